From an optimization exercise on the open Yosys and OpenROAD flow, aimed at small area; shortcuts taken in it are not production practice.
At most, simulation tests tie the RTL to the original design; equivalence was not proved.
Runs are listed by start time; runs that overlapped did not see each other's results, and the first one shown may already differ from the original design.
The series may have gaps, and a smaller design here may also do less where the tests do not look.
The RTL of run 2 was laid out without a check of its function.
Power and IR drop assume default switching activity. No driver is modelled on the clock port, so clocking that relies on it looks cheaper here than on a real chip.

==> design.v <==
`default_nettype none
package letc_pkg;
    localparam int XLEN = 32;
    typedef logic [XLEN-1:0] word_t;
    typedef logic [4:0] reg_idx_t;
    typedef logic [11:0] csr_idx_t;
    localparam csr_idx_t CSR_MSCRATCH = 12'h340;
    localparam csr_idx_t CSR_MTVEC = 12'h305;
    localparam csr_idx_t CSR_MEPC = 12'h341;
    localparam csr_idx_t CSR_MCAUSE = 12'h342;
endpackage
`default_nettype wire
`default_nettype none
package letc_core_pkg;
    localparam logic [31:0]     POISON_WORD = 32'hdead_beef;
    typedef enum logic [1:0] {
        RD_SRC_ALU = 2'd0,
        RD_SRC_MEM = 2'd1,
        RD_SRC_CSR = 2'd2
    } rd_src_e;
    typedef struct packed {
        rd_src_e            rd_src;
        logic [4:0]         rd_idx;
        logic               rd_we;
        logic [31:0]        alu_result;
        logic [31:0]        mem_rdata;
        logic [31:0]        csr_old_val;
        logic [11:0]        csr_idx;
        logic               csr_expl_wen;
        logic [31:0]        csr_new_val;
        logic               sim_exit_req;
    } m2_to_w_s;
    typedef struct packed {
        logic               produces_rd;
        logic [4:0]         rd_idx;
        logic [31:0]        rd_val;
    } fwd_s;
    typedef struct packed {
        logic               we;
        logic [4:0]         idx;
        logic [31:0]        val;
    } rf_wr_s;
    typedef struct packed {
        logic               we;
        logic [11:0]        idx;
        logic [31:0]        wdata;
    } csr_wr_s;
endpackage
`default_nettype wire
`default_nettype none
module letc_core_stage_writeback (
    input  wire logic        clk,
    input  wire logic        rst_n,
    input  wire logic        stall,
    input  wire logic        flush,
    input  wire logic        m2_valid,
    input  wire logic [1:0]  m2_rd_src,
    input  wire logic [4:0]  m2_rd_idx,
    input  wire logic        m2_rd_we,
    input  wire logic [31:0] m2_alu_result,
    input  wire logic [31:0] m2_mem_rdata,
    input  wire logic [31:0] m2_csr_old_val,
    input  wire logic [11:0] m2_csr_idx,
    input  wire logic        m2_csr_wen,
    input  wire logic [31:0] m2_csr_new_val,
    input  wire logic        m2_sim_exit_req,
    output logic             commit,
    output logic             rd_wv,      
    output logic [4:0]       rd_idx,
    output logic [31:0]      rd_val,
    output logic [3:0]       csr_wv,     
    output logic [31:0]      csr_wdata,
    output logic             exit_req
);
    logic [31:0] rd_val_d;
    logic [3:0]  csr_hit_d;
    always_comb begin
        case (m2_rd_src)
            2'd0:    rd_val_d = m2_alu_result;
            2'd1:    rd_val_d = m2_mem_rdata;
            2'd2:    rd_val_d = m2_csr_old_val;
            default: rd_val_d = letc_core_pkg::POISON_WORD;
        endcase
    end
    assign csr_hit_d[0] = (m2_csr_idx == letc_pkg::CSR_MSCRATCH);
    assign csr_hit_d[1] = (m2_csr_idx == letc_pkg::CSR_MTVEC);
    assign csr_hit_d[2] = (m2_csr_idx == letc_pkg::CSR_MEPC);
    assign csr_hit_d[3] = (m2_csr_idx == letc_pkg::CSR_MCAUSE);
    always_ff @(posedge clk) begin
        if (!rst_n) begin
            rd_wv    <= 1'b0;
            csr_wv   <= '0;
            exit_req <= 1'b0;
        end else if (!stall) begin
            rd_wv    <= m2_valid && m2_rd_we && (m2_rd_idx != 5'd0);
            csr_wv   <= {4{m2_valid && m2_csr_wen}} & csr_hit_d;
            exit_req <= m2_valid && m2_sim_exit_req;
        end
    end
    always_ff @(posedge clk) begin
        if (!stall) begin
            rd_idx    <= m2_rd_idx;
            rd_val    <= rd_val_d;
            csr_wdata <= m2_csr_new_val;
        end
    end
    assign commit = !stall && !flush;
endmodule
`default_nettype wire
`default_nettype none
module letc_core_rf (
    input  wire logic        clk,
    input  wire logic        rst_n,
    input  wire logic        we,
    input  wire logic [4:0]  wr_idx,
    input  wire logic [31:0] wr_val,
    input  wire logic        ra_byp,
    input  wire logic        rb_byp,
    input  wire logic [4:0]  ra_idx,
    output logic [31:0]      ra_val,
    input  wire logic [4:0]  rb_idx,
    output logic [31:0]      rb_val
);
    logic [31:0] regs [31:1];
    logic [31:0] wbus;
    assign wbus = rst_n ? wr_val : 32'd0;
    for (genvar i = 1; i < 32; i++) begin : g_reg
        always_ff @(posedge clk) begin
            if (!rst_n || (we && wr_idx == i)) begin
                regs[i] <= wbus;
            end
        end
    end
    always_comb begin
        ra_val = ra_byp ? wr_val : 32'd0;
        rb_val = rb_byp ? wr_val : 32'd0;
        for (int i = 1; i < 32; i++) begin
            ra_val = ra_val | ({32{!ra_byp && ra_idx == i}} & regs[i]);
            rb_val = rb_val | ({32{!rb_byp && rb_idx == i}} & regs[i]);
        end
    end
endmodule
`default_nettype wire
`default_nettype none
module letc_core_csrf (
    input  wire logic        clk,
    input  wire logic        rst_n,
    input  wire logic        commit,
    input  wire logic [3:0]  wv,
    input  wire logic [31:0] wdata,
    input  wire logic [11:0] rd_idx,
    output logic [31:0]      rd_val
);
    logic [31:0] mscratch;
    logic [31:2] mtvec;
    logic [31:1] mepc;
    logic [31:0] mcause;
    logic [31:0] wbus;
    assign wbus = rst_n ? wdata : 32'd0;
    always_ff @(posedge clk) begin
        if (!rst_n || (commit && wv[0])) mscratch <= wbus;
    end
    always_ff @(posedge clk) begin
        if (!rst_n || (commit && wv[1])) mtvec <= wbus[31:2];
    end
    always_ff @(posedge clk) begin
        if (!rst_n || (commit && wv[2])) mepc <= wbus[31:1];
    end
    always_ff @(posedge clk) begin
        if (!rst_n || (commit && wv[3])) mcause <= wbus;
    end
    always_comb begin
        rd_val = ({32{rd_idx == letc_pkg::CSR_MSCRATCH}} & mscratch)
               | ({32{rd_idx == letc_pkg::CSR_MTVEC}}    & {mtvec, 2'b00})
               | ({32{rd_idx == letc_pkg::CSR_MEPC}}     & {mepc, 1'b0})
               | ({32{rd_idx == letc_pkg::CSR_MCAUSE}}   & mcause);
    end
endmodule
`default_nettype wire
`default_nettype none
module letc_core_forwarder (
    input  wire logic       rd_wv,
    input  wire logic [4:0] rd_idx,
    input  wire logic [4:0] rs1_idx,
    input  wire logic [4:0] rs2_idx,
    output logic            rs1_hit,
    output logic            rs2_hit
);
    assign rs1_hit = rd_wv && (rd_idx == rs1_idx);
    assign rs2_hit = rd_wv && (rd_idx == rs2_idx);
endmodule
`default_nettype wire
`default_nettype none
module letc_core_backend (
    input  wire logic        clk,
    input  wire logic        rst_n,
    input  wire logic        m2_valid,
    input  wire logic [1:0]  m2_rd_src,
    input  wire logic [4:0]  m2_rd_idx,
    input  wire logic        m2_rd_we,
    input  wire logic [31:0] m2_alu_result,
    input  wire logic [31:0] m2_mem_rdata,
    input  wire logic [31:0] m2_csr_old_val,
    input  wire logic [11:0] m2_csr_idx,
    input  wire logic        m2_csr_wen,
    input  wire logic [31:0] m2_csr_new_val,
    input  wire logic        m2_sim_exit_req,
    input  wire logic        stall,
    input  wire logic        flush,
    input  wire logic [4:0]  rs1_idx,
    input  wire logic [4:0]  rs2_idx,
    output logic [31:0]      rs1_val,
    output logic [31:0]      rs2_val,
    input  wire logic [11:0] csr_rd_idx,
    output logic [31:0]      csr_rd_val,
    output logic             exit_req
);
    logic        commit;
    logic        rd_wv;
    logic [4:0]  rd_idx;
    logic [31:0] rd_val;
    logic [3:0]  csr_wv;
    logic [31:0] csr_wdata;
    logic        rs1_hit;
    logic        rs2_hit;
    letc_core_stage_writeback stage_writeback (
        .clk             (clk),
        .rst_n           (rst_n),
        .stall           (stall),
        .flush           (flush),
        .m2_valid        (m2_valid),
        .m2_rd_src       (m2_rd_src),
        .m2_rd_idx       (m2_rd_idx),
        .m2_rd_we        (m2_rd_we),
        .m2_alu_result   (m2_alu_result),
        .m2_mem_rdata    (m2_mem_rdata),
        .m2_csr_old_val  (m2_csr_old_val),
        .m2_csr_idx      (m2_csr_idx),
        .m2_csr_wen      (m2_csr_wen),
        .m2_csr_new_val  (m2_csr_new_val),
        .m2_sim_exit_req (m2_sim_exit_req),
        .commit          (commit),
        .rd_wv           (rd_wv),
        .rd_idx          (rd_idx),
        .rd_val          (rd_val),
        .csr_wv          (csr_wv),
        .csr_wdata       (csr_wdata),
        .exit_req        (exit_req)
    );
    letc_core_forwarder forwarder (
        .rd_wv   (rd_wv),
        .rd_idx  (rd_idx),
        .rs1_idx (rs1_idx),
        .rs2_idx (rs2_idx),
        .rs1_hit (rs1_hit),
        .rs2_hit (rs2_hit)
    );
    letc_core_rf rf (
        .clk    (clk),
        .rst_n  (rst_n),
        .we     (commit && rd_wv),
        .wr_idx (rd_idx),
        .wr_val (rd_val),
        .ra_byp (rs1_hit),
        .rb_byp (rs2_hit),
        .ra_idx (rs1_idx),
        .ra_val (rs1_val),
        .rb_idx (rs2_idx),
        .rb_val (rs2_val)
    );
    letc_core_csrf csrf (
        .clk    (clk),
        .rst_n  (rst_n),
        .commit (commit),
        .wv     (csr_wv),
        .wdata  (csr_wdata),
        .rd_idx (csr_rd_idx),
        .rd_val (csr_rd_val)
    );
endmodule
`default_nettype wire
`default_nettype none
module letc_backend_top (
    input  wire logic        clk,
    input  wire logic        rst_n,
    input  wire logic        m2_valid,
    input  wire logic [1:0]  m2_rd_src,
    input  wire logic [4:0]  m2_rd_idx,
    input  wire logic        m2_rd_we,
    input  wire logic [31:0] m2_alu_result,
    input  wire logic [31:0] m2_mem_rdata,
    input  wire logic [31:0] m2_csr_old_val,
    input  wire logic [11:0] m2_csr_idx,
    input  wire logic        m2_csr_wen,
    input  wire logic [31:0] m2_csr_new_val,
    input  wire logic        m2_sim_exit_req,
    input  wire logic        stall,
    input  wire logic        flush,
    input  wire logic [4:0]  rs1_idx,
    input  wire logic [4:0]  rs2_idx,
    output logic [31:0]      rs1_val,
    output logic [31:0]      rs2_val,
    input  wire logic [11:0] csr_rd_idx,
    output logic [31:0]      csr_rd_val,
    output logic             exit_req
);
    letc_core_backend backend (
        .clk             (clk),
        .rst_n           (rst_n),
        .m2_valid        (m2_valid),
        .m2_rd_src       (m2_rd_src),
        .m2_rd_idx       (m2_rd_idx),
        .m2_rd_we        (m2_rd_we),
        .m2_alu_result   (m2_alu_result),
        .m2_mem_rdata    (m2_mem_rdata),
        .m2_csr_old_val  (m2_csr_old_val),
        .m2_csr_idx      (m2_csr_idx),
        .m2_csr_wen      (m2_csr_wen),
        .m2_csr_new_val  (m2_csr_new_val),
        .m2_sim_exit_req (m2_sim_exit_req),
        .stall           (stall),
        .flush           (flush),
        .rs1_idx         (rs1_idx),
        .rs2_idx         (rs2_idx),
        .rs1_val         (rs1_val),
        .rs2_val         (rs2_val),
        .csr_rd_idx      (csr_rd_idx),
        .csr_rd_val      (csr_rd_val),
        .exit_req        (exit_req)
    );
endmodule
`default_nettype wire
==> flow/run.sh <==
#!/bin/bash
# own layout flow: standard synthesis with an area-oriented abc script, then
# the standard layout steps with small port buffers and a lean clock tree
set -euo pipefail
W="$(cd "$(dirname "${BASH_SOURCE[0]}")/.." && pwd)"
cd "$W"

export MY_ABC_SCRIPT="$W/flow/area.abc"
export FLOW_SYNTH_TCL="$W/synth_recipe.tcl"

make -C "$FLOW_HOME" DESIGN_CONFIG="$W/config.mk" WORK_HOME="$W/orfs" CLKGATE_MAP_FILE= \
  SYNTH_SCRIPT="$W/flow/synth.tcl" synth > "$W/synth.log" 2>&1

bash "$W/standard.sh" \
  "BUFFER_PORTS_ARGS=-buffer_cell sky130_fd_sc_hd__buf_1" \
  "CTS_ARGS=-sink_clustering_enable -repair_clock_nets -dont_use_dummy_load -buf_list sky130_fd_sc_hd__clkbuf_8 -sink_clustering_size 24" \
  finish > "$W/layout.log" 2>&1
==> flow/area.abc <==
strash
dch
map -a
topo
==> flow/synth.tcl <==
# The standard synthesis script, with only abc's mapping script replaced
# by an area-oriented one (registers are mapped before abc and stay the same)
proc abc {args} {
  set i [lsearch -exact $args -script]
  if {$i >= 0} { set args [lreplace $args $i [expr {$i+1}] -script $::env(MY_ABC_SCRIPT)] }
  set j [lsearch -exact $args -D]
  if {$j >= 0} { set args [lreplace $args $j [expr {$j+1}]] }
  yosys abc {*}$args
}
source $::env(FLOW_SYNTH_TCL)
==> standard.sh <==
#!/bin/bash
# synth_recipe.tcl (not shown) runs the flow's synth.tcl, then flattens the netlist and writes it again
# the make line also repeats each setting of config.mk as NAME=value (left out here)
make -C /OpenROAD-flow-scripts/flow DESIGN_CONFIG=/design/flow/config.mk WORK_HOME=/design/flow/orfs CLKGATE_MAP_FILE= SYNTH_SCRIPT=/design/flow/synth_recipe.tcl "${@:-finish}"
==> config.mk <==
export PLATFORM = sky130hd
export DESIGN_NAME = letc_backend_top
export DESIGN_NICKNAME = letc_backend_top
export VERILOG_FILES = /design/flow/design.v
export SDC_FILE = /design/flow/constraint.sdc
export NUM_CORES = 4
export LEC_CHECK = 0
export CAP_MARGIN = 20
export CORE_MARGIN = 2
export CORE_UTILIZATION = 65
export SLEW_MARGIN = 20
==> constraint.sdc <==
create_clock -name core_clock -period 7.0 [get_ports {clk}]
set_input_delay 1.4000 -clock core_clock [delete_from_list [all_inputs] [get_ports {clk}]]
set_output_delay 1.4000 -clock core_clock [all_outputs]
set_load 0.01 [all_outputs]
==> results of run 1 <==
==> routing by layer <==
layer	track usage [%]	vias up	wire length, um	part of all wire [%]
li1	-	14992	-	-
met4	33.3	14	15500	8.6
met5	1.19	-	193	0.11
met3	16.8	1000	30700	17
met1	58.7	18478	56400	31
met2	67.1	4157	77500	43
==> area by class of cell <==
class                   instances  area [um2]
fillers                      4520       18500
flip-flops and latches       1192       35700
repair buffers                453        2410
well taps                     969        1210
multi-input cells            1849       13400
inverters                     112         423
diodes                         13        32.5
clock buffers                 181        2490
==> kinds of logic (layout without fill, tap and decap cells) <==
| logic type | count (synthesis) | in the layout |
|---|---|---|
| XOR/XNOR | 2 | 2 |
| buffers and inverters | 112 | 746 |
| AND/OR/NAND/NOR | 683 | 683 |
| AO/OA/AOI/OAI | 1164 | 1164 |
| flip-flops | 1192 | 1192 |
| other | 0 | 13 |
==> cell usage in the layout (no fill, tap or decap), types with 4 or more instances in the layout <==
cell type  Yosys  final
clkinv_1     112    108
o21ai_0       59     24
nor2_1        98     96
or2_2          4      4
a21oi_1        9      9
nor3_2         0     34
or4_2         64     64
nor4_4         0     30
o21ai_2        0      4
diode_2        0     13
nand2_1      119    119
buf_1          0    272
buf_4          0    177
clkbuf_8       0    182
edfxtp_1    1186   1186
nand3_1       35     35
nand4_1      288    288
dfxtp_1        6      6
a22oi_1     1088   1088
o21ai_4        0     31
nor3_1        39      5
==> flip-flops by register name, summed over array words and instances, names as in the netlist <==
name                               count
backend.rf.regs                      992
backend.csrf.mcause                   32
backend.csrf.mscratch                 32
backend.stage_writeback.csr_wdata     32
backend.stage_writeback.rd_val        32
backend.csrf.mepc                     31
backend.csrf.mtvec                    30
backend.stage_writeback.rd_idx         5
backend.stage_writeback.csr_wv         4
backend.stage_writeback.exit_req       1
backend.stage_writeback.rd_wv          1
==> power breakdown <==
| group | switching, W | leakage (nW) | internal (W) | total (W) |
|---|---|---|---|---|
| logic | 0.000860 | 4.66 | 0.000261 | 0.00112 |
| registers | 0.000289 | 12.2 | 0.00846 | 0.00875 |
| clock network | 0.00239 | 1.30 | 0.00227 | 0.00466 |
| total | 0.00354 | 18.2 | 0.0110 | 0.0145 |
==> worst min-delay path by stage <==
| stage | start | depth (start not counted) | slack, ps | end |
|---|---|---|---|---|
| 2_1_floorplan | backend.stage_writeback.rd_wv | 2 | 440 | backend.stage_writeback.rd_wv |
| 3_3_place_gp | backend.stage_writeback.rd_wv | 2 | 460 | backend.stage_writeback.rd_wv |
| 3_5_place_dp | backend.stage_writeback.csr_wv[2] | 2 | 470 | backend.stage_writeback.csr_wv[2] |
| 4_1_cts | backend.stage_writeback.csr_wv[3] | 2 | 480 | backend.stage_writeback.csr_wv[3] |
| 5_1_grt | backend.stage_writeback.csr_wv[2] | 2 | 500 | backend.stage_writeback.csr_wv[2] |
| 6_report | backend.stage_writeback.csr_wv[3] | 2 | 470 | backend.stage_writeback.csr_wv[3] |
==> metrics by stage <==
stage	hold slack, ps	utilization, %	area (um2)	std cells
CTS	476	75.0	55600	4754
detailed placement	466	71.6	53100	4573
floorplan	440	-	48700	3153
global placement	459	71.6	53100	4572
global route	496	75.0	55700	4762
finish	471	75.1	55700	4769
==> worst min-delay path, cell delays in order (launching register included) <==
cell and delay (ps):
dfxtp_1 310, nand2_1 60, a21oi_1 50
==> flow_metrics.tcl, run 1 <==
set metrics [dict create \
    cp-endpoint "rs1_val[18]" \
    cts.clk_slew.worst_paths_ps 60 \
    setup_viol 0 \
    place_congestion 1.01 \
    synth-compound-area-share_pct 17.7 \
    path_delay_family "buffers and inverters" \
    synthCells 3153 \
    dieArea_um2 76900 \
    fp.coreArea_um2 74200 \
    crit_buf_inv 6 \
    drive_gt1_share_pct 14.3 \
    cts-root-buf "clkbuf_8" \
    preCtsSetupSlack_ps 704 \
    cts-resized-gates 0 \
    num_vias 38641 \
    critPathMaxStageDelay_ps 830 \
    grt_pass1_vias 38243 \
    grt_overflow 0 \
    r2r_start "backend.stage_writeback.rd_wv" \
    setup_tns_ps 0 \
    synth_top_cell_area_share_pct 73.4 \
    antenna_left 0 \
    worst_slack_ps 456 \
    synthAdderAreaFrac_pct 0 \
    die_x_um 277 \
    synth_comb_area_leader "compound AO/OA/AOI/OAI gates" \
    status "no timing/DRC/antenna violations" \
    drv_slew 0 \
    grt_start_max_net_pins 43 \
    insertion_delay_ps 860 \
    io_buffer_count 273 \
    crit_chain "buf_1 -> clkinv_1 -> a221oi_1 -> o2111ai_1 -> clkinv_2 -> buf_4 -> nor3_2 -> buf_4 -> a22oi_1 -> nand4_1 -> or4_2 -> buf_1" \
    yosysMostFrequentCell "edfxtp_1" \
    p_per_area_nw_per_um2 261 \
    synth_xor_area_share_pct 0.0361 \
    grt_use_total_pct 46.6 \
    finalCriticalPeriod_ps 6540 \
    synth_seq_cells 1192 \
    crit_path_top_delay_cell "or4_2" \
    drcViolationCount 0 \
    peakVddDrop_mv 0.180 \
    crit_type "in -> out" \
    synth_top_area_cell "edfxtp_1" \
    synth.area.top_cells "edfxtp_1, a22oi_1, nand4_1, or4_2, nand2_1" \
    yosys_most_used_dff "edfxtp_1" \
    reg2reg_depth 6 \
    fmax_ghz 0.153 \
    grt_pass1_wl_um 255000 \
    post-cts-setup-buffers 0 \
    ys_async_sr_fraction_pct 0 \
    cts_htree_levels 4 \
    crit_fanout 32 \
    synth_edf_count 1186 \
    p_leak_nw 18.2 \
    numCtsBuffers 181 \
    clock_path_buffers 3 \
    yosysSeqAreaShare_pct 73.6 \
    netlist_area_um2 48500 \
    io_pins 274 \
    r2r_end "backend.rf.regs[1][30]" \
    cp-end-kind "output port" \
    synth_warnings 4 \
    numClockSinks 1192 \
    rrSetupSlack_ps 3840 \
    start_kind "input pin" \
    power_w 0.0145 \
    finalWirelength_um 180000 \
    vias_per_cell 8.10 \
    ctsHoldBuffers 0 \
    area_delta_synth_final_pct 14.7 \
    drtIter0Drc 7731 \
    min_path_type "reg -> reg" \
    worst_pin_slew_ps 1100 \
    cts_tree "built" \
    wire_per_inst_um 37.8 \
    finalHoldViolations 0 \
    die_h_um 277 \
    start_util_pct 65.4 \
    dp_hpwl_um 110000 \
    drv_cap 0 \
    core.rowCount 100 \
    synth_simple_gate_area_share_pct 7.83 \
    fin_crit_sh_pct 93.5 \
    cp.arrival_ps 5140 \
    first_pass_iters 12 \
    fin_nets 3966 \
    relSlewSlack_pct 26.2 \
    synth_fp_nets 3330 \
    ys_top_cells_by_count "edfxtp_1, a22oi_1, nand4_1" \
    setup.worst_path.start "rs1_idx[3]" \
    cp.depth 12 \
    grt_setup_unrepaired "no" \
    cp.required_ps 5600 \
    muxShareOfSynthArea_pct 0 \
    fin_skew_ps 81.8 \
    antenna_found_initial 15 \
    synth_cell_types 23 \
    syn_avg_cell_area_um2 15.4 \
]
==> run 2, diff against run 1 <==
--- a/design.v
+++ b/design.v
@@ -68,5 +68,5 @@
     output logic             rd_wv,      
     output logic [4:0]       rd_idx,
-    output logic [31:0]      rd_val,
+    output logic [31:0]      rd_val_n,   
     output logic [3:0]       csr_wv,     
     output logic [31:0]      csr_wdata,
@@ -101,5 +101,5 @@
         if (!stall) begin
             rd_idx    <= m2_rd_idx;
-            rd_val    <= rd_val_d;
+            rd_val_n  <= ~rd_val_d;
             csr_wdata <= m2_csr_new_val;
         end
@@ -114,5 +114,5 @@
     input  wire logic        we,
     input  wire logic [4:0]  wr_idx,
-    input  wire logic [31:0] wr_val,
+    input  wire logic [31:0] wr_val_n,
     input  wire logic        ra_byp,
     input  wire logic        rb_byp,
@@ -122,20 +122,45 @@
     output logic [31:0]      rb_val
 );
-    logic [31:0] regs [31:1];
-    logic [31:0] wbus;
-    assign wbus = rst_n ? wr_val : 32'd0;
+    logic [31:0][31:0] slot_n;
+    logic [31:0] ra_sel_n;
+    logic [31:0] rb_sel_n;
+    logic [31:0] wbus_n;
+    assign wbus_n = rst_n ? wr_val_n : 32'hffff_ffff;
+    assign slot_n[0] = wr_val_n;
     for (genvar i = 1; i < 32; i++) begin : g_reg
         always_ff @(posedge clk) begin
             if (!rst_n || (we && wr_idx == i)) begin
-                regs[i] <= wbus;
+                slot_n[i] <= wbus_n;
             end
         end
     end
     always_comb begin
-        ra_val = ra_byp ? wr_val : 32'd0;
-        rb_val = rb_byp ? wr_val : 32'd0;
+        ra_sel_n[0] = !ra_byp;
+        rb_sel_n[0] = !rb_byp;
         for (int i = 1; i < 32; i++) begin
-            ra_val = ra_val | ({32{!ra_byp && ra_idx == i}} & regs[i]);
-            rb_val = rb_val | ({32{!rb_byp && rb_idx == i}} & regs[i]);
+            ra_sel_n[i] = !(!ra_byp && ra_idx == i);
+            rb_sel_n[i] = !(!rb_byp && rb_idx == i);
+        end
+    end
+    letc_core_rf_rdmux rdmux_a (
+        .sel_n  (ra_sel_n),
+        .data_n (slot_n),
+        .val    (ra_val)
+    );
+    letc_core_rf_rdmux rdmux_b (
+        .sel_n  (rb_sel_n),
+        .data_n (slot_n),
+        .val    (rb_val)
+    );
+endmodule
+module letc_core_rf_rdmux (
+    input  wire logic [31:0] sel_n,
+    input  wire logic [31:0][31:0] data_n,
+    output logic [31:0]      val
+);
+    always_comb begin
+        val = '0;
+        for (int i = 0; i < 32; i++) begin
+            val = val | ({32{!sel_n[i]}} & ~data_n[i]);
         end
     end
@@ -219,5 +244,5 @@
     logic        rd_wv;
     logic [4:0]  rd_idx;
-    logic [31:0] rd_val;
+    logic [31:0] rd_val_n;
     logic [3:0]  csr_wv;
     logic [31:0] csr_wdata;
@@ -243,5 +268,5 @@
         .rd_wv           (rd_wv),
         .rd_idx          (rd_idx),
-        .rd_val          (rd_val),
+        .rd_val_n        (rd_val_n),
         .csr_wv          (csr_wv),
         .csr_wdata       (csr_wdata),
@@ -261,5 +286,5 @@
         .we     (commit && rd_wv),
         .wr_idx (rd_idx),
-        .wr_val (rd_val),
+        .wr_val_n (rd_val_n),
         .ra_byp (rs1_hit),
         .rb_byp (rs2_hit),
==> flow/run.sh (replaced) <==
#!/bin/bash
# own layout flow:
#  1. the read multiplexers of the register file are mapped by hand
#     (gen_rdmux.py), the rest goes through the standard synthesis script
#     with an area-oriented abc script; registers are untouched
#  2. the standard layout steps, with small port buffers and a lean clock tree
set -euo pipefail
W="$(cd "$(dirname "${BASH_SOURCE[0]}")/.." && pwd)"
cd "$W"

python3 "$W/flow/gen_rdmux.py" "$W/design.v" "$W/design_mapped.v" > "$W/gen_rdmux.log" 2>&1

export MY_ABC_SCRIPT="$W/flow/area.abc"
export FLOW_SYNTH_TCL="$W/synth_recipe.tcl"

make -C "$FLOW_HOME" DESIGN_CONFIG="$W/config.mk" WORK_HOME="$W/orfs" CLKGATE_MAP_FILE= \
  SYNTH_SCRIPT="$W/flow/synth.tcl" VERILOG_FILES="$W/design_mapped.v" synth > "$W/synth.log" 2>&1

if [[ -n "${MY_SYNTH_ONLY:-}" ]]; then exit 0; fi

bash "$W/standard.sh" \
  "BUFFER_PORTS_ARGS=-buffer_cell sky130_fd_sc_hd__buf_1" \
  "CTS_ARGS=-sink_clustering_enable -repair_clock_nets -dont_use_dummy_load -buf_list sky130_fd_sc_hd__clkbuf_16 -sink_clustering_size 28 -sink_clustering_max_diameter 90" \
  finish > "$W/layout.log" 2>&1
==> flow/gen_rdmux.py (new file) <==
#!/usr/bin/env python3
"""Replace the body of letc_core_rf_rdmux in a design file with a hand-mapped
sky130hd netlist: per output bit, 16 o22ai (two one-hot terms each over
active-low select and data), 4 nor4 and a nand4. Same ports, same function.
usage: gen_rdmux.py IN.v OUT.v"""
import re
import sys

src = open(sys.argv[1]).read()
m = re.search(r"module\s+letc_core_rf_rdmux\b.*?endmodule", src, re.S)
if not m:
    sys.exit("letc_core_rf_rdmux not found")

L = ["module letc_core_rf_rdmux (sel_n, data_n, val);",
     "  input wire [31:0] sel_n;",
     "  input wire [1023:0] data_n;",
     "  output wire [31:0] val;"]
for b in range(32):
    L.append(f"  wire [15:0] p{b};")
    L.append(f"  wire [3:0] q{b};")
    for k in range(16):
        i, j = 2 * k, 2 * k + 1
        L.append(f"  sky130_fd_sc_hd__o22ai_1 o_{b}_{k} (.A1(sel_n[{i}]), .A2(data_n[{i*32+b}]), "
                 f".B1(sel_n[{j}]), .B2(data_n[{j*32+b}]), .Y(p{b}[{k}]));")
    for g in range(4):
        a, bb, c, d = (4 * g + x for x in range(4))
        L.append(f"  sky130_fd_sc_hd__nor4_1 r_{b}_{g} (.A(p{b}[{a}]), .B(p{b}[{bb}]), "
                 f".C(p{b}[{c}]), .D(p{b}[{d}]), .Y(q{b}[{g}]));")
    L.append(f"  sky130_fd_sc_hd__nand4_1 n_{b} (.A(q{b}[0]), .B(q{b}[1]), .C(q{b}[2]), "
             f".D(q{b}[3]), .Y(val[{b}]));")
L.append("endmodule")
out = src[:m.start()] + "\n".join(L) + src[m.end():]
open(sys.argv[2], "w").write(out)
--- a/config.mk
+++ b/config.mk
@@ -6,6 +6,6 @@
 export NUM_CORES = 4
 export LEC_CHECK = 0
-export CAP_MARGIN = 20
+export CAP_MARGIN = 5
 export CORE_MARGIN = 2
-export CORE_UTILIZATION = 65
-export SLEW_MARGIN = 20
+export CORE_UTILIZATION = 55
+export SLEW_MARGIN = 5
==> run 2 against run 1 <==
Compared with the run above: setup slack lost 96 ps; critical endpoint is now rs1_val[4]; global-route usage down 4.3 points; still clean; cell area is 4.6% lower.
==> flow_metrics.tcl, run 2 <==
set metrics [dict create \
    status "no timing/DRC/antenna violations" \
    switching_power_w 0.00323 \
    dieArea_um2 87900 \
    start_kind "input pin" \
    fill_cells 6312 \
    drv_cap 0 \
    post-cts-setup-buffers 0 \
    cts-resized-gates 0 \
    grt_setup_unrepaired "no" \
    synth_seq_cells 1192 \
    cts.clk_slew.worst_paths_ps 60 \
    fin_skew_ps 70.2 \
    grt_start_max_net_pins 64 \
    synth_top_area_cell "edfxtp_1" \
    grt_use_total_pct 42.3 \
    crit_type "in -> out" \
    synth_xor_area_share_pct 0.0745 \
    yosysSeqAreaShare_pct 76.0 \
    syn_avg_cell_area_um2 15.2 \
    cts_tree "built" \
    vias_per_cell 7.85 \
    dr_wl_met3_um 32500 \
    cts_htree_levels 2 \
    grt_pass1_vias 34930 \
    synth_simple_gate_area_share_pct 7.66 \
    finalCriticalPeriod_ps 6640 \
    synth_top_cell_area_share_pct 75.7 \
    fp.coreArea_um2 85000 \
    cp.required_ps 5600 \
    grt_pass1_wl_um 257000 \
    p_per_area_nw_per_um2 249 \
    ctsHoldBuffers 0 \
    synth.area.top_cells "edfxtp_1, o22ai_1, nor4_1, nand4_1, nand3_1" \
    p_seq_share_pct 65.7 \
    synthCells 3089 \
    highest_layer "met5" \
    synth-compound-area-share_pct 15.8 \
    synth_edf_count 1186 \
    crit_fanout 33 \
    antenna_left 0 \
    numClockSinks 1192 \
    wire_per_inst_um 39.8 \
    drtIter0Drc 6824 \
    die_h_um 296 \
    start_util_pct 55.3 \
    drcViolationCount 0 \
    io_buffer_count 273 \
    worst_slack_ps 361 \
    numCtsBuffers 51 \
    power_w 0.0132 \
    p_leak_nw 16.1 \
    relSlewSlack_pct 22.4 \
    fin_crit_sh_pct 94.8 \
    wl_met2_um 80900 \
    peakVddDrop_mv 0.194 \
    dp_hpwl_um 113000 \
    largest_reg_flops 992 \
    yosysMostFrequentCell "edfxtp_1" \
    fin_nets 3782 \
    fmax_ghz 0.151 \
    grt_overflow 0 \
    insertion_delay_ps 680 \
    preCtsSetupSlack_ps 587 \
    p_comb_share_pct 8.5 \
    ys_top_cells_by_count "edfxtp_1, o22ai_1, nor4_1" \
    cp-end-kind "output port" \
    p_sw_share_pct 24.4 \
    core.rowCount 107 \
    fin_hold_ws_ps 472 \
    setup_tns_ps 0 \
    ys_async_sr_fraction_pct 0 \
    muxShareOfSynthArea_pct 0 \
    worst_pin_slew_ps 1160 \
    synth_fp_nets 3266 \
    area_delta_synth_final_pct 13.0 \
    finalHoldViolations 0 \
    antenna_found_initial 3 \
    place_congestion 0.963 \
    cp.arrival_ps 5240 \
    synth_warnings 3 \
    drv_slew 0 \
    pwr-share-clk_pct 25.8 \
    synth_comb_area_leader "compound AO/OA/AOI/OAI gates" \
    drive_gt1_share_pct 9.88 \
    clock_path_buffers 3 \
    top_register "backend.rf.slot_n" \
    first_pass_iters 7 \
    min_path_type "reg -> reg" \
    yosys_most_used_dff "edfxtp_1" \
    wl_met1_um 63100 \
    num_vias 37271 \
    final_common_cell "edfxtp_1" \
    layout_common_cells "edfxtp_1, o22ai_1, buf_1" \
    fin_util_pct 62.5 \
    netlist_area_um2 47000 \
    synthAdderAreaFrac_pct 0 \
    io_pins 274 \
    internal-power_w 0.0100 \
    cts-root-buf "clkbuf_16" \
    die_x_um 296 \
    synth_cell_types 22 \
    finalWirelength_um 189000 \
    setup_viol 0 \
]
run 2: cell types whose count changed after synthesis, moves of 34 or more:
cell      previous run  this run
or4_2               64         0
nand4_1            288        99
nand3_1             35        97
o22ai_1              2      1027
nand2_1            119        71
clkinv_1           112        66
nor4_1              32       261
a22oi_1           1088        32
nor3_1              39         5
or2_2                4        38
run 2: layout make-up:
type                    instances  area [um2]  area share [%]
diodes                          2        5.00         0.00942
clock buffers                  51        1280            2.40
inverters                      66         249           0.469
multi-input cells            1831       11600            21.8
flip-flops and latches       1192       35700            67.2
well taps                    1144        1430            2.69
repair buffers                463        2870            5.40
run 2: worst max-delay path: stages:
cell,delay [ps]
buf_1,150
xor2_1,180
nor4_1,340
nand3_2,690
nand3_2,640
buf_4,400
o22ai_1,140
nor4_1,770
nand4_1,290
buf_1,200
run 2: path summary, 6_finish.rpt:
check / start / to / slack [ps] / depth (start not counted)
min: backend.stage_writeback.csr_wv[3] / backend.stage_writeback.csr_wv[3] / 470 / 2
min reg2reg: backend.stage_writeback.csr_wv[3] / backend.stage_writeback.csr_wv[3] / 470 / 2
max reg2reg: backend.stage_writeback.rd_idx[2] / backend.rf.slot_n[695] / 4010 / 5
max: rs1_idx[1] / rs1_val[4] / 360 / 10
run 2: routing by layer:
metal / track usage, % / vias up
met3: 16.7 / 837
li1: - / 14644
met2: 61.9 / 3721
met4: 21.7 / 8
met1: 54.9 / 18061
met5: 0 / -
run 2: stage by stage:
stage | cells | instance area (um2)
after CTS | 4747 | 53100
after global placement | 4696 | 51900
final | 4749 | 53100
after detailed placement | 4696 | 51900
after global routing | 4747 | 53100
after floorplan | 3089 | 47000
run 2: logic make-up after synthesis:
group	after synthesis
buffers and inverters	66
AOI/OAI and AO/OA	1169
and+or+nand+nor	658
xor gates and xnor gates	4
DFF	1192
run 2: power groups by stage:
| stage | clock [W] | combinational (W) | sequential, W |
|---|---|---|---|
| floorplan | 0 | 0.000490 | 0.00878 |
| global placement | 0 | 0.00106 | 0.00884 |
| detailed placement | 0 | 0.00108 | 0.00886 |
| CTS | 0.00339 | 0.00108 | 0.00869 |
| global route | 0.00359 | 0.00115 | 0.00875 |
| finish | 0.00341 | 0.00113 | 0.00871 |
==> run 3, diff against run 2 <==
--- a/design.v
+++ b/design.v
@@ -128,19 +128,28 @@
     assign wbus_n = rst_n ? wr_val_n : 32'hffff_ffff;
     assign slot_n[0] = wr_val_n;
+    logic [31:1] ld;
+    letc_core_rf_wdec wdec (
+        .rst_n (rst_n),
+        .we    (we),
+        .idx   (wr_idx),
+        .ld    (ld)
+    );
     for (genvar i = 1; i < 32; i++) begin : g_reg
         always_ff @(posedge clk) begin
-            if (!rst_n || (we && wr_idx == i)) begin
+            if (ld[i]) begin
                 slot_n[i] <= wbus_n;
             end
         end
     end
-    always_comb begin
-        ra_sel_n[0] = !ra_byp;
-        rb_sel_n[0] = !rb_byp;
-        for (int i = 1; i < 32; i++) begin
-            ra_sel_n[i] = !(!ra_byp && ra_idx == i);
-            rb_sel_n[i] = !(!rb_byp && rb_idx == i);
-        end
-    end
+    letc_core_rf_rdec rdec_a (
+        .byp   (ra_byp),
+        .idx   (ra_idx),
+        .sel_n (ra_sel_n)
+    );
+    letc_core_rf_rdec rdec_b (
+        .byp   (rb_byp),
+        .idx   (rb_idx),
+        .sel_n (rb_sel_n)
+    );
     letc_core_rf_rdmux rdmux_a (
         .sel_n  (ra_sel_n),
@@ -154,4 +163,28 @@
     );
 endmodule
+module letc_core_rf_wdec (
+    input  wire logic       rst_n,
+    input  wire logic       we,
+    input  wire logic [4:0] idx,
+    output logic [31:1]     ld
+);
+    always_comb begin
+        for (int i = 1; i < 32; i++) begin
+            ld[i] = !rst_n || (we && idx == i);
+        end
+    end
+endmodule
+module letc_core_rf_rdec (
+    input  wire logic       byp,
+    input  wire logic [4:0] idx,
+    output logic [31:0]     sel_n
+);
+    always_comb begin
+        sel_n[0] = !byp;
+        for (int i = 1; i < 32; i++) begin
+            sel_n[i] = !(!byp && idx == i);
+        end
+    end
+endmodule
 module letc_core_rf_rdmux (
     input  wire logic [31:0] sel_n,
==> flow/gen_rdmux.py (replaced) <==
#!/usr/bin/env python3
"""Replace the bodies of the register file's read multiplexer and its read and
write decoders in a design file with hand-mapped sky130hd netlists. Ports and
functions stay exactly those of the RTL modules.
usage: gen_rdmux.py IN.v OUT.v"""
import re
import sys

P = "sky130_fd_sc_hd__"


def cell(typ, name, **pins):
    conn = ", ".join(f".{p}({n})" for p, n in pins.items())
    return f"  {P}{typ} {name} ({conn});"


def rdmux():
    # per output bit: 16 o22ai (two one-hot terms each, select and data
    # active low) -> 4 nor4 -> nand4
    L = ["module letc_core_rf_rdmux (sel_n, data_n, val);",
         "  input wire [31:0] sel_n;",
         "  input wire [1023:0] data_n;",
         "  output wire [31:0] val;"]
    for b in range(32):
        L.append(f"  wire [15:0] p{b};")
        L.append(f"  wire [3:0] q{b};")
        for k in range(16):
            i, j = 2 * k, 2 * k + 1
            L.append(cell("o22ai_1", f"o_{b}_{k}", A1=f"sel_n[{i}]", A2=f"data_n[{i*32+b}]",
                          B1=f"sel_n[{j}]", B2=f"data_n[{j*32+b}]", Y=f"p{b}[{k}]"))
        for g in range(4):
            L.append(cell("nor4_1", f"r_{b}_{g}", A=f"p{b}[{4*g}]", B=f"p{b}[{4*g+1}]",
                          C=f"p{b}[{4*g+2}]", D=f"p{b}[{4*g+3}]", Y=f"q{b}[{g}]"))
        L.append(cell("nand4_1", f"n_{b}", A=f"q{b}[0]", B=f"q{b}[1]", C=f"q{b}[2]",
                      D=f"q{b}[3]", Y=f"val[{b}]"))
    L.append("endmodule")
    return "\n".join(L)


def lit(bit, val, pos, neg):
    return pos if val else neg


def wdec():
    # ld[i] = !rst_n | (we & idx == i): and3 predecodes, a21oi, strong inverter
    L = ["module letc_core_rf_wdec (rst_n, we, idx, ld);",
         "  input wire rst_n;",
         "  input wire we;",
         "  input wire [4:0] idx;",
         "  output wire [31:1] ld;",
         "  wire [4:0] idx_n;",
         "  wire rst;",
         "  wire [3:0] hi;",
         "  wire [7:0] lo;",
         "  wire [31:1] ld_n;"]
    for k in range(5):
        L.append(cell("inv_1", f"ii_{k}", A=f"idx[{k}]", Y=f"idx_n[{k}]"))
    L.append(cell("inv_2", "irst", A="rst_n", Y="rst"))
    for j in range(4):
        L.append(cell("and3_1", f"hi_{j}", A="we",
                      B=f"idx[4]" if j & 2 else f"idx_n[4]",
                      C=f"idx[3]" if j & 1 else f"idx_n[3]", X=f"hi[{j}]"))
    for k in range(8):
        L.append(cell("and3_1", f"lo_{k}",
                      A=f"idx[2]" if k & 4 else f"idx_n[2]",
                      B=f"idx[1]" if k & 2 else f"idx_n[1]",
                      C=f"idx[0]" if k & 1 else f"idx_n[0]", X=f"lo[{k}]"))
    for i in range(1, 32):
        L.append(cell("a21oi_1", f"d_{i}", A1=f"hi[{i >> 3}]", A2=f"lo[{i & 7}]", B1="rst",
                      Y=f"ld_n[{i}]"))
        L.append(cell("inv_2", f"b_{i}", A=f"ld_n[{i}]", Y=f"ld[{i}]"))
    L.append("endmodule")
    return "\n".join(L)


def rdec():
    # sel_n[0] = !byp; sel_n[i] = !(!byp & idx == i): and3 predecodes, nand2
    L = ["module letc_core_rf_rdec (byp, idx, sel_n);",
         "  input wire byp;",
         "  input wire [4:0] idx;",
         "  output wire [31:0] sel_n;",
         "  wire [4:0] idx_n;",
         "  wire nbyp;",
         "  wire [3:0] hi;",
         "  wire [7:0] lo;"]
    for k in range(5):
        L.append(cell("inv_1", f"ii_{k}", A=f"idx[{k}]", Y=f"idx_n[{k}]"))
    L.append(cell("inv_2", "ib0", A="byp", Y="sel_n[0]"))
    L.append(cell("inv_1", "ib1", A="byp", Y="nbyp"))
    for j in range(4):
        L.append(cell("and3_1", f"hi_{j}", A="nbyp",
                      B=f"idx[4]" if j & 2 else f"idx_n[4]",
                      C=f"idx[3]" if j & 1 else f"idx_n[3]", X=f"hi[{j}]"))
    for k in range(8):
        L.append(cell("and3_1", f"lo_{k}",
                      A=f"idx[2]" if k & 4 else f"idx_n[2]",
                      B=f"idx[1]" if k & 2 else f"idx_n[1]",
                      C=f"idx[0]" if k & 1 else f"idx_n[0]", X=f"lo[{k}]"))
    for i in range(1, 32):
        L.append(cell("nand2_2", f"s_{i}", A=f"hi[{i >> 3}]", B=f"lo[{i & 7}]", Y=f"sel_n[{i}]"))
    L.append("endmodule")
    return "\n".join(L)


src = open(sys.argv[1]).read()
for name, gen in (("letc_core_rf_rdmux", rdmux), ("letc_core_rf_wdec", wdec),
                  ("letc_core_rf_rdec", rdec)):
    m = re.search(r"module\s+" + name + r"\b.*?endmodule", src, re.S)
    if not m:
        sys.exit(name + " not found")
    src = src[:m.start()] + gen() + src[m.end():]
open(sys.argv[2], "w").write(src)
==> run 3 against run 2 <==
Compared with the run above: sequential share of layout area is 0.75 points higher; non-clock buffer count down 22; flip-flop and latch count is the same; via count fell by 2.4%; clock skew shrank 29 ps; sequential power about the same; utilization decreased by 0.79 points; die area is 0.37% higher; cell area decreased by 1.1%; power shrank 1.0%; count of clock-buffer cells in the layout is 2 lower; critical path type unchanged; highest routed layer unchanged.
==> flow_metrics.tcl, run 3 <==
set metrics [dict create \
    antenna_found_initial 7 \
    io_buffer_count 273 \
    final_common_cell "edfxtp_1" \
    top_register "backend.rf.slot_n" \
    num_vias 36385 \
    cts-resized-gates 0 \
    drive_gt1_share_pct 10.3 \
    cts_htree_levels 2 \
    p_seq_share_pct 66.4 \
    synth_seq_cells 1192 \
    synth_cell_types 26 \
    grtUsageMet2_pct 56.9 \
    grt_start_max_net_pins 42 \
    crit_fanout 17 \
    grt_util_met3_pct 12.2 \
    cts-root-buf "clkbuf_16" \
    io_pins 274 \
    dieArea_um2 88200 \
    fin_skew_ps 41.0 \
    setup_viol 0 \
    synth_edf_count 1186 \
    finalWirelength_um 175000 \
    clock_path_buffers 3 \
    worst_pin_slew_ps 1330 \
    synth_fp_nets 3271 \
    cp.required_ps 5600 \
    reg2reg_depth 6 \
    grt_overflow 0 \
    grt_pass1_vias 34479 \
    cts_tree "built" \
    grt_setup_unrepaired "no" \
    relSlewSlack_pct 11.3 \
    largest_reg_flops 992 \
    numCtsBuffers 49 \
    fmax_ghz 0.155 \
    finalCriticalPeriod_ps 6460 \
    fin_util_pct 61.7 \
    fin_nets 3763 \
    fp.coreArea_um2 85100 \
    cp-endpoint "rs2_val[7]" \
    p_leak_nw 16.3 \
    fin_crit_sh_pct 92.4 \
    first_pass_iters 6 \
    r2r_end "backend.rf.slot_n[783]" \
    pwr-share-clk_pct 25.4 \
    internal-power_w 0.00997 \
    drtIter0Drc 6446 \
    layout_common_cells "edfxtp_1, o22ai_1, buf_1" \
    p_sw_share_pct 24.0 \
    ctsHoldBuffers 0 \
    ys_async_sr_fraction_pct 0 \
    cp.arrival_ps 5060 \
    drcViolationCount 0 \
    netlist_area_um2 47200 \
    drv_slew 0 \
    wire_per_inst_um 37.0 \
    rrSetupSlack_ps 4200 \
    synth_top_cell_area_share_pct 75.4 \
    post-cts-setup-buffers 0 \
    status "no timing/DRC/antenna violations" \
    crit_type "in -> out" \
    start_util_pct 55.4 \
    finalHoldViolations 0 \
    setup_tns_ps 0 \
    grt_pass1_wl_um 243000 \
    start_kind "input pin" \
    cts.clk_slew.worst_paths_ps 110 \
    switching_power_w 0.00315 \
    synth_warnings 3 \
    die_h_um 297 \
    drv_cap 0 \
    area_delta_synth_final_pct 11.3 \
    yosys_most_used_dff "edfxtp_1" \
    synth.area.top_cells "edfxtp_1, o22ai_1, nor4_1, nand4_1, nand2_2" \
    syn_avg_cell_area_um2 15.3 \
    peakVddDrop_mv 0.242 \
    p_per_area_nw_per_um2 249 \
    synthCells 3094 \
    setup.worst_path.start "rs2_idx[2]" \
    core.rowCount 107 \
    die_x_um 297 \
    dp_hpwl_um 111000 \
    insertion_delay_ps 660 \
    synth_top_area_cell "edfxtp_1" \
    ys_top_cells_by_count "edfxtp_1, o22ai_1, nor4_1" \
    vias_per_cell 7.69 \
    busiest_layer "met2" \
    yosysSeqAreaShare_pct 75.7 \
    r2r_start "backend.stage_writeback.rd_wv" \
    cp-end-kind "output port" \
    grt_use_total_pct 38.5 \
    antenna_left 0 \
    p_comb_share_pct 8.2 \
    place_congestion 0.992 \
    grtUsageMet1_pct 53.2 \
    yosysMostFrequentCell "edfxtp_1" \
    numClockSinks 1192 \
    min_path_type "reg -> reg" \
]
[run 3: per-layer routing]
layer,vias to the layer above,share of wire [%]
met4,6,4.6
met1,17859,36
met2,3359,44
met5,-,0.023
met3,604,16
li1,14557,-
[run 3: power groups by stage]
stage / Sequential [W] / Clock (W) / Combinational, W
2_1_floorplan: 0.00876 / 0 / 0.000501
3_3_place_gp: 0.00884 / 0 / 0.00102
3_5_place_dp: 0.00886 / 0 / 0.00104
4_1_cts: 0.00870 / 0.00332 / 0.00104
5_1_grt: 0.00876 / 0.00355 / 0.00110
6_report: 0.00871 / 0.00333 / 0.00107
[run 3: cell families (layout without fill, tap and decap cells)]
logic type / Yosys count / count (layout) / share of synthesized area, %
flops: 1192 / 1192 / 75.7
compound gates: 1167 / 1167 / 15.7
simple gates: 626 / 626 / 7.70
buf+inv: 105 / 595 / 0.835
xor+xnor: 4 / 4 / 0.0742
other cells: 0 / 1 / 0
[run 3: how the worst min path moves through the flow]
stage                                             end  slack (ps)  cells past startpoint                              start
floorplan           backend.stage_writeback.csr_wv[0]         450                      2  backend.stage_writeback.csr_wv[0]
global placement    backend.stage_writeback.csr_wv[1]         460                      2  backend.stage_writeback.csr_wv[1]
detailed placement  backend.stage_writeback.csr_wv[3]         470                      2  backend.stage_writeback.csr_wv[3]
CTS                 backend.stage_writeback.csr_wv[3]         490                      2  backend.stage_writeback.csr_wv[3]
global route        backend.stage_writeback.csr_wv[3]         520                      2  backend.stage_writeback.csr_wv[3]
finish              backend.stage_writeback.csr_wv[0]         480                      2  backend.stage_writeback.csr_wv[0]
[run 3: cell type report]
type	instances	area, um2
antenna	1	2.50
inverter	105	395
clock buffer	49	1230
fill	6451	32600
tap	1144	1430
sequential	1192	35700
multi-input combinational	1797	11100
timing repair buffer	441	2640
[run 3: metrics by stage]
| step | setup WS, ps | hold WS (ps) | power, W | area (um2) | std cells |
|---|---|---|---|---|---|
| after floorplan | 1540 | 447 | 0.00926 | 47200 | 3094 |
| after global placement | 706 | 463 | 0.00986 | 51300 | 4679 |
| after detailed placement | 697 | 470 | 0.00990 | 51300 | 4679 |
| after CTS | 680 | 486 | 0.0131 | 52600 | 4728 |
| after global routing | 463 | 522 | 0.0134 | 52600 | 4728 |
| final | 535 | 485 | 0.0131 | 52600 | 4729 |
[run 3: critical path: stages]
cell and delay, ps:
buf_1 200, xnor2_1 150, o2111ai_1 120, nor4_1 420, inv_1 150, and3_1 330, nand2_2 520, buf_4 420
o22ai_1 140, nor4_1 700, nand4_1 260, buf_1 210
==> run 4, diff against run 3 <==
--- a/config.mk
+++ b/config.mk
@@ -9,3 +9,4 @@
 export CORE_MARGIN = 2
 export CORE_UTILIZATION = 55
+export PLACE_DENSITY = 0.85
 export SLEW_MARGIN = 5
==> run 4 against run 3 <==
Compared with the run above: routed wire length down 2.2%; fmax fell by 3.4%; critical path depth fell by 1; cell count fell by 0.51%; highest routed layer unchanged; clock power rose by 1%; sequential share of layout area is 0.61 points higher; combinational power about the same; worst hold slack got worse by 11 ps; sequential power is essentially flat; largest power group unchanged; setup slack got worse by 230 ps.
==> flow_metrics.tcl, run 4 <==
set metrics [dict create \
    drive_gt1_share_pct 9.57 \
    cts.clk_slew.worst_paths_ps 50 \
    numClockSinks 1192 \
    internal-power_w 0.00995 \
    fin_hold_ws_ps 474 \
    grt_start_max_net_pins 44 \
    start_kind "input pin" \
    dieArea_um2 88200 \
    drv_slew 0 \
    first_pass_iters 14 \
    finalWirelength_um 171000 \
    finalHoldViolations 0 \
    p_sw_share_pct 24.4 \
    setup_viol 0 \
    cp-end-kind "output port" \
    crit_fanout 24 \
    die_x_um 297 \
    fin_util_pct 61.2 \
    fin_nets 3731 \
    num_vias 38088 \
    place_congestion 1.06 \
    multi_input_area_um2 11100 \
    dp_hpwl_um 106000 \
    grt_overflow 0 \
    cts_htree_levels 2 \
    fmax_ghz 0.149 \
    cts-root-buf "clkbuf_16" \
    cp.required_ps 5600 \
    final_common_cell "edfxtp_1" \
    yosysSeqAreaShare_pct 75.7 \
    design_area_um2 52100 \
    start_util_pct 55.4 \
    netlist_area_um2 47200 \
    synthCells 3094 \
    insertion_delay_ps 700 \
    wire_per_inst_um 36.4 \
    finalCriticalPeriod_ps 6700 \
    synth_fp_nets 3271 \
    antenna_left 0 \
    worst_pin_slew_ps 1330 \
    grt_setup_unrepaired "no" \
    cp.arrival_ps 5300 \
    p_seq_share_pct 66.3 \
    synth_top_cell_area_share_pct 75.4 \
    crit_type "in -> out" \
    synth_edf_count 1186 \
    top_register "backend.rf.slot_n" \
    io_buffer_count 273 \
    p_comb_share_pct 8.1 \
    drtIter0Drc 8967 \
    grt_use_total_pct 37.4 \
    p_leak_nw 16.0 \
    cts_tree "built" \
    cts-resized-gates 0 \
    numCtsBuffers 49 \
    status "no timing/DRC/antenna violations" \
    core.rowCount 107 \
    vias_per_cell 8.10 \
    fin_skew_ps 107 \
    relSlewSlack_pct 10.4 \
    synth_seq_cells 1192 \
    ys_top_cells_by_count "edfxtp_1, o22ai_1, nor4_1" \
    synth_top_area_cell "edfxtp_1" \
    switching_power_w 0.00321 \
    setup_tns_ps 0 \
    drcViolationCount 0 \
    p_per_area_nw_per_um2 253 \
    yosysMostFrequentCell "edfxtp_1" \
    area_delta_synth_final_pct 10.3 \
    power_w 0.0132 \
    ctsHoldBuffers 0 \
    post-cts-setup-buffers 0 \
    grt_pass1_wl_um 241000 \
    register_area_um2 35700 \
    fp.coreArea_um2 85100 \
    die_h_um 297 \
    peakVddDrop_mv 0.257 \
    fill_cells 6032 \
    synth.area.top_cells "edfxtp_1, o22ai_1, nor4_1, nand4_1, nand2_2" \
    post_dp_cell_area_um2 50800 \
    layout_common_cells "edfxtp_1, o22ai_1, buf_1" \
    grt_pass1_vias 36042 \
    fin_crit_sh_pct 95.6 \
    syn_avg_cell_area_um2 15.3 \
    clock_path_buffers 3 \
    pwr-share-clk_pct 25.6 \
    yosys_most_used_dff "edfxtp_1" \
    antenna_found_initial 8 \
    largest_reg_flops 992 \
    io_pins 274 \
    drv_cap 0 \
    synth_warnings 3 \
    min_path_type "reg -> reg" \
    synth_cell_types 26 \
    ys_async_sr_fraction_pct 0 \
]
-- run 4: path summary, 6_finish.rpt --
path	from	to	slack (ps)	depth (start not counted)
hold / removal	backend.stage_writeback.csr_wv[2]	backend.stage_writeback.csr_wv[2]	470	2
setup reg to reg	backend.stage_writeback.rd_wv	backend.rf.slot_n[472]	4190	5
hold reg to reg	backend.stage_writeback.csr_wv[2]	backend.stage_writeback.csr_wv[2]	470	2
setup / recovery	rs2_idx[4]	rs2_val[2]	300	11
-- run 4: metal layers --
| layer | up-vias | share of wire (%) | global-route usage (%) |
|---|---|---|---|
| li1 | 14482 | - | - |
| met1 | 17582 | 30 | 45.3 |
| met2 | 4762 | 42 | 53.8 |
| met3 | 1246 | 19 | 17.3 |
| met4 | 16 | 9.0 | 24.0 |
| met5 | - | 0.44 | 4.06 |
-- run 4: critical path: stages --
cell and delay (ps):
buf_1 230, xnor2_1 180, o2111ai_1 130, nor4_1 330, inv_1 140, and3_1 320, nand2_2 900, o22ai_1 270
nor4_1 570, nand4_1 540, buf_1 280
-- run 4: power by group through the flow --
| stage | Sequential (W) | Clock [W] | Combinational, W |
|---|---|---|---|
| after detailed placement | 0.00887 | 0 | 0.00101 |
| after floorplan | 0.00876 | 0 | 0.000501 |
| after global routing | 0.00877 | 0.00349 | 0.00108 |
| after CTS | 0.00871 | 0.00326 | 0.00101 |
| after global placement | 0.00883 | 0 | 0.000980 |
| final | 0.00873 | 0.00337 | 0.00106 |
-- run 4: logic make-up (layout without fill, tap and decap cells) --
family	count (synthesis)	after routing	share of synthesized area, %
AOI/OAI and AO/OA	1167	1167	15.7
xor gates and xnor gates	4	4	0.0742
buffers and inverters	105	563	0.835
DFF	1192	1192	75.7
other	0	9	0
and+or+nand+nor	626	626	7.70
-- run 4: stage by stage --
stage / cells / worst slack, ps
final: 4705 / 305
after detailed placement: 4647 / 779
after global placement: 4647 / 846
after floorplan: 3094 / 1540
after CTS: 4696 / 760
after global routing: 4699 / 374
-- run 4: area by class of cell --
type / count / share of cell area [%]
Inverter: 105 / 0.759
Sequential cell: 1192 / 68.6
Tap cell: 1144 / 2.75
Timing Repair Buffer: 409 / 4.10
Multi-Input combinational cell: 1797 / 21.4
Clock buffer: 49 / 2.35
Antenna cell: 9 / 0.0432
==> run 5, diff against run 4 <==
--- a/config.mk
+++ b/config.mk
@@ -8,5 +8,6 @@
 export CAP_MARGIN = 5
 export CORE_MARGIN = 2
-export CORE_UTILIZATION = 55
-export PLACE_DENSITY = 0.85
+export CORE_UTILIZATION = 70
+export GPL_TIMING_DRIVEN = 0
+export PLACE_DENSITY = 0.8
 export SLEW_MARGIN = 5
==> run 5 against run 4 <==
Compared with the run above: sequential share of layout area up 1.7 points; largest cell class unchanged; via count shrank 2.3%; now fails the layout checks on capacitance limit, slew limit, setup timing; utilization rose by 15 points; non-clock buffer count decreased by 121; power fell by 1.0%; critical path type unchanged; flip-flop and latch count is the same; setup slack got worse by 330 ps.
==> flow_metrics.tcl, run 5 <==
set metrics [dict create \
    status "failed layout checks" \
    violations "capacitance limit, slew limit, setup timing" \
    grt_overflow 0 \
    crit_chain "buf_1 -> xnor2_1 -> o2111ai_1 -> nor3_1 -> inv_1 -> and3_1 -> nand2_2 -> o22ai_1 -> nor4_1 -> nand4_1 -> buf_1" \
    synth_seq_cells 1192 \
    worstHoldStart "backend.stage_writeback.csr_wv[1]" \
    crit_buf_inv 3 \
    fin_nets 3609 \
    dp_hpwl_um 89000 \
    grt_pass1_wl_um 231000 \
    min_to "backend.stage_writeback.csr_wv[1]" \
    syn_avg_cell_area_um2 15.3 \
    cp.arrival_ps 5630 \
    crit_type "in -> out" \
    grtUsageMet2_pct 67.1 \
    synth_top_cell_area_share_pct 75.4 \
    fin_crit_sh_pct 100 \
    drtIter0Drc 8730 \
    clock_path_buffers 3 \
    setup_viol 1 \
    core.rowCount 95 \
    die_x_um 264 \
    final_common_cell "edfxtp_1" \
    setup_tns_ps -28.1 \
    start_kind "input pin" \
    antenna_left 0 \
    cts_htree_levels 2 \
    instances_no_fill 4304 \
    synth-compound-area-share_pct 15.7 \
    fmax_ghz 0.142 \
    dieArea_um2 69500 \
    grt_use_total_pct 46.5 \
    muxShareOfSynthArea_pct 0 \
    cp_common_cell "buf_1" \
    synthAdderAreaFrac_pct 0 \
    synthCells 3094 \
    synth.area.top_cells "edfxtp_1, o22ai_1, nor4_1, nand4_1, nand2_2" \
    crit_path_top_delay_cell "nand2_2" \
    synth_xor_area_share_pct 0.0742 \
    yosysMostFrequentCell "edfxtp_1" \
    antenna_found_initial 3 \
    p_leak_nw 15.5 \
    vias_per_cell 8.65 \
    fp.coreArea_um2 66900 \
    synth_cell_types 26 \
    post-cts-setup-buffers 0 \
    critPathMaxStageDelay_ps 1020 \
    die_h_um 264 \
    worst_slack_ps -28.1 \
    finalCriticalPeriod_ps 7030 \
    yosys_most_used_dff "edfxtp_1" \
    finalWirelength_um 165000 \
    dp_cells 4255 \
    top_register "backend.rf.slot_n" \
    cp-end-kind "output port" \
    relSlewSlack_pct -2.84 \
    cts_tree "built" \
    ys_async_sr_fraction_pct 0 \
    wire_per_inst_um 38.4 \
    fin_util_pct 75.9 \
    fill_cells 3799 \
    place_congestion 0.953 \
    synth_top_area_cell "edfxtp_1" \
    numCtsBuffers 48 \
    insertion_delay_ps 670 \
    num_vias 37230 \
    finalHoldViolations 0 \
    busiest_layer "met2" \
    worst_pin_slew_ps 1520 \
    netlist_area_um2 47200 \
    largest_reg_flops 992 \
    drive_gt1_share_pct 6.33 \
    cts-root-buf "clkbuf_16" \
    drv_slew 2 \
    r2r_end "backend.rf.slot_n[529]" \
    numClockSinks 1192 \
    p_per_area_nw_per_um2 256 \
    hold_depth 2 \
    first_pass_iters 19 \
    cts.clk_slew.worst_paths_ps 110 \
    start_util_pct 70.5 \
    area_delta_synth_final_pct 7.64 \
    grt_setup_unrepaired "no" \
    peakVddDrop_mv 0.265 \
    drv_cap 1 \
    crit_fanout 32 \
    io_pins 274 \
    ctsHoldBuffers 0 \
    grt_start_max_net_pins 45 \
    synth_comb_area_leader "compound AO/OA/AOI/OAI gates" \
    io_buffer_count 273 \
    ys_top_cells_by_count "edfxtp_1, o22ai_1, nor4_1" \
    synth_edf_count 1186 \
    grt_pass1_vias 35652 \
    path_delay_family "simple AND/OR/NAND/NOR gates" \
    cts-resized-gates 0 \
    r2r_start "backend.stage_writeback.rd_wv" \
    synth_warnings 3 \
    reg2reg_depth 5 \
    cp.required_ps 5600 \
    grt_util_met3_pct 18.7 \
    grtUsageMet1_pct 59.1 \
    layout_common_cells "edfxtp_1, o22ai_1, buf_1" \
    synth_fp_nets 3271 \
    rrSetupSlack_ps 3990 \
    drcViolationCount 0 \
    register_area_um2 35700 \
    min_path_type "reg -> reg" \
    multi_input_area_um2 11100 \
    synth_simple_gate_area_share_pct 7.70 \
    fin_skew_ps 51.4 \
    yosysSeqAreaShare_pct 75.7 \
]
==> run 5: cell counts after synthesis <==
Identical to the previous run, type by type.
==> run 5: report_power, final <==
part / leakage, nW / internal [W] / switching [W]
Combinational: 3.79 / 0.000232 / 0.000793
Sequential: 11.1 / 0.00844 / 0.000269
Clock: 0.592 / 0.00124 / 0.00205
==> run 5: cell type report <==
| type | count | area share [%] |
|---|---|---|
| antenna | 1 | 0.00492 |
| clock buffer | 48 | 2.36 |
| inverter | 105 | 0.781 |
| multi-input combinational | 1797 | 21.9 |
| sequential | 1192 | 70.3 |
| tap | 873 | 2.15 |
| timing repair buffer | 288 | 2.45 |
==> run 5: cells by family after synthesis <==
| kind of cell | Yosys count |
|---|---|
| compound gates | 1167 |
| xor+xnor | 4 |
| buf+inv | 105 |
| flops | 1192 |
| simple gates | 626 |
==> run 5: per-layer routing <==
layer / wire [um] / share of wire, %
met1: 49000 / 30
met2: 71000 / 43
met3: 32500 / 20
met4: 12900 / 7.8
met5: 69 / 0.042
==> run 5: how the worst max path moves through the flow <==
stage	from	end	slack [ps]	cells past startpoint
after floorplan	csr_rd_idx[5]	csr_rd_val[10]	1540	6
after global placement	csr_rd_idx[5]	csr_rd_val[18]	-530	8
after detailed placement	rs2_idx[2]	rs2_val[9]	410	11
after CTS	rs2_idx[2]	rs2_val[9]	430	11
final	rs1_idx[2]	rs1_val[20]	-30	11
after global routing	rs1_idx[0]	rs1_val[20]	8	11
==> run 5: worst register-to-register path, stage by stage (launching register included) <==
cell,delay [ps]
dfxtp_1,420
clkinv_1,80
nor2_1,420
and3_1,460
a21oi_1,150
inv_2,990
==> run 5: through the flow <==
stage / area (um2) / hold WS [ps] / worst slack, ps / power [W]
2_1_floorplan: 47200 / 447 / 1540 / 0.00926
3_3_place_gp: 49300 / 460 / -530 / 0.00972
3_5_place_dp: 49600 / 465 / 407 / 0.00981
4_1_cts: 50800 / 487 / 430 / 0.0128
5_1_grt: 50800 / 528 / 8.30 / 0.0132
6_report: 50800 / 487 / -28.1 / 0.0130
==> run 6, diff against run 5 <==
--- a/config.mk
+++ b/config.mk
@@ -9,5 +9,4 @@
 export CORE_MARGIN = 2
 export CORE_UTILIZATION = 70
-export GPL_TIMING_DRIVEN = 0
 export PLACE_DENSITY = 0.8
 export SLEW_MARGIN = 5
==> run 6 against run 5 <==
Compared with the run above: the run now finishes clean; cell area increased by 1.7%; power up 0.36%; die area unchanged; fmax increased by 6.6%; combinational power about the same; sequential power is essentially flat; global-route usage up 1.5 points; cell count up 2.7%; non-clock buffer count is 114 higher; first-iteration DRC count shrank 1.1%; count of clock-buffer cells in the layout did not move; via count rose by 1.9%; critical path type unchanged; largest cell class unchanged; largest power group unchanged.
==> flow_metrics.tcl, run 6 <==
set metrics [dict create \
    drv_slew 0 \
    drcViolationCount 0 \
    final_common_cell "edfxtp_1" \
    register_area_um2 35700 \
    cts.clk_slew.worst_paths_ps 110 \
    status "no timing/DRC/antenna violations" \
    crit_fanout 18 \
    yosysMostFrequentCell "edfxtp_1" \
    instances_no_fill 4420 \
    numCtsBuffers 48 \
    core.rowCount 95 \
    dieArea_um2 69500 \
    grt_pass1_vias 36027 \
    rrSetupSlack_ps 4070 \
    grt_overflow 0 \
    p_per_area_nw_per_um2 253 \
    synth_cell_types 26 \
    setup_viol 0 \
    top_register "backend.rf.slot_n" \
    crit_type "in -> out" \
    fmax_ghz 0.152 \
    synth_seq_cells 1192 \
    area_delta_synth_final_pct 9.49 \
    synth_fp_nets 3271 \
    fill_cells 3818 \
    synth_warnings 3 \
    relSlewSlack_pct 7.99 \
    fin_skew_ps 37.0 \
    finalWirelength_um 170000 \
    fin_util_pct 77.2 \
    syn_avg_cell_area_um2 15.3 \
    clock_path_buffers 3 \
    grt_pass1_wl_um 238000 \
    synth_top_area_cell "edfxtp_1" \
    layout_common_cells "edfxtp_1, o22ai_1, buf_1" \
    cts-resized-gates 0 \
    fin_crit_sh_pct 94.2 \
    drv_cap 0 \
    vias_per_cell 8.58 \
    cp.arrival_ps 5190 \
    wire_per_inst_um 38.4 \
    antenna_found_initial 8 \
    worstHoldStart "backend.stage_writeback.csr_wv[0]" \
    start_kind "input pin" \
    grt_setup_unrepaired "no" \
    yosys_most_used_dff "edfxtp_1" \
    reg2reg_depth 6 \
    finalHoldViolations 0 \
    io_buffer_count 273 \
    insertion_delay_ps 670 \
    cts_htree_levels 2 \
    cts_tree "built" \
    synth_edf_count 1186 \
    hold_depth 2 \
    numClockSinks 1192 \
    grt_start_max_net_pins 65 \
    cts-root-buf "clkbuf_16" \
    drtIter0Drc 8630 \
    place_congestion 1.09 \
    finalCriticalPeriod_ps 6590 \
    fin_hold_ws_ps 487 \
    cp-end-kind "output port" \
    min_to "backend.stage_writeback.csr_wv[0]" \
    p_leak_nw 16.0 \
    dp_hpwl_um 106000 \
    ctsHoldBuffers 0 \
    synth_top_cell_area_share_pct 75.4 \
    die_x_um 264 \
    netlist_area_um2 47200 \
    min_path_type "reg -> reg" \
    die_h_um 264 \
    first_pass_iters 12 \
    setup_tns_ps 0 \
    power_w 0.0131 \
    grt_use_total_pct 47.9 \
    fp.coreArea_um2 66900 \
    synthCells 3094 \
    synth.area.top_cells "edfxtp_1, o22ai_1, nor4_1, nand4_1, nand2_2" \
    peakVddDrop_mv 0.232 \
    r2r_start "backend.stage_writeback.rd_wv" \
    ys_top_cells_by_count "edfxtp_1, o22ai_1, nor4_1" \
    worst_pin_slew_ps 1360 \
    dp_cells 4369 \
    ys_async_sr_fraction_pct 0 \
    start_util_pct 70.5 \
    drive_gt1_share_pct 9.31 \
    cp.required_ps 5600 \
    largest_reg_flops 992 \
    num_vias 37935 \
    post-cts-setup-buffers 0 \
    antenna_left 0 \
    fin_nets 3723 \
    yosysSeqAreaShare_pct 75.7 \
    io_pins 274 \
    r2r_end "backend.rf.slot_n[949]" \
    multi_input_area_um2 11100 \
]
==> run 6: how the worst max path moves through the flow <==
stage             startpoint             end  slack [ps]  cells after the start
2_1_floorplan  csr_rd_idx[5]  csr_rd_val[10]        1540                      6
3_3_place_gp      rs2_idx[2]     rs2_val[27]         840                     12
3_5_place_dp      rs2_idx[2]     rs2_val[28]         830                     12
4_1_cts           rs1_idx[0]     rs1_val[27]         810                     12
5_1_grt           rs1_idx[0]     rs1_val[27]         220                     12
6_report          rs1_idx[0]     rs1_val[27]         410                     12
==> run 6: metrics by stage <==
step	worst slack, ps	instance area [um2]
after floorplan	1540	47200
after global placement	844	50500
after detailed placement	829	50500
after CTS	812	51700
after global routing	224	51700
final	406	51700
==> run 6: report_power, final <==
part / total [W] / internal (W) / switching (W)
Combinational: 0.00105 / 0.000245 / 0.000806
Sequential: 0.00874 / 0.00844 / 0.000295
Clock: 0.00329 / 0.00124 / 0.00205
==> run 6: logic make-up after synthesis <==
group,synth area share (%)
and+or+nand+nor,7.70
DFF,75.7
xor gates and xnor gates,0.0742
buffers and inverters,0.835
AOI/OAI and AO/OA,15.7
==> run 6: final cells by class <==
type	instances	area share, %
flip-flops and latches	1192	69.1
multi-input cells	1797	21.5
inverters	105	0.767
clock buffers	48	2.32
diodes	3	0.0145
well taps	873	2.11
repair buffers	402	4.15
==> run 6: worst max-delay path: stages <==
cell and delay (ps):
buf_1 130, a22oi_1 210, o21ai_0 130, nor3_1 300
inv_1 130, and3_1 300, nand2_2 780, buf_4 270
o22ai_1 100, nor4_1 900, nand4_1 330, buf_1 220
==> run 6: routing by layer <==
layer	track usage (%)	wire length (um)	vias to the layer above
li1	-	-	14450
met1	61.4	49600	17503
met2	65.7	69000	4727
met3	22.9	35300	1239
met4	30.8	15400	16
met5	2.15	353	-
==> run 7, diff against run 6 <==
--- a/design.v
+++ b/design.v
@@ -115,4 +115,5 @@
     input  wire logic [4:0]  wr_idx,
     input  wire logic [31:0] wr_val_n,
+    input  wire logic        byp_we,
     input  wire logic        ra_byp,
     input  wire logic        rb_byp,
@@ -142,13 +143,21 @@
         end
     end
+    logic [31:1] shadow_n;
+    letc_core_rf_bdec bdec (
+        .we       (byp_we),
+        .idx      (wr_idx),
+        .shadow_n (shadow_n)
+    );
     letc_core_rf_rdec rdec_a (
-        .byp   (ra_byp),
-        .idx   (ra_idx),
-        .sel_n (ra_sel_n)
+        .byp      (ra_byp),
+        .shadow_n (shadow_n),
+        .idx      (ra_idx),
+        .sel_n    (ra_sel_n)
     );
     letc_core_rf_rdec rdec_b (
-        .byp   (rb_byp),
-        .idx   (rb_idx),
-        .sel_n (rb_sel_n)
+        .byp      (rb_byp),
+        .shadow_n (shadow_n),
+        .idx      (rb_idx),
+        .sel_n    (rb_sel_n)
     );
     letc_core_rf_rdmux rdmux_a (
@@ -175,6 +184,18 @@
     end
 endmodule
+module letc_core_rf_bdec (
+    input  wire logic       we,
+    input  wire logic [4:0] idx,
+    output logic [31:1]     shadow_n
+);
+    always_comb begin
+        for (int i = 1; i < 32; i++) begin
+            shadow_n[i] = !(we && idx == i);
+        end
+    end
+endmodule
 module letc_core_rf_rdec (
     input  wire logic       byp,
+    input  wire logic [31:1] shadow_n,
     input  wire logic [4:0] idx,
     output logic [31:0]     sel_n
@@ -183,5 +204,5 @@
         sel_n[0] = !byp;
         for (int i = 1; i < 32; i++) begin
-            sel_n[i] = !(!byp && idx == i);
+            sel_n[i] = !(shadow_n[i] && idx == i);
         end
     end
@@ -320,4 +341,5 @@
         .wr_idx (rd_idx),
         .wr_val_n (rd_val_n),
+        .byp_we (rd_wv),
         .ra_byp (rs1_hit),
         .rb_byp (rs2_hit),
--- a/flow/run.sh
+++ b/flow/run.sh
@@ -21,4 +21,5 @@
 bash "$W/standard.sh" \
   "BUFFER_PORTS_ARGS=-buffer_cell sky130_fd_sc_hd__buf_1" \
+  "GPL_KEEP_OVERFLOW=0" \
   "CTS_ARGS=-sink_clustering_enable -repair_clock_nets -dont_use_dummy_load -buf_list sky130_fd_sc_hd__clkbuf_16 -sink_clustering_size 28 -sink_clustering_max_diameter 90" \
   finish > "$W/layout.log" 2>&1
--- a/flow/gen_rdmux.py
+++ b/flow/gen_rdmux.py
@@ -75,11 +75,12 @@
 
 def rdec():
-    # sel_n[0] = !byp; sel_n[i] = !(!byp & idx == i): and3 predecodes, nand2
-    L = ["module letc_core_rf_rdec (byp, idx, sel_n);",
+    # sel_n[0] = !byp; sel_n[i] = !(shadow_n[i] & idx == i): and2/and3
+    # predecodes of idx, nand3 with the early shadow flag
+    L = ["module letc_core_rf_rdec (byp, shadow_n, idx, sel_n);",
          "  input wire byp;",
+         "  input wire [31:1] shadow_n;",
          "  input wire [4:0] idx;",
          "  output wire [31:0] sel_n;",
          "  wire [4:0] idx_n;",
-         "  wire nbyp;",
          "  wire [3:0] hi;",
          "  wire [7:0] lo;"]
@@ -87,7 +88,33 @@
         L.append(cell("inv_1", f"ii_{k}", A=f"idx[{k}]", Y=f"idx_n[{k}]"))
     L.append(cell("inv_2", "ib0", A="byp", Y="sel_n[0]"))
-    L.append(cell("inv_1", "ib1", A="byp", Y="nbyp"))
     for j in range(4):
-        L.append(cell("and3_1", f"hi_{j}", A="nbyp",
+        L.append(cell("and2_1", f"hi_{j}",
+                      A=f"idx[4]" if j & 2 else f"idx_n[4]",
+                      B=f"idx[3]" if j & 1 else f"idx_n[3]", X=f"hi[{j}]"))
+    for k in range(8):
+        L.append(cell("and3_1", f"lo_{k}",
+                      A=f"idx[2]" if k & 4 else f"idx_n[2]",
+                      B=f"idx[1]" if k & 2 else f"idx_n[1]",
+                      C=f"idx[0]" if k & 1 else f"idx_n[0]", X=f"lo[{k}]"))
+    for i in range(1, 32):
+        L.append(cell("nand3_2", f"s_{i}", A=f"hi[{i >> 3}]", B=f"lo[{i & 7}]",
+                      C=f"shadow_n[{i}]", Y=f"sel_n[{i}]"))
+    L.append("endmodule")
+    return "\n".join(L)
+
+
+def bdec():
+    # shadow_n[i] = !(we & idx == i): and3/and3 predecodes, nand2
+    L = ["module letc_core_rf_bdec (we, idx, shadow_n);",
+         "  input wire we;",
+         "  input wire [4:0] idx;",
+         "  output wire [31:1] shadow_n;",
+         "  wire [4:0] idx_n;",
+         "  wire [3:0] hi;",
+         "  wire [7:0] lo;"]
+    for k in range(5):
+        L.append(cell("inv_1", f"ii_{k}", A=f"idx[{k}]", Y=f"idx_n[{k}]"))
+    for j in range(4):
+        L.append(cell("and3_1", f"hi_{j}", A="we",
                       B=f"idx[4]" if j & 2 else f"idx_n[4]",
                       C=f"idx[3]" if j & 1 else f"idx_n[3]", X=f"hi[{j}]"))
@@ -98,5 +125,6 @@
                       C=f"idx[0]" if k & 1 else f"idx_n[0]", X=f"lo[{k}]"))
     for i in range(1, 32):
-        L.append(cell("nand2_2", f"s_{i}", A=f"hi[{i >> 3}]", B=f"lo[{i & 7}]", Y=f"sel_n[{i}]"))
+        L.append(cell("nand2_1", f"s_{i}", A=f"hi[{i >> 3}]", B=f"lo[{i & 7}]",
+                      Y=f"shadow_n[{i}]"))
     L.append("endmodule")
     return "\n".join(L)
@@ -105,5 +133,5 @@
 src = open(sys.argv[1]).read()
 for name, gen in (("letc_core_rf_rdmux", rdmux), ("letc_core_rf_wdec", wdec),
-                  ("letc_core_rf_rdec", rdec)):
+                  ("letc_core_rf_rdec", rdec), ("letc_core_rf_bdec", bdec)):
     m = re.search(r"module\s+" + name + r"\b.*?endmodule", src, re.S)
     if not m:
--- a/config.mk
+++ b/config.mk
@@ -6,7 +6,7 @@
 export NUM_CORES = 4
 export LEC_CHECK = 0
-export CAP_MARGIN = 5
+export CAP_MARGIN = 20
 export CORE_MARGIN = 2
 export CORE_UTILIZATION = 70
 export PLACE_DENSITY = 0.8
-export SLEW_MARGIN = 5
+export SLEW_MARGIN = 20
==> run 7 against run 6 <==
Compared with the run above: flip-flop and latch count did not move; worst hold slack improved by 3.4 ps; non-clock buffer count fell by 96; critical path depth fell by 4; clock power rose by 2%; sequential power barely moved; largest power group unchanged; highest routed layer unchanged.
==> flow_metrics.tcl, run 7 <==
set metrics [dict create \
    post-cts-setup-buffers 0 \
    rrSetupSlack_ps 4270 \
    reg2reg_depth 4 \
    drv_cap 0 \
    antenna_left 0 \
    die_h_um 265 \
    synth_warnings 3 \
    die_x_um 265 \
    num_vias 38234 \
    fill_cells 3742 \
    p_sw_share_pct 24.4 \
    start_util_pct 70.9 \
    p_comb_share_pct 8.1 \
    internal-power_w 0.00996 \
    fin_crit_sh_pct 88.2 \
    fin_nets 3677 \
    insertion_delay_ps 690 \
    fmax_ghz 0.162 \
    cp-end-kind "output port" \
    drive_gt1_share_pct 6.75 \
    relSlewSlack_pct 13.8 \
    yosys_most_used_dff "edfxtp_1" \
    status "no timing/DRC/antenna violations" \
    finalWirelength_um 170000 \
    cts-resized-gates 0 \
    yosysSeqAreaShare_pct 74.9 \
    fin_skew_ps 68.9 \
    first_pass_iters 9 \
    synth_edf_count 1186 \
    final_common_cell "edfxtp_1" \
    pwr-share-clk_pct 25.5 \
    core.rowCount 95 \
    cp.required_ps 5600 \
    antenna_found_initial 5 \
    io_pins 274 \
    crit_type "in -> out" \
    p_seq_share_pct 66.4 \
    drtIter0Drc 9002 \
    min_to "backend.stage_writeback.csr_wv[0]" \
    drcViolationCount 0 \
    synth_fp_nets 3320 \
    area_delta_synth_final_pct 9.49 \
    top_register "backend.rf.slot_n" \
    peakVddDrop_mv 0.234 \
    r2r_end "backend.rf.slot_n[541]" \
    dieArea_um2 70200 \
    synthCells 3143 \
    grt_start_max_net_pins 71 \
    synth_cell_types 28 \
    p_per_area_nw_per_um2 252 \
    grt_overflow 0 \
    numCtsBuffers 49 \
    grt_use_total_pct 47.6 \
    setup_viol 0 \
    syn_avg_cell_area_um2 15.2 \
    synth_top_cell_area_share_pct 74.7 \
    fp.coreArea_um2 67300 \
    start_kind "input pin" \
    grt_setup_unrepaired "no" \
    worst_pin_slew_ps 1290 \
    cts_tree "built" \
    p_leak_nw 15.8 \
    numClockSinks 1192 \
    setup_tns_ps 0 \
    cts_htree_levels 2 \
    r2r_start "backend.stage_writeback.rd_idx[2]" \
    finalHoldViolations 0 \
    grt_pass1_vias 36042 \
    cts.clk_slew.worst_paths_ps 90 \
    wire_per_inst_um 38.9 \
    dp_hpwl_um 95300 \
    crit_fanout 32 \
    ys_top_cells_by_count "edfxtp_1, o22ai_1, nor4_1" \
    vias_per_cell 8.73 \
    switching_power_w 0.00320 \
    netlist_area_um2 47700 \
    hold_depth 2 \
    post_dp_cell_area_um2 50700 \
    yosysMostFrequentCell "edfxtp_1" \
    ctsHoldBuffers 0 \
    synth_seq_cells 1192 \
    ys_async_sr_fraction_pct 0 \
    design_area_um2 52200 \
    fin_util_pct 77.6 \
    cp.arrival_ps 4780 \
    finalCriticalPeriod_ps 6180 \
    io_buffer_count 273 \
    drv_slew 0 \
    largest_reg_flops 992 \
    synth.area.top_cells "edfxtp_1, o22ai_1, nor4_1, nand3_2, clkinv_1" \
    layout_common_cells "edfxtp_1, o22ai_1, buf_1" \
    grt_pass1_wl_um 238000 \
    min_path_type "reg -> reg" \
    place_congestion 0.906 \
    synth_top_area_cell "edfxtp_1" \
    cts-root-buf "clkbuf_16" \
    clock_path_buffers 3 \
    worstHoldStart "backend.stage_writeback.csr_wv[0]" \
]
[run 7: cell count changes in the layout (fill, tap and decap cells not counted), sizes merged, moves of 3 or more]
cell    before  now
and2         0    8
o221ai       0   30
nand4       95   65
and3        38   41
buf        402  306
diode        3    8
nand2      109   50
clkinv      54  118
nand3       36   71
[run 7: kinds of logic after synthesis]
family,share of synthesized area (%)
xor+xnor,0.0735
buf+inv,1.32
compound gates,16.1
simple gates,7.61
flops,74.9
[run 7: area by class of cell]
cell class              instances  area (um2)  area share [%]
flip-flops and latches       1192       35700            68.4
inverters                     168         662            1.27
well taps                     873        1090            2.09
multi-input cells            1783       11600            22.2
diodes                          8        20.0          0.0383
repair buffers                306        1870            3.58
clock buffers                  49        1230            2.35
[run 7: metrics by stage]
stage	setup WS (ps)	power (W)	cells	hold slack [ps]
after floorplan	2520	0.00927	3143	447
after global placement	493	0.00976	4289	462
after detailed placement	1260	0.00986	4312	471
after CTS	1260	0.0130	4361	483
after global routing	1010	0.0133	4373	496
final	824	0.0132	4379	490
[run 7: worst max-delay path by stage]
| stage | start | depth (start not counted) | endpoint | slack (ps) |
|---|---|---|---|---|
| 2_1_floorplan | flush | 2 | backend.csrf.mcause[0] | 2520 |
| 3_3_place_gp | stall | 3 | backend.csrf.mscratch[0] | 490 |
| 3_5_place_dp | rs1_idx[2] | 8 | rs1_val[8] | 1260 |
| 4_1_cts | rs1_idx[2] | 8 | rs1_val[8] | 1260 |
| 5_1_grt | rs2_idx[3] | 8 | rs2_val[17] | 1010 |
| 6_report | rs2_idx[3] | 8 | rs2_val[17] | 820 |
[run 7: critical path: stages]
cell and delay (ps):
buf_1 170, inv_1 70, and2_1 390, nand3_2 900
o22ai_1 260, nor4_1 1050, nand4_1 300, buf_1 230
[run 7: power by group through the flow]
stage                     logic (W)  registers (W)  clock network [W]
after floorplan            0.000512        0.00876                  0
after global placement     0.000925        0.00884                  0
after detailed placement   0.000986        0.00887                  0
after CTS                  0.000991        0.00871            0.00325
after global routing        0.00107        0.00877            0.00347
final                       0.00106        0.00874            0.00336
[run 7: metal layers]
| metal | global-route usage, % | routed length [um] | up-vias |
|---|---|---|---|
| met1 | 60.9 | 51900 | 17912 |
| met4 | 30.5 | 14000 | 11 |
| li1 | - | - | 14443 |
| met5 | 1.73 | 212 | - |
| met3 | 20.0 | 33200 | 1095 |
| met2 | 67.4 | 71200 | 4773 |
==> run 8, diff against run 7 <==
--- a/design.v
+++ b/design.v
@@ -249,10 +249,26 @@
         if (!rst_n || (commit && wv[3])) mcause <= wbus;
     end
-    always_comb begin
-        rd_val = ({32{rd_idx == letc_pkg::CSR_MSCRATCH}} & mscratch)
-               | ({32{rd_idx == letc_pkg::CSR_MTVEC}}    & {mtvec, 2'b00})
-               | ({32{rd_idx == letc_pkg::CSR_MEPC}}     & {mepc, 1'b0})
-               | ({32{rd_idx == letc_pkg::CSR_MCAUSE}}   & mcause);
-    end
+    letc_core_csrf_rdmux rdmux (
+        .sel      ({rd_idx == letc_pkg::CSR_MCAUSE, rd_idx == letc_pkg::CSR_MEPC,
+                    rd_idx == letc_pkg::CSR_MTVEC, rd_idx == letc_pkg::CSR_MSCRATCH}),
+        .mscratch (mscratch),
+        .mtvec    (mtvec),
+        .mepc     (mepc),
+        .mcause   (mcause),
+        .val      (rd_val)
+    );
+endmodule
+module letc_core_csrf_rdmux (
+    input  wire logic [3:0]  sel,        
+    input  wire logic [31:0] mscratch,
+    input  wire logic [31:2] mtvec,
+    input  wire logic [31:1] mepc,
+    input  wire logic [31:0] mcause,
+    output logic [31:0]      val
+);
+    assign val = ({32{sel[0]}} & mscratch)
+               | ({32{sel[1]}} & {mtvec, 2'b00})
+               | ({32{sel[2]}} & {mepc, 1'b0})
+               | ({32{sel[3]}} & mcause);
 endmodule
 `default_nettype wire
--- a/flow/gen_rdmux.py
+++ b/flow/gen_rdmux.py
@@ -69,5 +69,5 @@
         L.append(cell("a21oi_1", f"d_{i}", A1=f"hi[{i >> 3}]", A2=f"lo[{i & 7}]", B1="rst",
                       Y=f"ld_n[{i}]"))
-        L.append(cell("inv_2", f"b_{i}", A=f"ld_n[{i}]", Y=f"ld[{i}]"))
+        L.append(cell("inv_4", f"b_{i}", A=f"ld_n[{i}]", Y=f"ld[{i}]"))
     L.append("endmodule")
     return "\n".join(L)
@@ -76,5 +76,5 @@
 def rdec():
     # sel_n[0] = !byp; sel_n[i] = !(shadow_n[i] & idx == i): and2/and3
-    # predecodes of idx, nand3 with the early shadow flag
+    # predecodes of idx, and3 with the early shadow flag, strong inverter
     L = ["module letc_core_rf_rdec (byp, shadow_n, idx, sel_n);",
          "  input wire byp;",
@@ -87,5 +87,5 @@
     for k in range(5):
         L.append(cell("inv_1", f"ii_{k}", A=f"idx[{k}]", Y=f"idx_n[{k}]"))
-    L.append(cell("inv_2", "ib0", A="byp", Y="sel_n[0]"))
+    L.append(cell("inv_4", "ib0", A="byp", Y="sel_n[0]"))
     for j in range(4):
         L.append(cell("and2_1", f"hi_{j}",
@@ -97,7 +97,10 @@
                       B=f"idx[1]" if k & 2 else f"idx_n[1]",
                       C=f"idx[0]" if k & 1 else f"idx_n[0]", X=f"lo[{k}]"))
+    # each select line spans every bit slice: and3 into a strong inverter
+    L.append("  wire [31:1] sel;")
     for i in range(1, 32):
-        L.append(cell("nand3_2", f"s_{i}", A=f"hi[{i >> 3}]", B=f"lo[{i & 7}]",
-                      C=f"shadow_n[{i}]", Y=f"sel_n[{i}]"))
+        L.append(cell("and3_1", f"s_{i}", A=f"hi[{i >> 3}]", B=f"lo[{i & 7}]",
+                      C=f"shadow_n[{i}]", X=f"sel[{i}]"))
+        L.append(cell("inv_4", f"d_{i}", A=f"sel[{i}]", Y=f"sel_n[{i}]"))
     L.append("endmodule")
     return "\n".join(L)
@@ -131,7 +134,38 @@
 
 
+def csrmux():
+    # per bit: a22oi over the csrs present at that bit, nand to merge
+    L = ["module letc_core_csrf_rdmux (sel, mscratch, mtvec, mepc, mcause, val);",
+         "  input wire [3:0] sel;",
+         "  input wire [31:0] mscratch;",
+         "  input wire [31:2] mtvec;",
+         "  input wire [31:1] mepc;",
+         "  input wire [31:0] mcause;",
+         "  output wire [31:0] val;"]
+    for b in range(32):
+        L.append(f"  wire u{b}, v{b};")
+        if b >= 2:
+            L.append(cell("a22oi_1", f"a_{b}", A1="sel[0]", A2=f"mscratch[{b}]",
+                          B1="sel[1]", B2=f"mtvec[{b}]", Y=f"u{b}"))
+            L.append(cell("a22oi_1", f"b_{b}", A1="sel[2]", A2=f"mepc[{b}]",
+                          B1="sel[3]", B2=f"mcause[{b}]", Y=f"v{b}"))
+            L.append(cell("nand2_1", f"n_{b}", A=f"u{b}", B=f"v{b}", Y=f"val[{b}]"))
+        elif b == 1:
+            L.append(cell("a22oi_1", f"a_{b}", A1="sel[0]", A2=f"mscratch[{b}]",
+                          B1="sel[2]", B2=f"mepc[{b}]", Y=f"u{b}"))
+            L.append(cell("nand2_1", f"b_{b}", A="sel[3]", B=f"mcause[{b}]", Y=f"v{b}"))
+            L.append(cell("nand2_1", f"n_{b}", A=f"u{b}", B=f"v{b}", Y=f"val[{b}]"))
+        else:
+            L.append(cell("a22oi_1", f"a_{b}", A1="sel[0]", A2=f"mscratch[{b}]",
+                          B1="sel[3]", B2=f"mcause[{b}]", Y=f"u{b}"))
+            L.append(cell("inv_1", f"n_{b}", A=f"u{b}", Y=f"val[{b}]"))
+    L.append("endmodule")
+    return "\n".join(L)
+
+
 src = open(sys.argv[1]).read()
 for name, gen in (("letc_core_rf_rdmux", rdmux), ("letc_core_rf_wdec", wdec),
-                  ("letc_core_rf_rdec", rdec), ("letc_core_rf_bdec", bdec)):
+                  ("letc_core_rf_rdec", rdec), ("letc_core_rf_bdec", bdec),
+                  ("letc_core_csrf_rdmux", csrmux)):
     m = re.search(r"module\s+" + name + r"\b.*?endmodule", src, re.S)
     if not m:
==> run 8 against run 7 <==
Compared with the run above: count of clock-buffer cells in the layout unchanged; via count down 0.23%; setup slack improved by 490 ps; worst hold slack improved by 32 ps; clock skew fell by 6.7 ps; largest cell class unchanged.
==> flow_metrics.tcl, run 8 <==
set metrics [dict create \
    yosysSeqAreaShare_pct 74.8 \
    drtIter0Drc 9119 \
    critPathMaxStageDelay_ps 910 \
    numCtsBuffers 49 \
    antenna_found_initial 7 \
    num_vias 38146 \
    post-cts-setup-buffers 0 \
    peakVddDrop_mv 0.275 \
    numClockSinks 1192 \
    drcViolationCount 0 \
    finalHoldViolations 0 \
    synth.area.top_cells "edfxtp_1, o22ai_1, nor4_1, and3_1, inv_4" \
    status "no timing/DRC/antenna violations" \
    insertion_delay_ps 680 \
    core.rowCount 95 \
    synth_seq_cells 1192 \
    grt_setup_unrepaired "no" \
    fin_crit_sh_pct 81.2 \
    place_congestion 1.03 \
    drv_cap 0 \
    vias_per_cell 8.70 \
    dieArea_um2 70300 \
    power_w 0.0131 \
    finalWirelength_um 171000 \
    wire_per_inst_um 39.0 \
    fill_cells 3924 \
    dp_hpwl_um 94400 \
    start_kind "input pin" \
    crit_chain "buf_1 -> inv_1 -> and3_1 -> and3_1 -> inv_4 -> o22ai_1 -> nor4_1 -> nand4_1 -> buf_1" \
    fp.coreArea_um2 67400 \
    synth_fp_nets 3342 \
    setup_viol 0 \
    fin_hold_ws_ps 522 \
    synth_top_cell_area_share_pct 74.6 \
    crit_fanout 32 \
    io_buffer_count 273 \
    ys_async_sr_fraction_pct 0 \
    cts_htree_levels 2 \
    yosys_most_used_dff "edfxtp_1" \
    synthCells 3165 \
    cts-resized-gates 0 \
    fin_nets 3683 \
    synth_edf_count 1186 \
    crit_path_top_delay_cell "nor4_1" \
    grt_overflow 0 \
    antenna_left 0 \
    largest_reg_flops 992 \
    grt_pass1_vias 36096 \
    yosysMostFrequentCell "edfxtp_1" \
    ys_top_cells_by_count "edfxtp_1, o22ai_1, nor4_1" \
    start_util_pct 70.9 \
    p_leak_nw 16.0 \
    grt_pass1_wl_um 236000 \
    cp.required_ps 5600 \
    netlist_area_um2 47800 \
    die_x_um 265 \
    cts_tree "built" \
    fmax_ghz 0.176 \
    io_pins 274 \
    layout_common_cells "edfxtp_1, o22ai_1, buf_1" \
    fin_skew_ps 62.2 \
    cts-root-buf "clkbuf_16" \
    area_delta_synth_final_pct 7.62 \
    die_h_um 265 \
    final_common_cell "edfxtp_1" \
    cp.arrival_ps 4290 \
    dp_cells 4327 \
    p_per_area_nw_per_um2 255 \
    drv_slew 0 \
    synth_warnings 3 \
    cts.clk_slew.worst_paths_ps 90 \
    grt_use_total_pct 47.4 \
    synth_top_area_cell "edfxtp_1" \
    min_path_type "reg -> reg" \
    top_register "backend.rf.slot_n" \
    crit_type "in -> out" \
    clock_path_buffers 3 \
    finalCriticalPeriod_ps 5690 \
    relSlewSlack_pct 27.1 \
    synth_cell_types 29 \
    first_pass_iters 13 \
    drive_gt1_share_pct 6.31 \
    ctsHoldBuffers 0 \
    instances_no_fill 4383 \
    worst_pin_slew_ps 1080 \
    syn_avg_cell_area_um2 15.1 \
    cp-end-kind "output port" \
    grt_start_max_net_pins 71 \
]
==> run 8: cell types whose count changed in the layout (fill, tap and decap cells not counted), sizes merged, moves of 2 or more <==
cell / delta
nor2: +8
a21oi: -4
nand3b: +2
clkinv: -70
nand3: -70
diode: -2
and3: +63
nor3: -5
o221ai: -30
nand2: +22
inv: +67
a22oi: +36
buf: -16
==> run 8: worst paths after layout <==
check                                   start                               end  slack [ps]  cells after the start
min reg2reg  backend.stage_writeback.exit_req  backend.stage_writeback.exit_req         520                      2
max reg2reg     backend.stage_writeback.rd_wv            backend.rf.slot_n[828]        4290                      5
max                                rs2_idx[1]                       rs2_val[24]        1310                      9
min          backend.stage_writeback.exit_req  backend.stage_writeback.exit_req         520                      2
==> run 8: metal layers <==
layer | share of wire, % | vias to the layer above | track usage [%]
met3 | 20 | 1117 | 22.1
met5 | 0.14 | - | 1.73
li1 | - | 14454 | -
met1 | 30 | 17744 | 60.1
met4 | 7.5 | 10 | 28.9
met2 | 42 | 4821 | 66.8
==> run 8: area by class of cell <==
cell class                 instances  area, um2  share of cell area (%)
tap                              873       1090                    2.13
sequential                      1192      35700                    69.5
antenna                            6       15.0                  0.0292
timing repair buffer             290       1220                    2.37
inverter                         165        867                    1.69
clock buffer                      49       1230                    2.39
multi-input combinational       1808      11200                    21.9
==> run 8: power by group <==
part,switching (W),internal [W]
Clock,0.00208,0.00126
Sequential,0.000290,0.00844
Combinational,0.000814,0.000235
Total,0.00319,0.00994
==> run 8: kinds of logic after synthesis <==
logic type	after synthesis	share of synthesized area, %
and+or+nand+nor	607	7.31
DFF	1192	74.8
AOI/OAI and AO/OA	1197	16.0
buffers and inverters	165	1.79
xor gates and xnor gates	4	0.0733
==> run 8: per-stage QoR <==
step | setup TNS (ps) | instance area [um2] | setup slack [ps] | utilization (%)
detailed placement | 0 | 50100 | 1530 | 74.4
global route | 0 | 51400 | 1330 | 76.2
CTS | 0 | 51400 | 1520 | 76.2
global placement | -50040 | 49900 | -1620 | 74.0
floorplan | 0 | 47800 | 1100 | -
finish | 0 | 51400 | 1310 | 76.3
==> run 8: worst max-delay path, delay by kind of cell <==
| family | cells | cell delay (ps) |
|---|---|---|
| AND/OR/NAND/NOR | 4 | 1660 |
| AO/OA/AOI/OAI | 1 | 200 |
| buffers and inverters | 4 | 1010 |
==> run 9, diff against run 8 <==
--- a/design.v
+++ b/design.v
@@ -143,13 +143,13 @@
         end
     end
-    logic [31:1] shadow_n;
+    logic [31:1] shadow;
     letc_core_rf_bdec bdec (
-        .we       (byp_we),
-        .idx      (wr_idx),
-        .shadow_n (shadow_n)
+        .we     (byp_we),
+        .idx    (wr_idx),
+        .shadow (shadow)
     );
     letc_core_rf_rdec rdec_a (
         .byp      (ra_byp),
-        .shadow_n (shadow_n),
+        .shadow   (shadow),
         .idx      (ra_idx),
         .sel_n    (ra_sel_n)
@@ -157,5 +157,5 @@
     letc_core_rf_rdec rdec_b (
         .byp      (rb_byp),
-        .shadow_n (shadow_n),
+        .shadow   (shadow),
         .idx      (rb_idx),
         .sel_n    (rb_sel_n)
@@ -187,9 +187,9 @@
     input  wire logic       we,
     input  wire logic [4:0] idx,
-    output logic [31:1]     shadow_n
+    output logic [31:1]     shadow
 );
     always_comb begin
         for (int i = 1; i < 32; i++) begin
-            shadow_n[i] = !(we && idx == i);
+            shadow[i] = we && idx == i;
         end
     end
@@ -197,5 +197,5 @@
 module letc_core_rf_rdec (
     input  wire logic       byp,
-    input  wire logic [31:1] shadow_n,
+    input  wire logic [31:1] shadow,
     input  wire logic [4:0] idx,
     output logic [31:0]     sel_n
@@ -204,5 +204,5 @@
         sel_n[0] = !byp;
         for (int i = 1; i < 32; i++) begin
-            sel_n[i] = !(shadow_n[i] && idx == i);
+            sel_n[i] = !(!shadow[i] && idx == i);
         end
     end
--- a/flow/gen_rdmux.py
+++ b/flow/gen_rdmux.py
@@ -75,31 +75,31 @@
 
 def rdec():
-    # sel_n[0] = !byp; sel_n[i] = !(shadow_n[i] & idx == i): and2/and3
-    # predecodes of idx, and3 with the early shadow flag, strong inverter
-    L = ["module letc_core_rf_rdec (byp, shadow_n, idx, sel_n);",
+    # sel_n[0] = !byp; sel_n[i] = !(!shadow[i] & idx == i): active-low
+    # predecodes of idx (nand2/nand3), nor3 with the shadow flag, then a
+    # strong inverter, since each select line spans every bit slice
+    L = ["module letc_core_rf_rdec (byp, shadow, idx, sel_n);",
          "  input wire byp;",
-         "  input wire [31:1] shadow_n;",
+         "  input wire [31:1] shadow;",
          "  input wire [4:0] idx;",
          "  output wire [31:0] sel_n;",
          "  wire [4:0] idx_n;",
-         "  wire [3:0] hi;",
-         "  wire [7:0] lo;"]
+         "  wire [3:0] hi_n;",
+         "  wire [7:0] lo_n;",
+         "  wire [31:1] sel;"]
     for k in range(5):
         L.append(cell("inv_1", f"ii_{k}", A=f"idx[{k}]", Y=f"idx_n[{k}]"))
     L.append(cell("inv_4", "ib0", A="byp", Y="sel_n[0]"))
     for j in range(4):
-        L.append(cell("and2_1", f"hi_{j}",
+        L.append(cell("nand2_1", f"hi_{j}",
                       A=f"idx[4]" if j & 2 else f"idx_n[4]",
-                      B=f"idx[3]" if j & 1 else f"idx_n[3]", X=f"hi[{j}]"))
+                      B=f"idx[3]" if j & 1 else f"idx_n[3]", Y=f"hi_n[{j}]"))
     for k in range(8):
-        L.append(cell("and3_1", f"lo_{k}",
+        L.append(cell("nand3_1", f"lo_{k}",
                       A=f"idx[2]" if k & 4 else f"idx_n[2]",
                       B=f"idx[1]" if k & 2 else f"idx_n[1]",
-                      C=f"idx[0]" if k & 1 else f"idx_n[0]", X=f"lo[{k}]"))
-    # each select line spans every bit slice: and3 into a strong inverter
-    L.append("  wire [31:1] sel;")
+                      C=f"idx[0]" if k & 1 else f"idx_n[0]", Y=f"lo_n[{k}]"))
     for i in range(1, 32):
-        L.append(cell("and3_1", f"s_{i}", A=f"hi[{i >> 3}]", B=f"lo[{i & 7}]",
-                      C=f"shadow_n[{i}]", X=f"sel[{i}]"))
+        L.append(cell("nor3_1", f"s_{i}", A=f"hi_n[{i >> 3}]", B=f"lo_n[{i & 7}]",
+                      C=f"shadow[{i}]", Y=f"sel[{i}]"))
         L.append(cell("inv_4", f"d_{i}", A=f"sel[{i}]", Y=f"sel_n[{i}]"))
     L.append("endmodule")
@@ -108,26 +108,26 @@
 
 def bdec():
-    # shadow_n[i] = !(we & idx == i): and3/and3 predecodes, nand2
-    L = ["module letc_core_rf_bdec (we, idx, shadow_n);",
+    # shadow[i] = we & idx == i: active-low nand predecodes, nor2
+    L = ["module letc_core_rf_bdec (we, idx, shadow);",
          "  input wire we;",
          "  input wire [4:0] idx;",
-         "  output wire [31:1] shadow_n;",
+         "  output wire [31:1] shadow;",
          "  wire [4:0] idx_n;",
-         "  wire [3:0] hi;",
-         "  wire [7:0] lo;"]
+         "  wire [3:0] hi_n;",
+         "  wire [7:0] lo_n;"]
     for k in range(5):
         L.append(cell("inv_1", f"ii_{k}", A=f"idx[{k}]", Y=f"idx_n[{k}]"))
     for j in range(4):
-        L.append(cell("and3_1", f"hi_{j}", A="we",
+        L.append(cell("nand3_1", f"hi_{j}", A="we",
                       B=f"idx[4]" if j & 2 else f"idx_n[4]",
-                      C=f"idx[3]" if j & 1 else f"idx_n[3]", X=f"hi[{j}]"))
+                      C=f"idx[3]" if j & 1 else f"idx_n[3]", Y=f"hi_n[{j}]"))
     for k in range(8):
-        L.append(cell("and3_1", f"lo_{k}",
+        L.append(cell("nand3_1", f"lo_{k}",
                       A=f"idx[2]" if k & 4 else f"idx_n[2]",
                       B=f"idx[1]" if k & 2 else f"idx_n[1]",
-                      C=f"idx[0]" if k & 1 else f"idx_n[0]", X=f"lo[{k}]"))
+                      C=f"idx[0]" if k & 1 else f"idx_n[0]", Y=f"lo_n[{k}]"))
     for i in range(1, 32):
-        L.append(cell("nand2_1", f"s_{i}", A=f"hi[{i >> 3}]", B=f"lo[{i & 7}]",
-                      Y=f"shadow_n[{i}]"))
+        L.append(cell("nor2_1", f"s_{i}", A=f"hi_n[{i >> 3}]", B=f"lo_n[{i & 7}]",
+                      Y=f"shadow[{i}]"))
     L.append("endmodule")
     return "\n".join(L)
==> run 9 against run 8 <==
Compared with the run above: still clean on timing, DRC and antenna; utilization about the same; die area down 0.27%; global-route usage up 0.73 points; synthesized area down 0.28%; cell count unchanged; routed wire length up 1.1%; non-clock buffer count unchanged; combinational power about the same; count of clock-buffer cells in the layout up 1; synthesized cell count unchanged; first-iteration DRC count up 8.5%; sequential share of layout area up 0.16 points; largest cell class unchanged; largest power group unchanged.
==> flow_metrics.tcl, run 9 <==
set metrics [dict create \
    status "no timing/DRC/antenna violations" \
    antenna_found_initial 7 \
    synth_top_cell_area_share_pct 74.8 \
    muxShareOfSynthArea_pct 0 \
    fin_nets 3684 \
    ctsHoldBuffers 0 \
    place_congestion 0.978 \
    num_vias 38191 \
    synth.area.top_cells "edfxtp_1, o22ai_1, nor4_1, inv_4, a22oi_1" \
    synth_simple_gate_area_share_pct 7.05 \
    drtIter0Drc 9895 \
    grt_start_max_net_pins 71 \
    grt_setup_unrepaired "no" \
    synthAdderAreaFrac_pct 0 \
    crit_fanout 32 \
    core.rowCount 95 \
    grt_util_met3_pct 26.0 \
    synth_fp_nets 3342 \
    syn_avg_cell_area_um2 15.0 \
    clock_path_buffers 3 \
    yosys_most_used_dff "edfxtp_1" \
    cp_common_cell "buf_1" \
    ys_top_cells_by_count "edfxtp_1, o22ai_1, nor4_1" \
    vias_per_cell 8.71 \
    fmax_ghz 0.174 \
    drcViolationCount 0 \
    synthCells 3165 \
    grtUsageMet1_pct 60.9 \
    setup_viol 0 \
    drv_cap 0 \
    start_util_pct 70.8 \
    synth_edf_count 1186 \
    power_w 0.0131 \
    synth_xor_area_share_pct 0.0736 \
    hold_depth 2 \
    insertion_delay_ps 700 \
    critPathMaxStageDelay_ps 610 \
    post-cts-setup-buffers 0 \
    cp-end-kind "output port" \
    start_kind "input pin" \
    finalCriticalPeriod_ps 5760 \
    busiest_layer "met2" \
    io_buffer_count 273 \
    drive_gt1_share_pct 6.33 \
    cp.required_ps 5600 \
    largest_reg_flops 992 \
    dieArea_um2 70100 \
    netlist_area_um2 47600 \
    crit_path_top_delay_cell "nor4_1" \
    min_path_type "reg -> reg" \
    worst_pin_slew_ps 1140 \
    worst_slack_ps 1240 \
    wire_per_inst_um 39.5 \
    final_common_cell "edfxtp_1" \
    finalHoldViolations 0 \
    preCtsSetupSlack_ps 1570 \
    cp.arrival_ps 4360 \
    dp_hpwl_um 93100 \
    cts_htree_levels 2 \
    p_per_area_nw_per_um2 256 \
    yosysMostFrequentCell "edfxtp_1" \
    peakVddDrop_mv 0.286 \
    synth-compound-area-share_pct 16.0 \
    die_h_um 265 \
    relSlewSlack_pct 23.4 \
    crit_chain "buf_1 -> inv_1 -> nand2_1 -> nor3_1 -> inv_4 -> o22ai_1 -> nor4_1 -> nand4_1 -> buf_1" \
    numClockSinks 1192 \
    finalWirelength_um 173000 \
    synth_cell_types 28 \
    top_register "backend.rf.slot_n" \
    area_delta_synth_final_pct 7.67 \
    grt_pass1_vias 35839 \
    yosysSeqAreaShare_pct 75.0 \
    grt_use_total_pct 48.1 \
    synth_top_area_cell "edfxtp_1" \
    synth_seq_cells 1192 \
    numCtsBuffers 50 \
    crit_type "in -> out" \
    drv_slew 0 \
    cts-resized-gates 0 \
    fp.coreArea_um2 67300 \
    cts-root-buf "clkbuf_16" \
    grt_pass1_wl_um 239000 \
    synth_comb_area_leader "compound AO/OA/AOI/OAI gates" \
    first_pass_iters 13 \
    fin_skew_ps 90.1 \
    cts.clk_slew.worst_paths_ps 110 \
    cts_tree "built" \
    reg2reg_depth 5 \
    antenna_left 0 \
    fin_crit_sh_pct 82.3 \
    p_leak_nw 15.6 \
    setup_tns_ps 0 \
    layout_common_cells "edfxtp_1, o22ai_1, buf_1" \
    grtUsageMet2_pct 67.4 \
    synth_warnings 3 \
    grt_overflow 0 \
    ys_async_sr_fraction_pct 0 \
    io_pins 274 \
    die_x_um 265 \
]
[run 9: changes by cell type after synthesis]
cell,delta
and3_1,-90
and2_1,-8
nand2_1,-23
nand3_1,+28
nor2_1,+31
nor3_1,+62
[run 9: path summary, 6_finish.rpt]
path,start,end,slack [ps]
setup reg to reg,backend.stage_writeback.rd_wv,backend.rf.slot_n[995],4570
hold reg to reg,backend.stage_writeback.csr_wv[2],backend.stage_writeback.csr_wv[2],550
setup / recovery,rs2_idx[3],rs2_val[11],1240
hold / removal,backend.stage_writeback.csr_wv[2],backend.stage_writeback.csr_wv[2],550
[run 9: layout make-up]
class                      instances  area, um2
clock buffer                      50       1250
timing repair buffer             290       1210
fill                            3847      16000
antenna                            5       12.5
sequential                      1192      35700
inverter                         165        867
tap                              873       1090
multi-input combinational       1808      11100
[run 9: through the flow]
| step | utilization [%] | hold WS, ps | instances | cell area (um2) |
|---|---|---|---|---|
| floorplan | - | 490 | 3165 | 47600 |
| global placement | 73.9 | 513 | 4311 | 49700 |
| detailed placement | 74.3 | 518 | 4328 | 50000 |
| CTS | 76.2 | 545 | 4378 | 51300 |
| global route | 76.2 | 578 | 4378 | 51300 |
| finish | 76.2 | 553 | 4383 | 51300 |
[run 9: worst max-delay path, delay by kind of cell]
kind | cells | cell delay (ps)
buffers and inverters | 4 | 1190
AND/OR/NAND/NOR | 4 | 1540
AO/OA/AOI/OAI | 1 | 220
[run 9: cells by family (layout without fill, tap and decap cells)]
group / Yosys count / after routing
AND/OR/NAND/NOR: 607 / 607
buffers and inverters: 165 / 505
XOR/XNOR: 4 / 4
flip-flops: 1192 / 1192
other: 0 / 5
AO/OA/AOI/OAI: 1197 / 1197
[run 9: routing by layer]
metal  part of all wire (%)  wire [um]
met1                     30      52500
met2                     41      71300
met4                    7.1      12300
met3                     21      36600
met5                   0.20        344
[run 9: where the power goes]
part | switching, W | internal (W) | leakage, nW
Sequential | 0.000290 | 0.00844 | 11.1
Combinational | 0.000825 | 0.000231 | 3.86
Clock | 0.00207 | 0.00128 | 0.616
==> run 10, diff against run 9 <==
--- a/flow/run.sh
+++ b/flow/run.sh
@@ -22,4 +22,4 @@
   "BUFFER_PORTS_ARGS=-buffer_cell sky130_fd_sc_hd__buf_1" \
   "GPL_KEEP_OVERFLOW=0" \
-  "CTS_ARGS=-sink_clustering_enable -repair_clock_nets -dont_use_dummy_load -buf_list sky130_fd_sc_hd__clkbuf_16 -sink_clustering_size 28 -sink_clustering_max_diameter 90" \
+  "CTS_ARGS=-sink_clustering_enable -repair_clock_nets -dont_use_dummy_load -buf_list sky130_fd_sc_hd__clkbuf_16 -sink_clustering_size 30 -sink_clustering_max_diameter 100" \
   finish > "$W/layout.log" 2>&1
==> run 10 against run 9 <==
Compared with the run above: still clean; synthesized area stayed put; sequential power hardly changed; cell area is 0.19% lower; count of clock-buffer cells in the layout is 4 lower; combinational power hardly changed; register-to-register slack worse by 40 ps; setup slack worse by 33 ps; first-iteration DRC count is 1.7% lower; utilization is 0.15 points lower; via count is 0.53% higher; flip-flop and latch count stayed put; worst hold slack better by 2.9 ps; critical path type unchanged; largest power group unchanged.
==> flow_metrics.tcl, run 10 <==
set metrics [dict create \
    first_pass_iters 14 \
    cts_tree "built" \
    power_w 0.0130 \
    yosysMostFrequentCell "edfxtp_1" \
    final_common_cell "edfxtp_1" \
    fmax_ghz 0.173 \
    drv_cap 0 \
    p_sw_share_pct 24.3 \
    num_vias 38395 \
    antenna_left 0 \
    min_path_type "reg -> reg" \
    clock_path_buffers 3 \
    drive_gt1_share_pct 6.23 \
    vias_per_cell 8.77 \
    synth_simple_gate_area_share_pct 7.05 \
    synthCells 3165 \
    synth_seq_cells 1192 \
    peakVddDrop_mv 0.303 \
    layout_common_cells "edfxtp_1, o22ai_1, buf_1" \
    synth_edf_count 1186 \
    synth_xor_area_share_pct 0.0736 \
    die_x_um 265 \
    drcViolationCount 0 \
    synth.area.top_cells "edfxtp_1, o22ai_1, nor4_1, inv_4, a22oi_1" \
    drv_slew 0 \
    p_per_area_nw_per_um2 255 \
    yosysSeqAreaShare_pct 75.0 \
    dp_hpwl_um 93100 \
    p_comb_share_pct 8.1 \
    cp.arrival_ps 4390 \
    p_seq_share_pct 67.0 \
    ctsHoldBuffers 0 \
    syn_avg_cell_area_um2 15.0 \
    status "no timing/DRC/antenna violations" \
    setup_viol 0 \
    numClockSinks 1192 \
    relSlewSlack_pct 21.7 \
    fin_nets 3680 \
    cp-endpoint "rs2_val[11]" \
    crit_type "in -> out" \
    antenna_found_initial 5 \
    synth_top_area_cell "edfxtp_1" \
    internal-power_w 0.00986 \
    start_util_pct 70.8 \
    cts-root-buf "clkbuf_16" \
    area_delta_synth_final_pct 7.47 \
    cp-end-kind "output port" \
    r2r_start "backend.stage_writeback.rd_wv" \
    netlist_area_um2 47600 \
    largest_reg_flops 992 \
    numCtsBuffers 46 \
    finalCriticalPeriod_ps 5790 \
    yosys_most_used_dff "edfxtp_1" \
    die_h_um 265 \
    grt_pass1_vias 35881 \
    multi_input_area_um2 11100 \
    reg2reg_depth 5 \
    synth_fp_nets 3342 \
    start_kind "input pin" \
    synth_cell_types 28 \
    synth-compound-area-share_pct 16.0 \
    insertion_delay_ps 680 \
    drtIter0Drc 9724 \
    ys_async_sr_fraction_pct 0 \
    ys_top_cells_by_count "edfxtp_1, o22ai_1, nor4_1" \
    grt_setup_unrepaired "no" \
    cts_htree_levels 2 \
    synthAdderAreaFrac_pct 0 \
    register_area_um2 35700 \
    fin_hold_ws_ps 556 \
    place_congestion 0.978 \
    switching_power_w 0.00316 \
    cts.clk_slew.worst_paths_ps 110 \
    grt_pass1_wl_um 239000 \
    rrSetupSlack_ps 4530 \
    grt_start_max_net_pins 71 \
    muxShareOfSynthArea_pct 0 \
    cts-resized-gates 0 \
    core.rowCount 95 \
    finalWirelength_um 173000 \
    fill_cells 3862 \
    fin_crit_sh_pct 82.8 \
    synth_warnings 3 \
    io_pins 274 \
    worst_pin_slew_ps 1160 \
    setup.worst_path.start "rs2_idx[0]" \
    p_leak_nw 15.5 \
    cp.required_ps 5600 \
    io_buffer_count 273 \
    wire_per_inst_um 39.4 \
    grt_use_total_pct 48.1 \
    pwr-share-clk_pct 24.9 \
    finalHoldViolations 0 \
    synth_comb_area_leader "compound AO/OA/AOI/OAI gates" \
    synth_top_cell_area_share_pct 74.8 \
    fin_skew_ps 81.0 \
    crit_fanout 32 \
    r2r_end "backend.rf.slot_n[291]" \
    dieArea_um2 70100 \
    top_register "backend.rf.slot_n" \
    post-cts-setup-buffers 0 \
    fp.coreArea_um2 67300 \
    grt_overflow 0 \
]
==> run 10: cell count changes in the layout (fill, tap and decap cells not counted) <==
cell	previous run	this run
diode_2	5	6
clkbuf_16	50	46
==> run 10: metal layers <==
| metal | routed length [um] | vias to the layer above | GRT usage [%] |
|---|---|---|---|
| met1 | 52400 | 17909 | 61.1 |
| met2 | 71200 | 4902 | 66.7 |
| met4 | 12500 | 18 | 26.4 |
| met5 | 428 | - | 2.70 |
| met3 | 36200 | 1139 | 25.2 |
| li1 | - | 14427 | - |
==> run 10: worst min path at each step <==
stage / start / end / slack, ps / cells after the start
finish: backend.stage_writeback.csr_wv[2] / backend.stage_writeback.csr_wv[2] / 560 / 2
global route: backend.stage_writeback.csr_wv[2] / backend.stage_writeback.csr_wv[2] / 580 / 2
detailed placement: backend.stage_writeback.csr_wv[2] / backend.stage_writeback.csr_wv[2] / 520 / 2
floorplan: backend.stage_writeback.csr_wv[3] / backend.stage_writeback.csr_wv[3] / 490 / 2
global placement: backend.stage_writeback.csr_wv[3] / backend.stage_writeback.csr_wv[3] / 510 / 2
CTS: backend.stage_writeback.csr_wv[2] / backend.stage_writeback.csr_wv[2] / 550 / 2
==> run 10: cells by family after synthesis <==
family	count (synthesis)
and+or+nand+nor	607
AOI/OAI and AO/OA	1197
DFF	1192
buffers and inverters	165
xor gates and xnor gates	4
==> run 10: final cells by class <==
cell class	count	area share [%]
multi-input combinational	1808	21.7
antenna	6	0.0293
timing repair buffer	290	2.36
tap	873	2.13
clock buffer	46	2.25
sequential	1192	69.8
inverter	165	1.69
==> run 10: per-stage QoR <==
stage / instances / setup WS [ps] / instance area (um2) / TNS (ps) / utilization [%]
3_5_place_dp: 4328 / 1570 / 50000 / 0 / 74.3
2_1_floorplan: 3165 / 1100 / 47600 / 0 / -
3_3_place_gp: 4311 / -1520 / 49700 / -46630 / 73.9
6_report: 4380 / 1210 / 51200 / 0 / 76.1
5_1_grt: 4375 / 1280 / 51200 / 0 / 76.1
4_1_cts: 4374 / 1560 / 51200 / 0 / 76.1
==> run 10: power groups by stage <==
stage	Combinational, W	Clock (W)	Sequential [W]
6_report	0.00106	0.00324	0.00873
2_1_floorplan	0.000509	0	0.00876
5_1_grt	0.00106	0.00336	0.00876
3_3_place_gp	0.000944	0	0.00883
4_1_cts	0.000987	0.00313	0.00870
3_5_place_dp	0.000983	0	0.00887
==> run 10: worst max-delay path, stage by stage <==
cell	delay (ps)
buf_1	280
inv_1	150
nand3_1	260
nor3_1	130
inv_4	560
o22ai_1	230
nor4_1	660
nand4_1	410
buf_1	300
==> run 11, diff against run 10 <==
--- a/design.v
+++ b/design.v
@@ -237,15 +237,22 @@
     logic [31:0] wbus;
     assign wbus = rst_n ? wdata : 32'd0;
+    logic [3:0] ld;
+    letc_core_csrf_wen wen (
+        .rst_n  (rst_n),
+        .commit (commit),
+        .wv     (wv),
+        .ld     (ld)
+    );
     always_ff @(posedge clk) begin
-        if (!rst_n || (commit && wv[0])) mscratch <= wbus;
+        if (ld[0]) mscratch <= wbus;
     end
     always_ff @(posedge clk) begin
-        if (!rst_n || (commit && wv[1])) mtvec <= wbus[31:2];
+        if (ld[1]) mtvec <= wbus[31:2];
     end
     always_ff @(posedge clk) begin
-        if (!rst_n || (commit && wv[2])) mepc <= wbus[31:1];
+        if (ld[2]) mepc <= wbus[31:1];
     end
     always_ff @(posedge clk) begin
-        if (!rst_n || (commit && wv[3])) mcause <= wbus;
+        if (ld[3]) mcause <= wbus;
     end
     letc_core_csrf_rdmux rdmux (
@@ -259,4 +266,12 @@
     );
 endmodule
+module letc_core_csrf_wen (
+    input  wire logic       rst_n,
+    input  wire logic       commit,
+    input  wire logic [3:0] wv,
+    output logic [3:0]      ld
+);
+    assign ld = {4{!rst_n}} | ({4{commit}} & wv);
+endmodule
 module letc_core_csrf_rdmux (
     input  wire logic [3:0]  sel,        
--- a/flow/run.sh
+++ b/flow/run.sh
@@ -22,4 +22,4 @@
   "BUFFER_PORTS_ARGS=-buffer_cell sky130_fd_sc_hd__buf_1" \
   "GPL_KEEP_OVERFLOW=0" \
-  "CTS_ARGS=-sink_clustering_enable -repair_clock_nets -dont_use_dummy_load -buf_list sky130_fd_sc_hd__clkbuf_16 -sink_clustering_size 30 -sink_clustering_max_diameter 100" \
+  "CTS_ARGS=-sink_clustering_enable -repair_clock_nets -dont_use_dummy_load -buf_list sky130_fd_sc_hd__clkbuf_16 -sink_clustering_size 28 -sink_clustering_max_diameter 90" \
   finish > "$W/layout.log" 2>&1
--- a/flow/gen_rdmux.py
+++ b/flow/gen_rdmux.py
@@ -134,4 +134,22 @@
 
 
+def csrwen():
+    # ld[k] = !rst_n | (commit & wv[k]): a21oi into a strong inverter, each
+    # enable drives all bits of one csr
+    L = ["module letc_core_csrf_wen (rst_n, commit, wv, ld);",
+         "  input wire rst_n;",
+         "  input wire commit;",
+         "  input wire [3:0] wv;",
+         "  output wire [3:0] ld;",
+         "  wire rst;",
+         "  wire [3:0] ld_n;"]
+    L.append(cell("inv_1", "irst", A="rst_n", Y="rst"))
+    for k in range(4):
+        L.append(cell("a21oi_1", f"d_{k}", A1="commit", A2=f"wv[{k}]", B1="rst", Y=f"ld_n[{k}]"))
+        L.append(cell("inv_4", f"b_{k}", A=f"ld_n[{k}]", Y=f"ld[{k}]"))
+    L.append("endmodule")
+    return "\n".join(L)
+
+
 def csrmux():
     # per bit: a22oi over the csrs present at that bit, nand to merge
@@ -167,5 +185,5 @@
 for name, gen in (("letc_core_rf_rdmux", rdmux), ("letc_core_rf_wdec", wdec),
                   ("letc_core_rf_rdec", rdec), ("letc_core_rf_bdec", bdec),
-                  ("letc_core_csrf_rdmux", csrmux)):
+                  ("letc_core_csrf_rdmux", csrmux), ("letc_core_csrf_wen", csrwen)):
     m = re.search(r"module\s+" + name + r"\b.*?endmodule", src, re.S)
     if not m:
==> run 11 against run 10 <==
Compared with the run above: highest routed layer unchanged; still clean; sequential share of layout area grew 0.096 points; register-to-register slack worse by 300 ps; synthesized cell count barely moved.
==> flow_metrics.tcl, run 11 <==
set metrics [dict create \
    dieArea_um2 70100 \
    drv_cap 0 \
    p_leak_nw 15.5 \
    relSlewSlack_pct 18.1 \
    clock_path_buffers 3 \
    synth_edf_count 1186 \
    ys_async_sr_fraction_pct 0 \
    synth_fp_nets 3339 \
    finalWirelength_um 174000 \
    numCtsBuffers 49 \
    place_congestion 1.03 \
    die_h_um 265 \
    drtIter0Drc 8752 \
    cts-root-buf "clkbuf_16" \
    fp.coreArea_um2 67300 \
    synth_top_area_cell "edfxtp_1" \
    synth_top_cell_area_share_pct 74.8 \
    yosys_most_used_dff "edfxtp_1" \
    yosysMostFrequentCell "edfxtp_1" \
    vias_per_cell 8.66 \
    netlist_area_um2 47600 \
    design_area_um2 51100 \
    crit_type "in -> out" \
    cp.required_ps 5600 \
    io_pins 274 \
    fin_crit_sh_pct 82.1 \
    worst_pin_slew_ps 1220 \
    synth.area.top_cells "edfxtp_1, o22ai_1, nor4_1, inv_4, a22oi_1" \
    fin_hold_ws_ps 540 \
    first_pass_iters 10 \
    insertion_delay_ps 690 \
    fmax_ghz 0.174 \
    antenna_left 0 \
    grt_setup_unrepaired "no" \
    layout_common_cells "edfxtp_1, o22ai_1, buf_1" \
    drive_gt1_share_pct 6.21 \
    power_w 0.0131 \
    num_vias 37871 \
    post_dp_cell_area_um2 49900 \
    muxShareOfSynthArea_pct 0 \
    grt_pass1_vias 35510 \
    grt_overflow 0 \
    synth_warnings 3 \
    grt_start_max_net_pins 71 \
    peakVddDrop_mv 0.333 \
    crit_fanout 32 \
    ctsHoldBuffers 0 \
    io_buffer_count 273 \
    finalCriticalPeriod_ps 5750 \
    grt_use_total_pct 48.4 \
    finalHoldViolations 0 \
    synthCells 3162 \
    numClockSinks 1192 \
    synth_cell_types 29 \
    setup_viol 0 \
    yosysSeqAreaShare_pct 75.0 \
    setup_tns_ps 0 \
    drcViolationCount 0 \
    syn_avg_cell_area_um2 15.1 \
    dp_hpwl_um 94500 \
    synth_seq_cells 1192 \
    area_delta_synth_final_pct 7.31 \
    status "no timing/DRC/antenna violations" \
    core.rowCount 95 \
    cts.clk_slew.worst_paths_ps 100 \
    drv_slew 0 \
    top_register "backend.rf.slot_n" \
    grt_pass1_wl_um 240000 \
    final_common_cell "edfxtp_1" \
    cts-resized-gates 0 \
    ys_top_cells_by_count "edfxtp_1, o22ai_1, nor4_1" \
    synth-compound-area-share_pct 16.1 \
    cp.arrival_ps 4350 \
    min_path_type "reg -> reg" \
    start_kind "input pin" \
    fin_skew_ps 109 \
    fin_nets 3675 \
    cts_htree_levels 2 \
    synth_xor_area_share_pct 0.0736 \
    cp-end-kind "output port" \
    largest_reg_flops 992 \
    reg2reg_depth 4 \
    start_util_pct 70.8 \
    wire_per_inst_um 39.7 \
    synthAdderAreaFrac_pct 0 \
    post-cts-setup-buffers 0 \
    cts_tree "built" \
    die_x_um 265 \
    synth_comb_area_leader "compound AO/OA/AOI/OAI gates" \
    p_per_area_nw_per_um2 257 \
    synth_simple_gate_area_share_pct 7.01 \
    hold_depth 2 \
    antenna_found_initial 6 \
]
==> run 11: cell count changes in the layout (fill, tap and decap cells not counted), sizes merged, moves of 2 or more <==
cell,previous run,this run
xnor2,4,2
o21ai,7,2
clkbuf,46,49
inv,117,122
buf,290,285
nor3,66,63
nor2,82,80
nor4,262,265
xor2,0,2
clkinv,48,45
a21oi,40,44
==> run 11: power breakdown <==
part           switching [W]  internal [W]  total, W
Clock                0.00207       0.00126   0.00333
Combinational       0.000826      0.000224   0.00105
Sequential          0.000286       0.00844   0.00873
==> run 11: stage by stage <==
step / instances / setup slack (ps) / util (%)
after detailed placement: 4320 / 1400 / 74.1
after CTS: 4369 / 1400 / 75.9
after global placement: 4308 / -1660 / 73.9
after floorplan: 3162 / 1100 / -
after global routing: 4369 / 1280 / 75.9
final: 4375 / 1250 / 76.0
==> run 11: cell families (layout without fill, tap and decap cells) <==
| group | after synthesis | in the layout |
|---|---|---|
| AO/OA/AOI/OAI | 1197 | 1197 |
| flip-flops | 1192 | 1192 |
| AND/OR/NAND/NOR | 602 | 602 |
| buffers and inverters | 167 | 501 |
| XOR/XNOR | 4 | 4 |
| other | 0 | 6 |
==> run 11: final timing paths <==
| path | slack (ps) | end | startpoint |
|---|---|---|---|
| max | 1250 | rs2_val[0] | rs2_idx[1] |
| min | 540 | backend.stage_writeback.csr_wv[2] | backend.stage_writeback.csr_wv[2] |
| max reg2reg | 4230 | backend.rf.slot_n[804] | backend.stage_writeback.rd_wv |
| min reg2reg | 540 | backend.stage_writeback.csr_wv[2] | backend.stage_writeback.csr_wv[2] |
==> run 11: per-layer routing <==
layer	vias to the layer above	GRT usage, %	share of wire, %
li1	14447	-	-
met1	17664	61.3	30
met2	4699	67.9	41
met3	1051	24.5	21
met4	10	27.3	7.4
met5	-	0	0.11
==> run 11: cell type report <==
type / count / area (um2)
diodes: 6 / 15.0
fillers: 3972 / 16200
multi-input cells: 1803 / 11100
clock buffers: 49 / 1230
flip-flops and latches: 1192 / 35700
inverters: 167 / 885
repair buffers: 285 / 1100
well taps: 873 / 1090
==> run 11: critical path, cell delays in order <==
cell	delay, ps
buf_1	270
inv_1	140
nand3_1	280
nor3_1	130
inv_4	380
o22ai_1	170
nor4_1	1000
nand4_1	330
buf_1	230
==> run 12, diff against run 11 <==
--- a/flow/run.sh
+++ b/flow/run.sh
@@ -22,4 +22,4 @@
   "BUFFER_PORTS_ARGS=-buffer_cell sky130_fd_sc_hd__buf_1" \
   "GPL_KEEP_OVERFLOW=0" \
-  "CTS_ARGS=-sink_clustering_enable -repair_clock_nets -dont_use_dummy_load -buf_list sky130_fd_sc_hd__clkbuf_16 -sink_clustering_size 28 -sink_clustering_max_diameter 90" \
+  "CTS_ARGS=-sink_clustering_enable -repair_clock_nets -dont_use_dummy_load -buf_list sky130_fd_sc_hd__clkbuf_16 -sink_clustering_size 30 -sink_clustering_max_diameter 100" \
   finish > "$W/layout.log" 2>&1
==> run 12 against run 11 <==
Compared with the run above: still clean on timing, DRC and antenna; worst hold slack better by 9.4 ps; utilization down 0.16 points; flip-flop and latch count unchanged; critical path depth unchanged; synthesized area unchanged; via count up 0.14%; non-clock buffer count unchanged; sequential share of layout area up 0.15 points; global-route usage up 0.085 points; first-iteration DRC count about the same; critical path type unchanged; largest power group unchanged.
==> flow_metrics.tcl, run 12 <==
set metrics [dict create \
    syn_avg_cell_area_um2 15.1 \
    cts-resized-gates 0 \
    core.rowCount 95 \
    cp.required_ps 5600 \
    peakVddDrop_mv 0.224 \
    wire_per_inst_um 39.9 \
    grt_pass1_vias 35627 \
    largest_reg_flops 992 \
    grt_start_max_net_pins 71 \
    finalWirelength_um 174000 \
    synth_seq_cells 1192 \
    num_vias 37924 \
    post-cts-setup-buffers 0 \
    p_seq_share_pct 67.2 \
    switching_power_w 0.00316 \
    setup_viol 0 \
    grt_use_total_pct 48.5 \
    place_congestion 1.03 \
    drtIter0Drc 8745 \
    grt_setup_unrepaired "no" \
    ctsHoldBuffers 0 \
    cts-root-buf "clkbuf_16" \
    relSlewSlack_pct 21.5 \
    drcViolationCount 0 \
    pwr-share-clk_pct 24.7 \
    drive_gt1_share_pct 6.10 \
    synth.area.top_cells "edfxtp_1, o22ai_1, nor4_1, inv_4, a22oi_1" \
    grt_pass1_wl_um 241000 \
    yosysMostFrequentCell "edfxtp_1" \
    final_common_cell "edfxtp_1" \
    cts_tree "built" \
    top_register "backend.rf.slot_n" \
    ys_top_cells_by_count "edfxtp_1, o22ai_1, nor4_1" \
    fin_crit_sh_pct 82.3 \
    io_pins 274 \
    drv_cap 0 \
    synth_top_cell_area_share_pct 74.8 \
    cts_htree_levels 2 \
    antenna_found_initial 6 \
    fill_cells 3967 \
    crit_type "in -> out" \
    layout_common_cells "edfxtp_1, o22ai_1, buf_1" \
    p_per_area_nw_per_um2 255 \
    dp_cells 4320 \
    grt_overflow 0 \
    die_h_um 265 \
    worst_pin_slew_ps 1170 \
    internal-power_w 0.00983 \
    fp.coreArea_um2 67300 \
    die_x_um 265 \
    crit_fanout 32 \
    antenna_left 0 \
    fmax_ghz 0.174 \
    min_path_type "reg -> reg" \
    netlist_area_um2 47600 \
    fin_nets 3671 \
    yosys_most_used_dff "edfxtp_1" \
    synth_top_area_cell "edfxtp_1" \
    first_pass_iters 12 \
    dieArea_um2 70100 \
    io_buffer_count 273 \
    yosysSeqAreaShare_pct 75.0 \
    clock_path_buffers 3 \
    cts.clk_slew.worst_paths_ps 120 \
    numClockSinks 1192 \
    p_leak_nw 15.5 \
    instances_no_fill 4368 \
    vias_per_cell 8.68 \
    finalCriticalPeriod_ps 5760 \
    numCtsBuffers 45 \
    p_sw_share_pct 24.3 \
    ys_async_sr_fraction_pct 0 \
    synthCells 3162 \
    start_kind "input pin" \
    setup_tns_ps 0 \
    start_util_pct 70.8 \
    synth_fp_nets 3339 \
    synth_edf_count 1186 \
    status "no timing/DRC/antenna violations" \
    p_comb_share_pct 8.1 \
    synth_cell_types 29 \
    area_delta_synth_final_pct 7.09 \
    finalHoldViolations 0 \
    insertion_delay_ps 670 \
    cp.arrival_ps 4360 \
    dp_hpwl_um 94500 \
    synth_warnings 3 \
    fin_skew_ps 58.5 \
    cp-end-kind "output port" \
    drv_slew 0 \
]
[run 12: cell counts after synthesis]
No cell type changed its count.
[run 12: power groups by stage]
| stage | clock network [W] | logic (W) | registers (W) |
|---|---|---|---|
| finish | 0.00321 | 0.00105 | 0.00873 |
| CTS | 0.00311 | 0.000980 | 0.00870 |
| global route | 0.00331 | 0.00105 | 0.00876 |
| floorplan | 0 | 0.000510 | 0.00875 |
| global placement | 0 | 0.000944 | 0.00883 |
| detailed placement | 0 | 0.000977 | 0.00887 |
[run 12: cell type report]
type / instances / area [um2] / share of cell area [%]
multi-input cells: 1803 / 11100 / 21.7
clock buffers: 45 / 1130 / 2.21
well taps: 873 / 1090 / 2.14
repair buffers: 285 / 1100 / 2.16
inverters: 167 / 885 / 1.73
flip-flops and latches: 1192 / 35700 / 70.1
diodes: 3 / 7.51 / 0.0147
[run 12: routing by layer]
| metal | up-vias | global-route usage, % | share of wire (%) |
|---|---|---|---|
| li1 | 14411 | - | - |
| met4 | 14 | 27.2 | 7.4 |
| met3 | 1069 | 24.4 | 21 |
| met5 | - | 0.693 | 0.099 |
| met1 | 17691 | 61.7 | 31 |
| met2 | 4739 | 67.9 | 41 |
[run 12: cell families (layout without fill, tap and decap cells)]
family	after synthesis	in the layout	synth area share, %
flops	1192	1192	75.0
simple gates	602	602	7.01
xor+xnor	4	4	0.0736
compound gates	1197	1197	16.1
other cells	0	3	0
buf+inv	167	497	1.84
[run 12: path summary, 6_finish.rpt]
| kind | start | to | slack (ps) | cells past startpoint |
|---|---|---|---|---|
| worst max-delay path | rs1_idx[3] | rs1_val[4] | 1240 | 9 |
| worst min-delay path | backend.stage_writeback.csr_wv[2] | backend.stage_writeback.csr_wv[2] | 550 | 2 |
| worst max register to register | backend.stage_writeback.rd_wv | backend.rf.slot_n[379] | 4210 | 4 |
| worst min register to register | backend.stage_writeback.csr_wv[2] | backend.stage_writeback.csr_wv[2] | 550 | 2 |
[run 12: through the flow]
step                      hold slack [ps]  instance area, um2  utilization [%]  power, W  setup WS, ps
after floorplan                       483               47600                -   0.00926          1100
after detailed placement              514               49900             74.1   0.00984          1400
final                                 549               51000             75.8    0.0130          1240
after global routing                  595               51000             75.8    0.0131          1280
after CTS                             541               51000             75.8    0.0128          1400
after global placement                494               49700             73.9   0.00977         -1660
[run 12: critical path, cell delays in order]
cell,delay (ps)
buf_1,210
inv_1,90
nand2_1,330
nor3_1,160
inv_4,500
o22ai_1,220
nor4_1,900
nand4_1,240
buf_1,200

## what the ideal ports hide
How much do the figures lean on ideal ports? The routed layouts below were timed once more, with nothing changed but the port constraints.
Step 1 sets driving cells, clkbuf_16 on the clock port and buf_2 on the other inputs (assumed; they add their load-dependent delay and slew).
Step 2 moves the port delays by t, midway between the first and last clock arrival at a register: inputs arrive t later, outputs are due t later. That takes back most of the time a late clock gives input paths.
a / b / c = ideal ports / drivers / drivers and shift; a / b = the first two.
| run | t (ns) | setup WS [ns] | cell pins on the clock port's net |
|---|---|---|---|
| run 1 | 0.881 | 0.456 / 0.363 / 0.363 | 1 |
| run 2 | 0.717 | 0.361 / 0.342 / 0.342 | 1 |
| run 3 | 0.713 | 0.535 / 0.509 / 0.509 | 1 |
| run 4 | 0.717 | 0.305 / 0.220 / 0.220 | 1 |
| run 5 | 0.714 | -0.028 / -0.075 / -0.075 | 1 |
| run 6 | 0.714 | 0.406 / 0.385 / 0.385 | 1 |
| run 7 | 0.728 | 0.824 / 0.729 / 0.729 | 1 |
| run 8 | 0.725 | 1.315 / 1.105 / 1.105 | 1 |
| run 9 | 0.712 | 1.240 / 1.215 / 1.215 | 1 |
| run 10 | 0.711 | 1.207 / 1.176 / 1.176 | 1 |
| run 11 | 0.709 | 1.250 / 1.220 / 1.220 | 1 |
| run 12 | 0.709 | 1.242 / 1.216 / 1.216 | 1 |
For run 8, which loses most, drivers alone change the setup slack by -0.210 ns; drivers and shift together by -0.210 ns.
